From an optimization exercise on the open Yosys and OpenROAD flow, aimed at small area; shortcuts taken in it are not production practice. Only simulation tests tie the RTL to the original design; equivalence was not proved. Runs are listed by start time; runs that overlapped did not see each other's results, and the first one shown may already differ from the original design. Some runs may be left out. An edit can pass the tests and still lose a function that they never use. No driver is modelled on the clock port, so clocking that relies on it looks cheaper here than on a real chip. Power figures rest on the tool's default switching activity, not on a simulated workload.

<file path="flow/run.sh">
#!/bin/bash
# synth_recipe.tcl (not shown) runs the flow's synth.tcl, then flattens the netlist and writes it again
# the make line also repeats each setting of config.mk as NAME=value (left out here)
make -C /OpenROAD-flow-scripts/flow DESIGN_CONFIG=/design/flow/config.mk WORK_HOME=/design/flow/orfs CLKGATE_MAP_FILE= SYNTH_SCRIPT=/design/flow/synth_recipe.tcl finish
</file>
<file path="flow/config.mk">
export PLATFORM = sky130hd
export DESIGN_NAME = btb_predictor
export DESIGN_NICKNAME = btb_predictor
export VERILOG_FILES = /design/flow/design.v
export SDC_FILE = /design/flow/constraint.sdc
export NUM_CORES = 4
export LEC_CHECK = 0
export CAP_MARGIN = 20
export CORE_MARGIN = 2
export CORE_UTILIZATION = 60
export PLACE_DENSITY = 0.75
export SETUP_SLACK_MARGIN = 0.1
export SLEW_MARGIN = 20
</file>
<file path="flow/constraint.sdc">
create_clock -name core_clock -period 7.5 [get_ports {clk}]
set_input_delay 1.5000 -clock core_clock [delete_from_list [all_inputs] [get_ports {clk}]]
set_output_delay 1.5000 -clock core_clock [all_outputs]
set_load 0.01 [all_outputs]
</file>
<file path="flow/design.v">
package btb_types;
  localparam int MAX_WIDTH = 32;
  typedef logic [1:0] ctr_t;
  localparam ctr_t SNT = 2'd0;
  localparam ctr_t WNT = 2'd1;
  localparam ctr_t WT  = 2'd2;
  localparam ctr_t ST  = 2'd3;
  typedef struct packed {
    logic                 valid;
    logic [MAX_WIDTH-1:0] tag;
    logic [MAX_WIDTH-1:0] target;
    ctr_t                 ctr;
  } btb_entry_t;
  localparam ctr_t CTR_ALLOC_COND = WT;
  localparam ctr_t CTR_ALLOC_JAL  = ST;
  function automatic integer idx_bits(input integer entries);
    idx_bits = $clog2(entries);
  endfunction
  function automatic integer tag_bits(input integer width, input integer entries);
    tag_bits = width - $clog2(entries) - 2;
  endfunction
endpackage
import btb_types::*;
module sat_ctr2
(
  input  logic [1:0] ctr,
  input  logic taken,
  input  logic force_strong,
  output logic [1:0] ctr_next
);
  logic [1:0] ctr_bits;
  assign ctr_bits = ctr;
  always_comb begin
    ctr_next = ctr;
    if (force_strong) begin
      ctr_next = ST;
    end else if (taken) begin
      if (ctr != ST) ctr_next = ctr_bits + 2'd1;
    end else begin
      if (ctr != SNT) ctr_next = ctr_bits - 2'd1;
    end
  end
endmodule
import btb_types::*;
module btb_predictor
#(
  parameter int ENTRIES = 16,
  parameter int WIDTH   = 32
) (
  input  logic             clk,
  input  logic             rst,
  input  logic [WIDTH-1:0] fetch_pc,
  output logic             btb_hit,
  output logic             predict_taken,
  output logic [WIDTH-1:0] predict_target,
  input  logic             ex_update,
  input  logic [WIDTH-1:0] ex_pc,
  input  logic             ex_taken,
  input  logic [WIDTH-1:0] ex_target,
  input  logic             ex_uncond,
  input  logic             ex_jalr
);
  localparam int IDX   = $clog2(ENTRIES);
  localparam int TAG_W = WIDTH - IDX - 2;
  logic [ENTRIES-1:0] valid_q;
  logic [TAG_W-1:0]   tag_q    [0:ENTRIES-1];
  logic [WIDTH-1:0]   target_q [0:ENTRIES-1];
  logic [1:0]         ctr_q    [0:ENTRIES-1];
  logic [IDX-1:0]     fetch_idx;
  logic [IDX-1:0]     ex_idx;
  logic [TAG_W-1:0]   fetch_tag;
  logic [TAG_W-1:0]   ex_tag;
  logic [ENTRIES-1:0] fetch_sel;
  logic [ENTRIES-1:0] ex_sel;
  assign fetch_idx = fetch_pc[IDX+1:2];
  assign ex_idx    = ex_pc[IDX+1:2];
  assign fetch_tag = fetch_pc[WIDTH-1:IDX+2];
  assign ex_tag    = ex_pc[WIDTH-1:IDX+2];
  always_comb begin
    for (int i = 0; i < ENTRIES; i++) begin
      fetch_sel[i] = (fetch_idx == IDX'(i));
      ex_sel[i]    = (ex_idx == IDX'(i));
    end
  end
  logic               f_valid;
  logic [TAG_W-1:0]   f_tag;
  logic [WIDTH-1:0]   f_target;
  logic               f_ctr1;
  logic               e_valid;
  logic [TAG_W-1:0]   e_tag;
  logic [1:0]         e_ctr;
  always_comb begin
    f_valid  = 1'b0;
    f_tag    = '0;
    f_target = '0;
    f_ctr1   = 1'b0;
    e_valid  = 1'b0;
    e_tag    = '0;
    e_ctr    = '0;
    for (int i = 0; i < ENTRIES; i++) begin
      f_valid  = f_valid  | (fetch_sel[i] & valid_q[i]);
      f_tag    = f_tag    | ({TAG_W{fetch_sel[i]}} & tag_q[i]);
      f_target = f_target | ({WIDTH{fetch_sel[i]}} & target_q[i]);
      f_ctr1   = f_ctr1   | (fetch_sel[i] & ctr_q[i][1]);
      e_valid  = e_valid  | (ex_sel[i] & valid_q[i]);
      e_tag    = e_tag    | ({TAG_W{ex_sel[i]}} & tag_q[i]);
      e_ctr    = e_ctr    | ({2{ex_sel[i]}} & ctr_q[i]);
    end
  end
  logic fetch_hit;
  assign fetch_hit      = f_valid & (f_tag == fetch_tag);
  assign btb_hit        = fetch_hit;
  assign predict_taken  = fetch_hit & f_ctr1;
  assign predict_target = {WIDTH{fetch_hit}} & f_target;
  logic       ex_hit;
  logic       ex_take;
  logic       ex_go;
  logic       wr_entry;
  logic       wr_ctr;
  logic [1:0] ctr_next;
  logic [1:0] new_ctr;
  assign ex_hit  = e_valid & (e_tag == ex_tag);
  assign ex_take = ex_taken | ex_uncond;
  assign ex_go   = ex_update & ~ex_jalr;
  assign wr_entry = ex_go & ex_take;
  assign wr_ctr   = ex_go & (ex_take | ex_hit);
  sat_ctr2 u_sat_ctr2 (
    .ctr          (e_ctr),
    .taken        (ex_taken),
    .force_strong (ex_uncond),
    .ctr_next     (ctr_next)
  );
  assign new_ctr = ex_hit ? ctr_next : (ex_uncond ? CTR_ALLOC_JAL : CTR_ALLOC_COND);
  generate
    for (genvar gi = 0; gi < ENTRIES; gi++) begin : g_row
      always_ff @(posedge clk or posedge rst) begin
        if (rst) valid_q[gi] <= 1'b0;
        else if (wr_entry && ex_sel[gi]) valid_q[gi] <= 1'b1;
      end
      always_ff @(posedge clk) begin
        if (wr_entry && ex_sel[gi]) begin
          tag_q[gi]    <= ex_tag;
          target_q[gi] <= ex_target;
        end
        if (wr_ctr && ex_sel[gi]) ctr_q[gi] <= new_ctr;
      end
    end
  endgenerate
endmodule
</file>
==> results of run 1 <==
-- power by group through the flow --
stage / Clock (W) / Sequential [W] / Combinational (W)
finish: 0.00480 / 0.00610 / 0.00102
CTS: 0.00479 / 0.00610 / 0.000971
global route: 0.00500 / 0.00610 / 0.00104
detailed placement: 0 / 0.00621 / 0.000963
global placement: 0 / 0.00621 / 0.000952
floorplan: 0 / 0.00620 / 0.000473
-- through the flow --
step | cells | area (um^2) | util | total power [W] | hold WS [ps]
finish | 3966 | 48900 | 0.712 | 0.0119 | 505
global placement | 3775 | 45600 | 0.664 | 0.00716 | 475
CTS | 3956 | 48800 | 0.710 | 0.0119 | 499
floorplan | 2682 | 41800 | - | 0.00668 | 451
global route | 3960 | 48900 | 0.712 | 0.0121 | 517
detailed placement | 3775 | 45600 | 0.664 | 0.00718 | 482
-- cell type report --
class,instances,area [um^2]
flip-flops and latches,976,29200
fillers,4475,19800
multi-input cells,1487,11800
repair buffers,368,3460
clock buffers,121,2560
well taps,931,1160
clock inverters,60,588
inverters,15,56.3
diodes,8,20.0
-- cells in the mapped netlist, types with 13 or more instances --
cell type  count  area share
nand2b_1      13      0.0019
clkbuf_1      83      0.0075
nand3_1       37      0.0044
buf_6         17      0.0046
nand2_1       75      0.0067
a221oi_1     110       0.023
xnor2_1       18      0.0038
a22o_1       109       0.023
nor2b_1       27      0.0040
nor2_1        74      0.0066
a22oi_1      217       0.039
o2bb2ai_1     14      0.0029
buf_2         77      0.0092
nor4_1        26      0.0039
edfxtp_1     960        0.69
a32o_1        13      0.0031
o22ai_1       25      0.0037
mux4_2        17      0.0092
nand3b_1      35      0.0063
nor3b_1       21      0.0038
and3_1        47      0.0070
dfrtp_1       16      0.0096
a32oi_1       36      0.0075
a221o_1       13      0.0031
a21oi_1       49      0.0059
or2_2         20      0.0030
o21ai_0       41      0.0049
nand4_1       25      0.0037
nor3_1        41      0.0049
mux2i_1       81       0.019
a311oi_2      17      0.0061
mux2_2        64       0.017
buf_1         19      0.0017
-- cells by family after synthesis --
logic type / share of synthesized area
flops: 0.700
compound gates: 0.147
simple gates: 0.0734
buf+inv: 0.0258
mux: 0.0488
xor+xnor: 0.00566
fa+ha+maj: 0.000240
-- cells in the final DEF, fill, tap and decap left out, drive strengths merged, types with 13 or more instances in the layout --
cell type and n:
nor2 74, clkinv 49, nor4 28, a32o 13, clkdlybuf4s50 123, edfxtp 960, mux2 75, mux4 17
buf 244, nand3 37, nand4 25, nor3b 21, inv 14, a32oi 36, a22o 109, o21ai 44
nor3 45, a311oi 23, a221oi 110, a21oi 49, o22ai 25, and3 47, nor2b 27, or2 21
nand3b 35, nand2b 13, o2bb2ai 14, a211oi 15, xnor2 18, mux2i 81, dfrtp 16, nand2 75
a22oi 217, clkbuf 122, a221o 13
-- registers in the layout, indices dropped and copies added, names as in the netlist --
register	cells
tag_q	416
valid_q	16
ctr_q	32
target_q	512
-- worst paths after layout --
kind	endpoint	slack, ps	cells past startpoint
setup / recovery	predict_target[26]	100	16
hold / removal	valid_q[13]	500	1
setup reg to reg	ctr_q[6][1]	3250	11
hold reg to reg	valid_q[13]	500	1
max in group asynchronous	valid_q[8]	5670	2
min in group asynchronous	valid_q[5]	1370	2
-- layer usage --
layer	vias up	GRT usage
li1	11800	-
met1	15100	0.563
met2	3028	0.652
met3	784	0.120
met4	4	0.308
met5	-	0
-- critical path: stages --
cell and delay (ps):
buf_8 190, buf_12 200, and3b_1 250, a221oi_1 360
a31oi_1 90, a211oi_2 390, xnor2_1 130, nor4_2 390
buf_4 200, nand4_1 90, buf_4 170, or4b_4 590
buf_12 220, buf_12 170, nor3_1 280, clkdlybuf4s50_1 610
-- timing repair --
item / 4_1_cts / 5_1_grt
setup buffers: 0 / 1
gates cloned: 0 / 1
endpoints found under the setup margin: 12 / 34
endpoints found under the hold margin: 0 / 0
pin swaps: 1 / 2
resized for setup: 4 / 11
==> flow_summary.json, run 1 <==
{
  "syn_inst": 2682,
  "pwr-share-clk": 0.402,
  "top_layer": "met5",
  "setup-violations-final": 0,
  "pwr-share-seq": 0.512,
  "grt_max_degree": 64,
  "max_slew_margin": 0.133,
  "layout_setup_ws_ps": 104,
  "hold_viol_final": 0,
  "leakage_nw": 15.7,
  "met3_length_um": 21900,
  "antenna_found_initial": 8,
  "ant_nets": 0,
  "grt_pass1_wl_um": 219000,
  "postCtsHoldBufs": 0,
  "cp-start-kind": "primary input",
  "syn_to_final_growth_pct": 17.1,
  "hold_start": "valid_q[13]",
  "first_global_vias": 29800,
  "finalMaxSlewViolations": 0,
  "vias": 30700,
  "worst_pin_slew_ps": 1300,
  "drt_drc_violations_left": 0,
  "layout-drive-gt1-share": 0.191,
  "synth.avg_cell_area_um2": 15.6,
  "synth_nets": 2784,
  "drv_cap": 0,
  "fp.dieArea_mm2": 0.0718,
  "dr_wl_met2_um": 69200,
  "fin_crit_sh": 0.986,
  "path_max_fanout": 15,
  "gp_congestion": 1.06,
  "root_buffer": "clkbuf_16",
  "portBuffers": 131,
  "max_freq_mhz": 135,
  "status": "finished clean",
  "clockBufferDepth": 3,
  "net-switching-power_w": 0.00284,
  "fin_worst_skew_ps": 53.0,
  "cp-end-kind": "output pin",
  "ir_drop_uv": 243,
  "ctsHtreeMaxLevel": 3,
  "ys_seq_elements": 976,
  "swShare": 0.238,
  "reg2reg_from": "tag_q[12][0]",
  "cts_sinks": 976,
  "numCtsBuffers": 98,
  "arrival_ps": 5900,
  "worstSkewPairLatency_ps": 700,
  "synth.distinct_cells": 80,
  "final_nets": 3048,
  "start_util": 0.608,
  "p_per_area_mw_per_mm2": 244,
  "dp_hpwl_um": 95100,
  "dp_slack_ps": -13.9,
  "synthArstFlopShare": 0.0164,
  "synth_area_mm2": 0.0418,
  "first_pass_iters": 9,
  "cts_tree": "built",
  "die_width_um": 268,
  "synth_warnings": 5,
  "io-pin-count": 136,
  "wl_um": 157000,
  "die_h_um": 268,
  "worstSetupPathType": "primary input to output pin",
  "clk_pin_slew_ps": 70,
  "combPwrFrac": 0.086,
  "synth_ff_type": "edfxtp_1",
  "hold_path.class": "register to register",
  "synth_edf_count": 960,
  "drt-met1-wl_um": 52900,
  "setup.worst_path.start": "fetch_pc[4]",
  "routedWlPerCell_um": 39.7,
  "period_minus_slack_ps": 7400,
  "ys_seq_area_frac": 0.700,
  "tns_ps": 0,
  "core.rowCount": 96,
  "viasPerCell": 7.75,
  "internal_power_w": 0.00908,
  "drtIter0Drc": 5412,
  "grt-ovfl-total": 0,
  "grt_usage": 0.438,
  "rsz0062_at_grt": "false",
  "required_ps": 6000,
  "core_area_mm2": 0.0687
}
==> run 2, diff against run 1 <==
==> flow/flow/run.sh (new file) <==
#!/bin/bash
# Own layout flow: the standard synthesis, then its combinational logic
# replaced by a hand-mapped netlist (flow/gen_netlist.py) that keeps every
# register of the standard synthesis, then the standard layout steps.
set -euo pipefail
W=$(pwd)
R=$W/orfs/results/$FLOW_PLATFORM/btb_predictor/base

bash standard.sh synth > "$W/log_synth.txt" 2>&1
cp "$R/1_2_yosys.v" "$W/std_netlist.v"
if python3 flow/gen_netlist.py "$W/std_netlist.v" "$W/gen_netlist.v" > "$W/log_gen.txt" 2>&1; then
  cp "$W/gen_netlist.v" "$R/1_2_yosys.v"
  rm -f "$R/1_synth.odb" "$R/1_synth.sdc"
else
  echo "gen_netlist failed; keeping the standard netlist" >> "$W/log_gen.txt"
fi

CTS="-sink_clustering_enable -repair_clock_nets -dont_use_dummy_load"
CTS="$CTS -buf_list {sky130_fd_sc_hd__clkbuf_4 sky130_fd_sc_hd__clkbuf_8}"
bash standard.sh "CTS_ARGS=$CTS" finish > "$W/log_layout.txt" 2>&1
==> flow/flow/gen_netlist.py (new file) <==
#!/usr/bin/env python3
"""Rewrite the combinational logic of the standard synthesis netlist of
btb_predictor with a hand-mapped structure, keeping every register of the
standard synthesis (instance name and cell type) as it is.

usage: gen_netlist.py STANDARD_NETLIST OUT_NETLIST
Exits non-zero (and writes nothing) if the registers are not the expected ones.
"""
import re
import sys

ENTRIES, TAG_W, WIDTH = 16, 26, 32
P = "sky130_fd_sc_hd__"

src = open(sys.argv[1]).read()

# ---- registers of the standard synthesis -------------------------------
inst_re = re.compile(r"^\s*(sky130_fd_sc_hd__\w+)\s+(\\\S+ |\S+)\s*\(", re.M)
regs = {}
for m in inst_re.finditer(src):
    cell, name = m.group(1), m.group(2)
    base = cell[len(P):]
    if not base.startswith(("df", "edf", "sdf", "dl")):
        continue
    r = re.match(r"\\(valid_q|tag_q|target_q|ctr_q)\[(\d+)\](?:\[(\d+)\])?\$\S+ $", name)
    if not r:
        sys.exit("unexpected register " + name)
    key = (r.group(1), int(r.group(2)), int(r.group(3)) if r.group(3) else 0)
    regs[key] = (cell, name)

expect = {}
for i in range(ENTRIES):
    expect[("valid_q", i, 0)] = "dfrtp"
    for k in range(TAG_W):
        expect[("tag_q", i, k)] = "edfxtp"
    for k in range(WIDTH):
        expect[("target_q", i, k)] = "edfxtp"
    for k in range(2):
        expect[("ctr_q", i, k)] = "edfxtp"
if set(regs) != set(expect):
    sys.exit("register set differs from the expected one")
for key, kind in expect.items():
    if not regs[key][0].startswith(P + kind + "_"):
        sys.exit("unexpected cell type for %s: %s" % (key, regs[key][0]))

# ---- netlist builder ----------------------------------------------------
body = []
wires = []
cnt = [0]


def net():
    cnt[0] += 1
    n = "n%d" % cnt[0]
    wires.append(n)
    return n


def cell(kind, out_pin, out=None, **pins):
    cnt[0] += 1
    inst = "g%d" % cnt[0]
    y = out if out else net()
    conns = ", ".join(".%s(%s)" % (p, v) for p, v in pins.items())
    body.append("  %s%s %s (%s, .%s(%s));" % (P, kind, inst, conns, out_pin, y))
    return y


def inv(a): return cell("inv_1", "Y", A=a)
def nand2(a, b): return cell("nand2_1", "Y", A=a, B=b)
def nor2(a, b): return cell("nor2_1", "Y", A=a, B=b)
def nor3(a, b, c): return cell("nor3_1", "Y", A=a, B=b, C=c)
def nor4(a, b, c, d): return cell("nor4_1", "Y", A=a, B=b, C=c, D=d)
def nand4(a, b, c, d): return cell("nand4_1", "Y", A=a, B=b, C=c, D=d)
def nand3(a, b, c): return cell("nand3_1", "Y", A=a, B=b, C=c)
def and2(a, b, out=None): return cell("and2_1", "X", out=out, A=a, B=b)
def and3(a, b, c, out=None): return cell("and3_1", "X", out=out, A=a, B=b, C=c)
def or2(a, b): return cell("or2_1", "X", A=a, B=b)
def xor2(a, b): return cell("xor2_1", "X", A=a, B=b)
def maj3(a, b, c): return cell("maj3_1", "X", A=a, B=b, C=c)
def a21o(a1, a2, b1): return cell("a21o_1", "X", A1=a1, A2=a2, B1=b1)
def o21a(a1, a2, b1): return cell("o21a_1", "X", A1=a1, A2=a2, B1=b1)
def o22ai(a1, a2, b1, b2): return cell("o22ai_1", "Y", A1=a1, A2=a2, B1=b1, B2=b2)


def and_all(xs, out=None):
    """AND of a list of signals."""
    g = []
    xs = list(xs)
    while xs:
        grp, xs = xs[:4], xs[4:]
        if len(grp) == 4:
            g.append(nand4(*grp))
        elif len(grp) == 3:
            g.append(nand3(*grp))
        elif len(grp) == 2:
            g.append(nand2(*grp))
        else:
            g.append(inv(grp[0]))
    # g are active-low; AND = NOR of g
    h = []
    while g:
        grp, g = g[:4], g[4:]
        if len(grp) == 4:
            h.append(nor4(*grp))
        elif len(grp) == 3:
            h.append(nor3(*grp))
        elif len(grp) == 2:
            h.append(nor2(*grp))
        else:
            h.append(inv(grp[0]))
    if len(h) == 1:
        return h[0]
    if len(h) == 2:
        return and2(*h, out=out)
    if len(h) == 3:
        return and3(*h, out=out)
    return and_all(h, out=out)


def predecode(b0, b1):
    """Active-high and active-low one-hot decode of two bits."""
    n0, n1 = inv(b0), inv(b1)
    lit0 = [n0, b0]
    lit1 = [n1, b1]
    hi = [nor2(lit0[1 - (j & 1)], lit1[1 - (j >> 1)]) for j in range(4)]
    return hi


def selects_n(pcbus):
    """Active-low one-hot row selects for pc[5:2]."""
    la = predecode(pcbus(2), pcbus(3))
    lb = predecode(pcbus(4), pcbus(5))
    return [nand2(la[i % 4], lb[i // 4]) for i in range(ENTRIES)], la, lb


def read(sel_n, data):
    """AND-OR read of one bit over the rows, as a product of sums:
    returns (r1, r2) whose AND is the selected row's bit."""
    y = [o22ai(sel_n[2 * j], data[2 * j], sel_n[2 * j + 1], data[2 * j + 1])
         for j in range(ENTRIES // 2)]
    return nor4(*y[0:4]), nor4(*y[4:8])


q = {key: net() for key in expect}

fpc = lambda b: "fetch_pc[%d]" % b
epc = lambda b: "ex_pc[%d]" % b

# ---- fetch side ---------------------------------------------------------
fs_n, _, _ = selects_n(fpc)
fv = read(fs_n, [q[("valid_q", i, 0)] for i in range(ENTRIES)])
fm = []
for k in range(TAG_W):
    r1, r2 = read(fs_n, [q[("tag_q", i, k)] for i in range(ENTRIES)])
    fm.append(xor2(nand2(r1, r2), fpc(6 + k)))
hit = and_all(fm + list(fv), out="btb_hit")
r1, r2 = read(fs_n, [q[("ctr_q", i, 1)] for i in range(ENTRIES)])
and3(r1, r2, hit, out="predict_taken")
for k in range(WIDTH):
    r1, r2 = read(fs_n, [q[("target_q", i, k)] for i in range(ENTRIES)])
    and3(r1, r2, hit, out="predict_target[%d]" % k)

# ---- EX side ------------------------------------------------------------
es_n, ela, elb = selects_n(epc)
ev = read(es_n, [q[("valid_q", i, 0)] for i in range(ENTRIES)])
em = []
for k in range(TAG_W):
    r1, r2 = read(es_n, [q[("tag_q", i, k)] for i in range(ENTRIES)])
    em.append(xor2(nand2(r1, r2), epc(6 + k)))
ex_hit = and_all(em + list(ev))
c1 = and2(*read(es_n, [q[("ctr_q", i, 1)] for i in range(ENTRIES)]))
c0r = read(es_n, [q[("ctr_q", i, 0)] for i in range(ENTRIES)])
c0 = and2(*c0r)
c0_n = nand2(*c0r)
m1 = maj3(c1, c0, "ex_taken")
m0 = maj3(c1, c0_n, "ex_taken")
new1 = nand2(nor2("ex_uncond", m1), ex_hit)
new0 = a21o(ex_hit, m0, "ex_uncond")
go = nor2(inv("ex_update"), "ex_jalr")
take = or2("ex_taken", "ex_uncond")
wr_entry = and2(go, take)
wr_ctr = o21a(take, ex_hit, go)
ela_n = [inv(x) for x in ela]
lbw_n = [nand2(elb[j], wr_entry) for j in range(4)]
lbc_n = [nand2(elb[j], wr_ctr) for j in range(4)]
en_t = [nor2(ela_n[i % 4], lbw_n[i // 4]) for i in range(ENTRIES)]
en_c = [nor2(ela_n[i % 4], lbc_n[i // 4]) for i in range(ENTRIES)]
rst_n = inv("rst")

# ---- registers ----------------------------------------------------------
for key in sorted(expect):
    cellname, inst = regs[key]
    field, i, k = key
    if field == "valid_q":
        d = or2(q[key], en_t[i])
        pins = ".CLK(clk), .D(%s), .RESET_B(%s), .Q(%s)" % (d, rst_n, q[key])
    elif field == "tag_q":
        pins = ".CLK(clk), .D(ex_pc[%d]), .DE(%s), .Q(%s)" % (6 + k, en_t[i], q[key])
    elif field == "target_q":
        pins = ".CLK(clk), .D(ex_target[%d]), .DE(%s), .Q(%s)" % (k, en_t[i], q[key])
    else:
        pins = ".CLK(clk), .D(%s), .DE(%s), .Q(%s)" % ([new0, new1][k], en_c[i], q[key])
    body.append("  %s %s(%s);" % (cellname, inst, pins))

hdr = """module btb_predictor(clk, rst, fetch_pc, btb_hit, predict_taken, predict_target, ex_update, ex_pc, ex_taken, ex_target, ex_uncond, ex_jalr);
  input clk;
  input rst;
  input [31:0] fetch_pc;
  output btb_hit;
  output predict_taken;
  output [31:0] predict_target;
  input ex_update;
  input [31:0] ex_pc;
  input ex_taken;
  input [31:0] ex_target;
  input ex_uncond;
  input ex_jalr;
"""
with open(sys.argv[2], "w") as f:
    f.write(hdr)
    for w in wires:
        f.write("  wire %s;\n" % w)
    f.write("\n".join(body))
    f.write("\nendmodule\n")
==> flow/standard.sh (new file) <==
#!/bin/bash
# synth_recipe.tcl (not shown) runs the flow's synth.tcl, then flattens the netlist and writes it again
# the make line also repeats each setting of config.mk as NAME=value (left out here)
make -C /OpenROAD-flow-scripts/flow DESIGN_CONFIG=/design/flow/config.mk WORK_HOME=/design/flow/orfs CLKGATE_MAP_FILE= SYNTH_SCRIPT=/design/flow/synth_recipe.tcl "${@:-finish}"
--- a/flow/config.mk
+++ b/flow/config.mk
@@ -9,4 +9,4 @@
 export CORE_MARGIN = 2
-export CORE_UTILIZATION = 60
-export PLACE_DENSITY = 0.75
+export CORE_UTILIZATION = 45
+export PLACE_DENSITY = 0.6
 export SETUP_SLACK_MARGIN = 0.1
removed: flow/run.sh
==> run 2 against run 1 <==
Net effect: clock power shrank 25%; maximum frequency up 1.4%; sequential power barely moved; clock-buffer cell count grew 34; final cell count fell by 8.4%; critical endpoint is now predict_target[18]; largest power group unchanged; highest routed layer unchanged.
==> flow_summary.json, run 2 <==
{
  "top_register": "target_q",
  "clockBufferDepth": 3,
  "antenna_found_initial": 12,
  "synth.avg_cell_area_um2": 16.9,
  "grt_pass1_wl_um": 162000,
  "post_dp_cell_area_mm2": 0.0402,
  "start_util": 0.453,
  "swShare": 0.215,
  "drtIter0Drc": 3267,
  "cts_tree": "built",
  "tns_ps": 0,
  "numCtsBuffers": 155,
  "design_area_mm2": 0.0425,
  "net-switching-power_w": 0.00221,
  "first_global_vias": 24400,
  "grt_usage": 0.273,
  "vias": 24600,
  "drt-met1-wl_um": 44100,
  "hold_path.class": "register to register",
  "max_freq_mhz": 137,
  "worstSetupPathType": "primary input to output pin",
  "root_buffer": "clkbuf_8",
  "layout-drive-gt1-share": 0.126,
  "hold_viol_final": 0,
  "rsz0062_at_grt": "false",
  "io-pin-count": 136,
  "pwr-share-seq": 0.593,
  "wl_um": 114000,
  "grt-ovfl-total": 0,
  "required_ps": 6000,
  "final_nets": 2670,
  "syn_inst": 2153,
  "leakage_nw": 13.6,
  "ir_drop_uv": 154,
  "finalMaxSlewViolations": 0,
  "first_pass_iters": 5,
  "arrival_ps": 5790,
  "synth_nets": 2255,
  "syn_to_final_growth_pct": 16.9,
  "p_total_w": 0.0103,
  "layout_common_cells": "edfxtp_1 (960), o22ai_1 (712), nor4_1 (179)",
  "fin_worst_skew_ps": 37.8,
  "drt_drc_violations_left": 0,
  "met3_length_um": 13400,
  "ant_nets": 0,
  "worst_pin_slew_ps": 1140,
  "die_width_um": 288,
  "ctsHtreeMaxLevel": 4,
  "synth_area_mm2": 0.0363,
  "synth_warnings": 5,
  "dr_wl_met2_um": 52900,
  "combPwrFrac": 0.055,
  "worstSkewPairLatency_ps": 760,
  "top_layer": "met5",
  "pwr-share-clk": 0.352,
  "p_per_area_mw_per_mm2": 242,
  "core.rowCount": 104,
  "dp_hpwl_um": 63600,
  "setup-violations-final": 0,
  "fill_cells": 6407,
  "period_minus_slack_ps": 7290,
  "largest_registers": "target_q: 512 flops, tag_q: 416 flops, ctr_q: 32 flops",
  "cts_sinks": 976,
  "regArea_mm2": 0.0292,
  "path_max_fanout": 34,
  "clk_pin_slew_ps": 50,
  "max_slew_margin": 0.239,
  "largest_reg_flops": 512,
  "drv_cap": 0,
  "grt_max_degree": 52,
  "routedWlPerCell_um": 31.5,
  "final_common_cell": "edfxtp_1",
  "core_area_mm2": 0.0803,
  "internal_power_w": 0.00808,
  "die_h_um": 288,
  "multi_input_area_mm2": 0.00742,
  "fp.dieArea_mm2": 0.0830,
  "cp-start-kind": "primary input",
  "gp_congestion": 0.867,
  "cp-end-kind": "output pin",
  "portBuffers": 131,
  "status": "finished clean",
  "viasPerCell": 6.77,
  "fin_crit_sh": 0.972
}
==> run 2: final cells by class <==
class	instances	share of cell area
inverter	14	0.00124
sequential	976	0.688
multi-input combinational	1163	0.175
tap	1060	0.0312
antenna	8	0.000471
clock buffer	155	0.0502
timing repair buffer	258	0.0545
==> run 2: worst max-delay path, cell delays in order <==
cell and delay, ps:
clkdlybuf4s50_1 530, inv_1 210, nor2_4 110, nand2_4 350
o22ai_1 160, nor4_1 520, nand2_1 240, xor2_1 210
nand4_1 280, nor4_1 310, and2_2 200, buf_12 270
and3_1 300, clkdlybuf4s50_1 570
==> run 2: what timing repair did <==
| action | in CTS | in global routing |
|---|---|---|
| setup buffers | 0 | 3 |
| pin swaps | 0 | 1 |
| endpoints found under the setup margin | 31 | 22 |
| resized for setup | 7 | 16 |
| hold buffers | 0 | 0 |
==> run 2: worst paths after layout <==
check | start | slack (ps) | to | depth (start not counted)
worst max register to register | tag_q[8][5] | 4030 | ctr_q[3][1] | 10
min in group asynchronous | rst | 1120 | valid_q[2] | 2
worst min register to register | valid_q[3] | 490 | valid_q[3] | 1
max in group asynchronous | rst | 5930 | valid_q[14] | 2
worst max-delay path | fetch_pc[3] | 210 | predict_target[18] | 14
worst min-delay path | valid_q[3] | 490 | valid_q[3] | 1
==> run 2: power by group through the flow <==
stage | Combinational, W | Clock [W] | Sequential (W)
after detailed placement | 0.000545 | 0 | 0.00621
after global placement | 0.000533 | 0 | 0.00621
after floorplan | 0.000251 | 0 | 0.00620
after CTS | 0.000547 | 0.00368 | 0.00610
final | 0.000565 | 0.00362 | 0.00610
after global routing | 0.000600 | 0.00390 | 0.00611
==> run 2: stage by stage <==
step	hold WS (ps)	cells	util	setup WS, ps
4_1_cts	495	3622	0.527	143
3_3_place_gp	473	3467	0.500	19.2
5_1_grt	511	3631	0.529	101
6_report	490	3634	0.529	208
2_1_floorplan	458	2153	-	1520
3_5_place_dp	480	3467	0.500	-27.4
==> run 2: routing by layer <==
metal | track usage | up-vias
met5 | 0 | -
met3 | 0.0730 | 300
met2 | 0.427 | 1678
met1 | 0.366 | 12400
li1 | - | 10200
met4 | 0.111 | 12
==> run 3, diff against run 2 <==
--- a/flow/flow/run.sh
+++ b/flow/flow/run.sh
@@ -17,4 +17,6 @@
 
+# Smaller clock tree: no dummy loads, clkbuf_8 leaves over clusters of up to
+# 16 flip-flops; port buffers of the smallest buffer.
 CTS="-sink_clustering_enable -repair_clock_nets -dont_use_dummy_load"
-CTS="$CTS -buf_list {sky130_fd_sc_hd__clkbuf_4 sky130_fd_sc_hd__clkbuf_8}"
-bash standard.sh "CTS_ARGS=$CTS" finish > "$W/log_layout.txt" 2>&1
+CTS="$CTS -buf_list {sky130_fd_sc_hd__clkbuf_8} -sink_clustering_size 16 -sink_clustering_max_diameter 60"
+bash standard.sh "CTS_ARGS=$CTS" "BUFFER_PORTS_ARGS=-buffer_cell sky130_fd_sc_hd__buf_1" finish > "$W/log_layout.txt" 2>&1
==> run 3 against run 2 <==
Net effect: register-to-register slack better by 110 ps; hold slack better by 15 ps; core utilization is 3.0 points lower; combinational power is about 10% lower; routed wire length is 4.0% lower; final cell count is 3.9% lower; sequential share of layout area is 4.2 points higher; clock skew is 70 ps higher.
==> flow_summary.json, run 3 <==
{
  "status": "finished clean",
  "whs_ps": 505,
  "largest_registers": "target_q: 512 flops, tag_q: 416 flops, ctr_q: 32 flops",
  "setup-violations-final": 0,
  "synth.avg_cell_area_um2": 16.9,
  "numCtsBuffers": 75,
  "ant_nets": 0,
  "root_buffer": "clkbuf_8",
  "rr_worst_depth": 10,
  "design_area_mm2": 0.0401,
  "drtIter0Drc": 3165,
  "worstSetupPathType": "primary input to output pin",
  "die_width_um": 288,
  "period_minus_slack_ps": 6840,
  "routedWlPerCell_um": 31.4,
  "setup.worst_path.start": "fetch_pc[2]",
  "leakage_nw": 12.5,
  "met3_length_um": 12100,
  "internal_power_w": 0.00710,
  "postCtsSetupBuffers": 0,
  "fp.dieArea_mm2": 0.0830,
  "ctsHtreeMaxLevel": 3,
  "largest_reg_flops": 512,
  "endpoint": "predict_target[28]",
  "net-switching-power_w": 0.00197,
  "combPwrFrac": 0.056,
  "core_area_mm2": 0.0803,
  "hold_path.class": "register to register",
  "syn_to_final_growth_pct": 10.2,
  "worst_pin_slew_ps": 1200,
  "grt_max_degree": 49,
  "required_ps": 6000,
  "start_util": 0.453,
  "p_total_w": 0.00908,
  "grt-ovfl-total": 0,
  "syn_inst": 2153,
  "dp_hpwl_um": 59200,
  "gp_congestion": 0.838,
  "top_register": "target_q",
  "clockBufferDepth": 3,
  "cp-end-kind": "output pin",
  "worstReg2RegEnd": "ctr_q[11][1]",
  "grt_pass1_wl_um": 157000,
  "io-pin-count": 136,
  "finalMaxSlewViolations": 0,
  "fin_crit_sh": 0.912,
  "post_cts_resize_count": 0,
  "grt_usage": 0.262,
  "clk_pin_slew_ps": 70,
  "drt-met1-wl_um": 42300,
  "pwr-share-seq": 0.671,
  "tns_ps": 0,
  "core.rowCount": 104,
  "cts_tree": "built",
  "final_nets": 2537,
  "swShare": 0.217,
  "die_h_um": 288,
  "drt_drc_violations_left": 0,
  "dr_wl_met2_um": 52000,
  "postCtsHoldBufs": 0,
  "rsz0062_at_grt": "false",
  "wl_um": 110000,
  "first_pass_iters": 8,
  "portBuffers": 131,
  "synth_area_mm2": 0.0363,
  "reg2reg_from": "tag_q[0][5]",
  "max_slew_margin": 0.195,
  "layout-drive-gt1-share": 0.0752,
  "synth_warnings": 5,
  "first_global_vias": 23700,
  "cts_sinks": 976,
  "hold_viol_final": 0,
  "antenna_found_initial": 14,
  "path_max_fanout": 37,
  "final_common_cell": "edfxtp_1",
  "reg2reg_slack_ps": 4140,
  "cp-start-kind": "primary input",
  "p_per_area_mw_per_mm2": 227,
  "fin_worst_skew_ps": 108,
  "max_freq_mhz": 146,
  "post_dp_cell_area_mm2": 0.0390,
  "worstSkewPairLatency_ps": 730,
  "vias": 23600,
  "viasPerCell": 6.76,
  "pwr-share-clk": 0.273,
  "ir_drop_uv": 153,
  "arrival_ps": 5340,
  "synth_nets": 2255,
  "drv_cap": 0,
  "top_layer": "met5",
  "layout_common_cells": "edfxtp_1 (960), o22ai_1 (712), nor4_1 (180)"
}
-- run 3: cell type report --
cell class,instances,area [um^2]
well taps,1060,1330
repair buffers,205,1110
fillers,6614,40200
flip-flops and latches,976,29200
inverters,14,52.6
multi-input cells,1163,7300
diodes,1,2.50
clock buffers,75,1030
-- run 3: layer usage --
layer  global-route usage  vias to the layer above
met5                    0                        -
met3               0.0649                      279
met4               0.0812                       24
met2                0.424                     1513
li1                     -                     9897
met1                0.351                    11900
-- run 3: power by group through the flow --
stage / logic, W / registers, W / clock network [W]
after global placement: 0.000488 / 0.00621 / 0
after floorplan: 0.000251 / 0.00620 / 0
final: 0.000508 / 0.00609 / 0.00248
after detailed placement: 0.000499 / 0.00621 / 0
after global routing: 0.000543 / 0.00609 / 0.00270
after CTS: 0.000499 / 0.00609 / 0.00252
-- run 3: how the worst min path moves through the flow --
stage	depth (start not counted)	slack (ps)	end	from
after floorplan	1	460	valid_q[11]	valid_q[11]
after global placement	1	470	valid_q[4]	valid_q[4]
after detailed placement	1	480	valid_q[9]	valid_q[9]
after CTS	1	500	valid_q[0]	valid_q[0]
after global routing	1	530	valid_q[8]	valid_q[8]
final	1	500	valid_q[0]	valid_q[0]
-- run 3: through the flow --
stage	utilization	setup slack [ps]	cells
finish	0.499	658	3494
global placement	0.485	672	3415
detailed placement	0.485	666	3415
floorplan	-	1520	2153
global route	0.499	464	3494
CTS	0.498	655	3490
-- run 3: worst max-delay path, cell delays in order --
cell and delay, ps:
buf_1 120, inv_1 70, nor2_1 570, nand2_4 640, o22ai_1 300, nor4_1 80
nand2_1 200, xor2_1 220, nand4_1 240, nor4_1 300, and2_2 290, buf_12 270
and3_1 290, buf_1 170
==> run 4, diff against run 3 <==
--- a/flow/design.v
+++ b/flow/design.v
@@ -74,4 +74,9 @@
   logic [ENTRIES-1:0] ex_sel;
-  assign fetch_idx = fetch_pc[IDX+1:2];
-  assign ex_idx    = ex_pc[IDX+1:2];
+  logic swap_q;
+  always_ff @(posedge clk or posedge rst) begin
+    if (rst) swap_q <= 1'b0;
+    else     swap_q <= ~swap_q;
+  end
+  assign fetch_idx = fetch_pc[IDX+1:2] ^ IDX'(swap_q);
+  assign ex_idx    = ex_pc[IDX+1:2] ^ IDX'(swap_q);
   assign fetch_tag = fetch_pc[WIDTH-1:IDX+2];
@@ -135,12 +140,12 @@
     for (genvar gi = 0; gi < ENTRIES; gi++) begin : g_row
+      logic wr_here;
+      assign wr_here = ex_sel[gi ^ 1];
       always_ff @(posedge clk or posedge rst) begin
         if (rst) valid_q[gi] <= 1'b0;
-        else if (wr_entry && ex_sel[gi]) valid_q[gi] <= 1'b1;
+        else     valid_q[gi] <= (wr_entry && wr_here) || valid_q[gi ^ 1];
       end
       always_ff @(posedge clk) begin
-        if (wr_entry && ex_sel[gi]) begin
-          tag_q[gi]    <= ex_tag;
-          target_q[gi] <= ex_target;
-        end
-        if (wr_ctr && ex_sel[gi]) ctr_q[gi] <= new_ctr;
+        tag_q[gi]    <= (wr_entry && wr_here) ? ex_tag    : tag_q[gi ^ 1];
+        target_q[gi] <= (wr_entry && wr_here) ? ex_target : target_q[gi ^ 1];
+        ctr_q[gi]    <= (wr_ctr && wr_here)   ? new_ctr   : ctr_q[gi ^ 1];
       end
--- a/flow/flow/run.sh
+++ b/flow/flow/run.sh
@@ -3,3 +3,4 @@
 # replaced by a hand-mapped netlist (flow/gen_netlist.py) that keeps every
-# register of the standard synthesis, then the standard layout steps.
+# register of the standard synthesis (name and cell type), then the standard
+# layout steps. Each tool's output goes to a log_*.txt file here.
 set -euo pipefail
@@ -18,5 +19,5 @@
 # Smaller clock tree: no dummy loads, clkbuf_8 leaves over clusters of up to
-# 16 flip-flops; port buffers of the smallest buffer.
+# 16 flip-flops; port buffers buf_2.
 CTS="-sink_clustering_enable -repair_clock_nets -dont_use_dummy_load"
 CTS="$CTS -buf_list {sky130_fd_sc_hd__clkbuf_8} -sink_clustering_size 16 -sink_clustering_max_diameter 60"
-bash standard.sh "CTS_ARGS=$CTS" "BUFFER_PORTS_ARGS=-buffer_cell sky130_fd_sc_hd__buf_1" finish > "$W/log_layout.txt" 2>&1
+bash standard.sh "CTS_ARGS=$CTS" "BUFFER_PORTS_ARGS=-buffer_cell sky130_fd_sc_hd__buf_2" finish > "$W/log_layout.txt" 2>&1
--- a/flow/flow/gen_netlist.py
+++ b/flow/flow/gen_netlist.py
@@ -24,2 +24,5 @@
         continue
+    if re.match(r"\\swap_q\$\S+ $", name):
+        regs[("swap_q", 0, 0)] = (cell, name)
+        continue
     r = re.match(r"\\(valid_q|tag_q|target_q|ctr_q)\[(\d+)\](?:\[(\d+)\])?\$\S+ $", name)
@@ -30,3 +33,3 @@
 
-expect = {}
+expect = {("swap_q", 0, 0): "dfrtp"}
 for i in range(ENTRIES):
@@ -34,7 +37,7 @@
     for k in range(TAG_W):
-        expect[("tag_q", i, k)] = "edfxtp"
+        expect[("tag_q", i, k)] = "dfxtp"
     for k in range(WIDTH):
-        expect[("target_q", i, k)] = "edfxtp"
+        expect[("target_q", i, k)] = "dfxtp"
     for k in range(2):
-        expect[("ctr_q", i, k)] = "edfxtp"
+        expect[("ctr_q", i, k)] = "dfxtp"
 if set(regs) != set(expect):
@@ -68,2 +71,4 @@
 def inv(a): return cell("inv_1", "Y", A=a)
+def inv2(a): return cell("inv_2", "Y", A=a)
+def inv4(a): return cell("inv_4", "Y", A=a)
 def nand2(a, b): return cell("nand2_1", "Y", A=a, B=b)
@@ -81,3 +86,18 @@
 def o21a(a1, a2, b1): return cell("o21a_1", "X", A1=a1, A2=a2, B1=b1)
+def a22o(a1, a2, b1, b2): return cell("a22o_1", "X", A1=a1, A2=a2, B1=b1, B2=b2)
 def o22ai(a1, a2, b1, b2): return cell("o22ai_1", "Y", A1=a1, A2=a2, B1=b1, B2=b2)
+
+
+def nand_all(xs):
+    """NAND of a list of signals (at most 16)."""
+    g = []
+    xs = list(xs)
+    while xs:
+        grp, xs = xs[:4], xs[4:]
+        g.append({4: nand4, 3: nand3, 2: nand2, 1: inv}[len(grp)](*grp))
+    h = []
+    while g:
+        grp, g = g[:4], g[4:]
+        h.append({4: nor4, 3: nor3, 2: nor2, 1: inv}[len(grp)](*grp))
+    return {4: nand4, 3: nand3, 2: nand2, 1: inv}[len(h)](*h)
 
@@ -128,7 +148,17 @@
 
+def predecode_n(b0, b1):
+    """Active-low one-hot decode of two bits."""
+    n0, n1 = inv(b0), inv(b1)
+    lit0 = [n0, b0]
+    lit1 = [n1, b1]
+    return [nand2(lit0[j & 1], lit1[j >> 1]) for j in range(4)]
+
+
 def selects_n(pcbus):
-    """Active-low one-hot row selects for pc[5:2]."""
-    la = predecode(pcbus(2), pcbus(3))
-    lb = predecode(pcbus(4), pcbus(5))
-    return [nand2(la[i % 4], lb[i // 4]) for i in range(ENTRIES)], la, lb
+    """Active-low one-hot row selects for pc[5:2] ^ swap_q (the row that
+    holds the entry now), each from a strong inverter."""
+    la_n = predecode_n(xor2(pcbus(2), q[("swap_q", 0, 0)]), pcbus(3))
+    lb_n = predecode_n(pcbus(4), pcbus(5))
+    sel_n = [inv4(nor2(la_n[i % 4], lb_n[i // 4])) for i in range(ENTRIES)]
+    return sel_n, la_n, lb_n
 
@@ -155,3 +185,4 @@
     fm.append(xor2(nand2(r1, r2), fpc(6 + k)))
-hit = and_all(fm + list(fv), out="btb_hit")
+hit = inv4(nand_all(fm + list(fv)))
+cell("buf_1", "X", out="btb_hit", A=hit)
 r1, r2 = read(fs_n, [q[("ctr_q", i, 1)] for i in range(ENTRIES)])
@@ -163,3 +194,3 @@
 # ---- EX side ------------------------------------------------------------
-es_n, ela, elb = selects_n(epc)
+es_n, ela_n, elb_n = selects_n(epc)
 ev = read(es_n, [q[("valid_q", i, 0)] for i in range(ENTRIES)])
@@ -170,2 +201,3 @@
 ex_hit = and_all(em + list(ev))
+
 c1 = and2(*read(es_n, [q[("ctr_q", i, 1)] for i in range(ENTRIES)]))
@@ -176,4 +208,4 @@
 m0 = maj3(c1, c0_n, "ex_taken")
-new1 = nand2(nor2("ex_uncond", m1), ex_hit)
-new0 = a21o(ex_hit, m0, "ex_uncond")
+new1 = inv2(and2(nor2("ex_uncond", m1), ex_hit))
+new0 = inv2(cell("a21oi_1", "Y", A1=ex_hit, A2=m0, B1="ex_uncond"))
 go = nor2(inv("ex_update"), "ex_jalr")
@@ -182,8 +214,14 @@
 wr_ctr = o21a(take, ex_hit, go)
-ela_n = [inv(x) for x in ela]
-lbw_n = [nand2(elb[j], wr_entry) for j in range(4)]
-lbc_n = [nand2(elb[j], wr_ctr) for j in range(4)]
-en_t = [nor2(ela_n[i % 4], lbw_n[i // 4]) for i in range(ENTRIES)]
-en_c = [nor2(ela_n[i % 4], lbc_n[i // 4]) for i in range(ENTRIES)]
-rst_n = inv("rst")
+ela = [inv(x) for x in ela_n]
+lbw = [nor2(elb_n[j], inv(wr_entry)) for j in range(4)]
+lbc = [nor2(elb_n[j], inv(wr_ctr)) for j in range(4)]
+# The entry trained at this edge sits in row ex_idx now and in row ex_idx ^ 1
+# after the edge: row r is written when row r ^ 1 is selected.
+sel_t_n = [nand2(ela[i % 4], lbw[i // 4]) for i in range(ENTRIES)]
+sel_c_n = [nand2(ela[i % 4], lbc[i // 4]) for i in range(ENTRIES)]
+en_t = [inv4(sel_t_n[r ^ 1]) for r in range(ENTRIES)]
+en_tn = [inv4(en_t[r]) for r in range(ENTRIES)]
+en_c = [inv(sel_c_n[r ^ 1]) for r in range(ENTRIES)]
+en_cn = [inv(en_c[r]) for r in range(ENTRIES)]
+rst_n = inv2("rst")
 
@@ -193,11 +231,16 @@
     field, i, k = key
-    if field == "valid_q":
-        d = or2(q[key], en_t[i])
+    if field == "swap_q":
+        pins = ".CLK(clk), .D(%s), .RESET_B(%s), .Q(%s)" % (inv(q[key]), rst_n, q[key])
+    elif field == "valid_q":
+        d = or2(q[(field, i ^ 1, k)], en_t[i])
         pins = ".CLK(clk), .D(%s), .RESET_B(%s), .Q(%s)" % (d, rst_n, q[key])
-    elif field == "tag_q":
-        pins = ".CLK(clk), .D(ex_pc[%d]), .DE(%s), .Q(%s)" % (6 + k, en_t[i], q[key])
-    elif field == "target_q":
-        pins = ".CLK(clk), .D(ex_target[%d]), .DE(%s), .Q(%s)" % (k, en_t[i], q[key])
     else:
-        pins = ".CLK(clk), .D(%s), .DE(%s), .Q(%s)" % ([new0, new1][k], en_c[i], q[key])
+        if field == "tag_q":
+            x, e, en = "ex_pc[%d]" % (6 + k), en_t[i], en_tn[i]
+        elif field == "target_q":
+            x, e, en = "ex_target[%d]" % k, en_t[i], en_tn[i]
+        else:
+            x, e, en = [new0, new1][k], en_c[i], en_cn[i]
+        d = a22o(e, x, en, q[(field, i ^ 1, k)])
+        pins = ".CLK(clk), .D(%s), .Q(%s)" % (d, q[key])
     body.append("  %s %s(%s);" % (cellname, inst, pins))
==> run 4 against run 3 <==
Net effect: synthesized area is 1.6% lower; largest cell class unchanged; worst setup slack worse by 290 ps; still clean; maximum frequency is 4.1% lower; largest power group unchanged; sequential cell count is 1 higher; critical endpoint is now predict_target[19].
==> flow_summary.json, run 4 <==
{
  "largest_registers": "target_q: 512 flops, tag_q: 416 flops, ctr_q: 32 flops",
  "crit_slowest_cell": "nor4_1",
  "postCtsHoldBufs": 0,
  "cp.buffers_inverters": 8,
  "finalMaxSlewViolations": 0,
  "drv_cap": 0,
  "portBuffers": 131,
  "dp_slack_ps": 645,
  "postCtsSetupBuffers": 0,
  "viasPerCell": 7.49,
  "start_util": 0.453,
  "first_pass_iters": 9,
  "antenna_found_initial": 10,
  "syn_to_final_growth_pct": 9.96,
  "vias": 34100,
  "grt_use_met3": 0.0761,
  "arrival_ps": 5630,
  "layout_setup_ws_ps": 366,
  "clockBufferDepth": 3,
  "crit_family": "simple AND/OR/NAND/NOR gates",
  "ant_nets": 0,
  "final_nets": 3601,
  "post_cts_resize_count": 0,
  "reg2reg_from": "swap_q",
  "crit_path_frequent_cell": "nand2_1",
  "fp.dieArea_mm2": 0.0817,
  "ctsHtreeMaxLevel": 3,
  "dp_hpwl_um": 76600,
  "status": "finished clean",
  "synth.avg_cell_area_um2": 11.1,
  "synth_area_mm2": 0.0357,
  "worstSetupPathType": "primary input to output pin",
  "cpPeakStageDelay_ps": 720,
  "whs_ps": 439,
  "layout_common_cells": "dfxtp_1 (960), a22o_1 (960), o22ai_1 (712)",
  "grt_usage": 0.345,
  "die_h_um": 286,
  "p_total_w": 0.0110,
  "top_usage_layer": "met2",
  "synth_warnings": 5,
  "hold_path.class": "register to register",
  "max_freq_mhz": 140,
  "io-pin-count": 136,
  "cts_tree": "built",
  "period_minus_slack_ps": 7130,
  "root_buffer": "clkbuf_8",
  "synth_nets": 3327,
  "die_width_um": 286,
  "numCtsBuffers": 77,
  "gp_congestion": 0.848,
  "routedWlPerCell_um": 32.3,
  "setup.worst_path.start": "fetch_pc[2]",
  "fin_crit_sh": 0.951,
  "path_max_fanout": 34,
  "tns_ps": 0,
  "setup-violations-final": 0,
  "drt_drc_violations_left": 0,
  "ir_drop_uv": 198,
  "rsz0062_at_grt": "false",
  "dp_cells": 4470,
  "crit_chain": "buf_2 -> xor2_1 -> inv_1 -> nand2_1 -> nor2_1 -> inv_4 -> buf_4 -> o22ai_1 -> nor4_1 -> nand2_1 -> xor2_1 -> nand4_1 -> nor4_1 -> buf_4 -> nand2_1 -> inv_4 -> buf_12 -> and3_1 -> buf_2",
  "syn_inst": 3225,
  "p_per_area_mw_per_mm2": 279,
  "final_cells": 4550,
  "max_slew_margin": 0.258,
  "grt_pass1_wl_um": 217000,
  "grt_use_met1": 0.459,
  "drtIter0Drc": 4900,
  "grt-ovfl-total": 0,
  "clk_pin_slew_ps": 90,
  "largest_reg_flops": 512,
  "leakage_nw": 16.9,
  "fill_cells": 7192,
  "fin_worst_skew_ps": 89.3,
  "hold_start": "target_q[6][22]",
  "required_ps": 6000,
  "first_global_vias": 33600,
  "grt_max_degree": 61,
  "top_register": "target_q",
  "layout-drive-gt1-share": 0.0975,
  "worstSkewPairLatency_ps": 760,
  "cp-end-kind": "output pin",
  "core.rowCount": 103,
  "cts_sinks": 977,
  "cp-start-kind": "primary input",
  "core_area_mm2": 0.0789,
  "wl_um": 147000,
  "hold_viol_final": 0,
  "grt.met2_usage": 0.532,
  "worst_pin_slew_ps": 1110
}
run 4: worst paths after layout:
path                                            to  slack (ps)  depth (start not counted)
worst max-delay path            predict_target[19]         370                         19
worst min-delay path               target_q[7][22]         440                          1
worst max register to register        ctr_q[12][0]        2320                         19
worst min register to register     target_q[7][22]         440                          1
max in group asynchronous                   swap_q        6380                          2
min in group asynchronous              valid_q[12]         750                          2
run 4: where the power goes:
group | internal [W] | switching (W) | total, W | leakage (nW)
Combinational | 0.000878 | 0.000687 | 0.00157 | 8.15
Clock | 0.000922 | 0.00171 | 0.00263 | 0.554
Sequential | 0.00614 | 0.000650 | 0.00679 | 8.16
Total | 0.00794 | 0.00304 | 0.0110 | 16.9
run 4: stage by stage:
step	cell area, um^2	util
6_report	39300	0.498
5_1_grt	39300	0.498
4_1_cts	39300	0.498
3_5_place_dp	38200	0.485
3_3_place_gp	38200	0.485
2_1_floorplan	35700	-
run 4: worst reg2reg max path, cell delays in order, from the launching register on:
cell     delay [ps]
dfrtp_1         410
xor2_1          240
inv_1            90
nand2_1         180
nor2_1          110
inv_4           410
o22ai_1         220
nor4_1          720
nand2_1         160
xor2_1          200
nand4_1         200
nor4_1          820
and2_1          350
o21a_1          210
inv_1            50
nor2_1          310
nand2_1         110
inv_1           110
inv_1            60
a22o_1          180
run 4: final cells by class:
type                            count  area (um^2)  share of cell area
Antenna cell                        3         7.51            0.000191
Clock buffer                       77         1060              0.0270
Inverter                          122          621              0.0158
Tap cell                         1050         1310              0.0334
Multi-Input combinational cell   2125        15500               0.394
Sequential cell                   977        19600               0.500
Timing Repair Buffer              196         1180              0.0301
run 4: metal layers:
metal / vias to the layer above / share of wire / routed length [um]
met5: - / 0.00047 / 69
met4: 10 / 0.049 / 7230
met3: 600 / 0.11 / 16900
met2: 2649 / 0.44 / 65000
met1: 16800 / 0.39 / 57700
li1: 14000 / - / -
==> run 5, diff against run 4 <==
--- a/flow/flow/run.sh
+++ b/flow/flow/run.sh
@@ -18,6 +18,25 @@
 
-# Smaller clock tree: no dummy loads, clkbuf_8 leaves over clusters of up to
-# 16 flip-flops; port buffers buf_2.
-CTS="-sink_clustering_enable -repair_clock_nets -dont_use_dummy_load"
-CTS="$CTS -buf_list {sky130_fd_sc_hd__clkbuf_8} -sink_clustering_size 16 -sink_clustering_max_diameter 60"
-bash standard.sh "CTS_ARGS=$CTS" "BUFFER_PORTS_ARGS=-buffer_cell sky130_fd_sc_hd__buf_2" finish > "$W/log_layout.txt" 2>&1
+# Port buffers are buf_2. The clock tree has no dummy loads and is built
+# from clkbuf_8 leaves over small clusters; if the flip-flop clock-pin slew
+# it gives (estimated from placement) is high, it is rebuilt with smaller
+# clusters, then with the default settings.
+PORTS="BUFFER_PORTS_ARGS=-buffer_cell sky130_fd_sc_hd__buf_2"
+BASE="-sink_clustering_enable -repair_clock_nets"
+TRIES=(
+  "$BASE -dont_use_dummy_load -buf_list {sky130_fd_sc_hd__clkbuf_8} -sink_clustering_size 16 -sink_clustering_max_diameter 60"
+  "$BASE -dont_use_dummy_load -buf_list {sky130_fd_sc_hd__clkbuf_8} -sink_clustering_size 12 -sink_clustering_max_diameter 40"
+  "$BASE"
+)
+n=0
+for CTS in "${TRIES[@]}"; do
+  n=$((n + 1))
+  rm -f "$R/4_1_cts.odb" "$R/4_cts.odb" "$R/4_cts.sdc"
+  bash standard.sh "CTS_ARGS=$CTS" "$PORTS" cts > "$W/log_cts$n.txt" 2>&1
+  ODB="$R/4_cts.odb" SDC="$R/4_cts.sdc" openroad -no_init -exit flow/clk_slew.tcl > "$W/log_slew$n.txt" 2>&1 || true
+  slew=$(awk '/^WORST_CLK_SLEW/ {print $2}' "$W/log_slew$n.txt")
+  echo "try $n: worst clock-pin slew ${slew:-unknown}" >> "$W/log_slew.txt"
+  if [[ -n "$slew" ]] && awk -v s="$slew" 'BEGIN {exit !(s < 0.110)}'; then
+    break
+  fi
+done
+bash standard.sh "CTS_ARGS=$CTS" "$PORTS" finish > "$W/log_layout.txt" 2>&1
==> flow/flow/clk_slew.tcl (new file) <==
set P /OpenROAD-flow-scripts/flow/platforms/sky130hd
read_lef $P/lef/sky130_fd_sc_hd.tlef
read_lef $P/lef/sky130_fd_sc_hd_merged.lef
read_liberty $P/lib/sky130_fd_sc_hd__tt_025C_1v80.lib
read_db $::env(ODB)
read_sdc $::env(SDC)
source $P/setRC.tcl
set_propagated_clock [all_clocks]
estimate_parasitics -placement
set worst 0
foreach p [get_pins -hierarchical */CLK] {
  set s [get_property $p slew_max]
  if {$s > $worst} {set worst $s}
}
puts "WORST_CLK_SLEW $worst"
--- a/flow/flow/gen_netlist.py
+++ b/flow/flow/gen_netlist.py
@@ -156,3 +156,3 @@
 
-def selects_n(pcbus):
+def selects_n(pcbus, copies=1):
     """Active-low one-hot row selects for pc[5:2] ^ swap_q (the row that
@@ -161,3 +161,4 @@
     lb_n = predecode_n(pcbus(4), pcbus(5))
-    sel_n = [inv4(nor2(la_n[i % 4], lb_n[i // 4])) for i in range(ENTRIES)]
+    sel = [nor2(la_n[i % 4], lb_n[i // 4]) for i in range(ENTRIES)]
+    sel_n = [[inv4(x) for x in sel] for _ in range(copies)]
     return sel_n, la_n, lb_n
@@ -179,3 +180,5 @@
 # ---- fetch side ---------------------------------------------------------
-fs_n, _, _ = selects_n(fpc)
+# Two copies of the fetch row selects: one for valid, tag and counter, one
+# for the target.
+(fs_n, ft_n), _, _ = selects_n(fpc, 2)
 fv = read(fs_n, [q[("valid_q", i, 0)] for i in range(ENTRIES)])
@@ -190,3 +193,3 @@
 for k in range(WIDTH):
-    r1, r2 = read(fs_n, [q[("target_q", i, k)] for i in range(ENTRIES)])
+    r1, r2 = read(ft_n, [q[("target_q", i, k)] for i in range(ENTRIES)])
     and3(r1, r2, hit, out="predict_target[%d]" % k)
@@ -194,3 +197,3 @@
 # ---- EX side ------------------------------------------------------------
-es_n, ela_n, elb_n = selects_n(epc)
+(es_n,), ela_n, elb_n = selects_n(epc)
 ev = read(es_n, [q[("valid_q", i, 0)] for i in range(ENTRIES)])
==> run 5 against run 4 <==
Net effect: critical path depth down 1; sequential cell count is the same; die area is 0.28% higher; clock power about the same; maximum frequency is 1.9% higher; hold slack better by 7.1 ps; clock skew shrank 34 ps; final area fell by 0.19%.
==> flow_summary.json, run 5 <==
{
  "hold_path.class": "register to register",
  "syn_inst": 3241,
  "top_register": "target_q",
  "ctsHtreeMaxLevel": 3,
  "p_per_area_mw_per_mm2": 280,
  "cp-end-kind": "output pin",
  "portBuffers": 131,
  "whs_ps": 446,
  "dp_hpwl_um": 78400,
  "drtIter0Drc": 4899,
  "grt-ovfl-total": 0,
  "drt-met1-wl_um": 58600,
  "whs_endpoint": "target_q[9][11]",
  "synth_area_mm2": 0.0358,
  "status": "finished clean",
  "rsz0062_at_grt": "false",
  "wl_um": 152000,
  "synth.avg_cell_area_um2": 11.1,
  "top_layer": "met5",
  "met3_length_um": 18600,
  "layout_common_cells": "dfxtp_1 (960), a22o_1 (960), o22ai_1 (712)",
  "clk_pin_slew_ps": 100,
  "vias": 34200,
  "clockBufferDepth": 3,
  "arrival_ps": 5500,
  "dr_wl_met2_um": 66200,
  "cp-start-kind": "primary input",
  "first_pass_iters": 9,
  "grt_pass1_wl_um": 220000,
  "worst_pin_slew_ps": 1160,
  "hold_start": "target_q[8][11]",
  "syn_to_final_growth_pct": 9.44,
  "fin_worst_skew_ps": 55.3,
  "postCtsSetupBuffers": 0,
  "core_area_mm2": 0.0789,
  "synth_warnings": 5,
  "first_global_vias": 33400,
  "routedWlPerCell_um": 33.5,
  "finalMaxSlewViolations": 0,
  "fin_crit_sh": 0.934,
  "postCtsHoldBufs": 0,
  "root_buffer": "clkbuf_8",
  "tns_ps": 0,
  "post_cts_resize_count": 0,
  "cts_sinks": 977,
  "final_nets": 3596,
  "antenna_found_initial": 11,
  "max_slew_margin": 0.226,
  "setup-violations-final": 0,
  "largest_registers": "target_q: 512 flops, tag_q: 416 flops, ctr_q: 32 flops",
  "ant_nets": 0,
  "required_ps": 6000,
  "fp.dieArea_mm2": 0.0819,
  "viasPerCell": 7.52,
  "start_util": 0.454,
  "reg2reg_slack_ps": 2600,
  "layout_setup_ws_ps": 498,
  "path_max_fanout": 18,
  "dp_slack_ps": 714,
  "post_dp_cell_area_mm2": 0.0381,
  "grt_usage": 0.355,
  "ir_drop_uv": 191,
  "gp_congestion": 0.888,
  "io-pin-count": 136,
  "synth_nets": 3343,
  "period_minus_slack_ps": 7000,
  "max_freq_mhz": 143,
  "p_total_w": 0.0110,
  "worstSkewPairLatency_ps": 730,
  "layout-drive-gt1-share": 0.0962,
  "rr_worst_depth": 19,
  "core.rowCount": 103,
  "largest_reg_flops": 512,
  "hold_viol_final": 0,
  "worstSetupPathType": "primary input to output pin",
  "numCtsBuffers": 79,
  "cts_tree": "built",
  "die_width_um": 286,
  "drt_drc_violations_left": 0,
  "design_area_mm2": 0.0392,
  "die_h_um": 286,
  "reg2reg_from": "swap_q",
  "drv_cap": 0,
  "min_path_cells": 1,
  "worstReg2RegEnd": "ctr_q[13][1]",
  "grt_max_degree": 59,
  "leakage_nw": 16.8
}
run 5: area by class of cell:
| type | instances | area (um^2) |
|---|---|---|
| inverters | 138 | 721 |
| well taps | 1050 | 1310 |
| repair buffers | 173 | 971 |
| multi-input cells | 2125 | 15500 |
| diodes | 6 | 15.0 |
| flip-flops and latches | 977 | 19600 |
| clock buffers | 79 | 1090 |
| fillers | 7206 | 39600 |
run 5: per-stage QoR:
step / utilization / std cells
after floorplan: - / 3241
after global placement: 0.483 / 4463
after detailed placement: 0.483 / 4463
after CTS: 0.497 / 4542
after global routing: 0.497 / 4545
final: 0.497 / 4548
run 5: how the worst max path moves through the flow:
stage	slack (ps)	cells after the start	to	from
after floorplan	2390	14	predict_taken	fetch_pc[2]
after global routing	480	18	predict_target[11]	fetch_pc[2]
after CTS	680	18	predict_target[5]	fetch_pc[2]
after global placement	790	18	predict_target[5]	fetch_pc[2]
after detailed placement	710	18	predict_target[5]	fetch_pc[2]
final	500	18	predict_target[11]	fetch_pc[2]
run 5: routing by layer:
layer  global-route usage  up-vias
met2                0.538     2802
met5                    0        -
li1                     -    14000
met4                0.191        8
met3               0.0859      652
met1                0.467    16800
run 5: where the power goes:
part           total (W)  leakage, nW  internal [W]  switching, W
clock network    0.00264        0.568      0.000945       0.00170
logic            0.00154         8.08      0.000871      0.000673
registers        0.00680         8.16       0.00614      0.000663
run 5: worst max-delay path: stages:
cell and delay, ps:
buf_2 100, xor2_1 310, inv_1 110, nand2_1 160, nor2_1 140, inv_4 310
buf_4 260, o22ai_1 120, nor4_1 450, nand2_1 170, xor2_1 190, nand4_1 250
nor4_1 320, nand2_1 130, inv_4 240, buf_4 270, and3_1 260, buf_2 160
==> run 6, diff against run 5 <==
--- a/flow/design.v
+++ b/flow/design.v
@@ -96,20 +96,30 @@
   logic [1:0]         e_ctr;
+  logic [TAG_W-1:0]   f_tag_q;
+  logic [WIDTH-1:0]   f_target_q;
+  logic               f_ctr1_q;
+  logic [TAG_W-1:0]   e_tag_q;
+  logic [1:0]         e_ctr_q;
   always_comb begin
     f_valid  = 1'b0;
-    f_tag    = '0;
-    f_target = '0;
-    f_ctr1   = 1'b0;
-    e_valid  = 1'b0;
-    e_tag    = '0;
-    e_ctr    = '0;
+    f_tag_q    = '0;
+    f_target_q = '0;
+    f_ctr1_q   = 1'b0;
+    e_valid    = 1'b0;
+    e_tag_q    = '0;
+    e_ctr_q    = '0;
     for (int i = 0; i < ENTRIES; i++) begin
       f_valid  = f_valid  | (fetch_sel[i] & valid_q[i]);
-      f_tag    = f_tag    | ({TAG_W{fetch_sel[i]}} & tag_q[i]);
-      f_target = f_target | ({WIDTH{fetch_sel[i]}} & target_q[i]);
-      f_ctr1   = f_ctr1   | (fetch_sel[i] & ctr_q[i][1]);
-      e_valid  = e_valid  | (ex_sel[i] & valid_q[i]);
-      e_tag    = e_tag    | ({TAG_W{ex_sel[i]}} & tag_q[i]);
-      e_ctr    = e_ctr    | ({2{ex_sel[i]}} & ctr_q[i]);
+      f_tag_q    = f_tag_q    | ({TAG_W{fetch_sel[i]}} & tag_q[i]);
+      f_target_q = f_target_q | ({WIDTH{fetch_sel[i]}} & target_q[i]);
+      f_ctr1_q   = f_ctr1_q   | (fetch_sel[i] & ctr_q[i][1]);
+      e_valid    = e_valid    | (ex_sel[i] & valid_q[i]);
+      e_tag_q    = e_tag_q    | ({TAG_W{ex_sel[i]}} & tag_q[i]);
+      e_ctr_q    = e_ctr_q    | ({2{ex_sel[i]}} & ctr_q[i]);
     end
   end
+  assign f_tag    = f_tag_q ^ {TAG_W{swap_q}};
+  assign f_target = f_target_q ^ {WIDTH{swap_q}};
+  assign f_ctr1   = f_ctr1_q ^ swap_q;
+  assign e_tag    = e_tag_q ^ {TAG_W{swap_q}};
+  assign e_ctr    = e_ctr_q ^ {2{swap_q}};
   logic fetch_hit;
@@ -147,5 +157,5 @@
       always_ff @(posedge clk) begin
-        tag_q[gi]    <= (wr_entry && wr_here) ? ex_tag    : tag_q[gi ^ 1];
-        target_q[gi] <= (wr_entry && wr_here) ? ex_target : target_q[gi ^ 1];
-        ctr_q[gi]    <= (wr_ctr && wr_here)   ? new_ctr   : ctr_q[gi ^ 1];
+        tag_q[gi]    <= ~((wr_entry && wr_here) ? (ex_tag ^ {TAG_W{swap_q}})    : tag_q[gi ^ 1]);
+        target_q[gi] <= ~((wr_entry && wr_here) ? (ex_target ^ {WIDTH{swap_q}}) : target_q[gi ^ 1]);
+        ctr_q[gi]    <= ~((wr_ctr && wr_here)   ? (new_ctr ^ {2{swap_q}})       : ctr_q[gi ^ 1]);
       end
--- a/flow/flow/run.sh
+++ b/flow/flow/run.sh
@@ -18,3 +18,3 @@
 
-# Port buffers are buf_2. The clock tree has no dummy loads and is built
+# Port buffers are buf_1. The clock tree has no dummy loads and is built
 # from clkbuf_8 leaves over small clusters; if the flip-flop clock-pin slew
@@ -22,3 +22,3 @@
 # clusters, then with the default settings.
-PORTS="BUFFER_PORTS_ARGS=-buffer_cell sky130_fd_sc_hd__buf_2"
+PORTS="BUFFER_PORTS_ARGS=-buffer_cell sky130_fd_sc_hd__buf_1"
 BASE="-sink_clustering_enable -repair_clock_nets"
--- a/flow/flow/gen_netlist.py
+++ b/flow/flow/gen_netlist.py
@@ -83,2 +83,5 @@
 def xor2(a, b): return cell("xor2_1", "X", A=a, B=b)
+def xnor2(a, b): return cell("xnor2_1", "Y", A=a, B=b)
+def a32o(a1, a2, a3, b1, b2, out=None):
+    return cell("a32o_1", "X", out=out, A1=a1, A2=a2, A3=a3, B1=b1, B2=b2)
 def maj3(a, b, c): return cell("maj3_1", "X", A=a, B=b, C=c)
@@ -179,2 +182,13 @@
 
+# The tag, target and counter rows hold their fields XOR swap_q (phase p).
+p_n = inv2(q[("swap_q", 0, 0)])
+p_bus = inv4(p_n)
+p = inv2(p_n)
+
+
+def flip_bus(x):
+    """x ^ p, with a strong driver for the 16 rows it is written to."""
+    return inv2(xnor2(x, p_bus))
+
+
 # ---- fetch side ---------------------------------------------------------
@@ -187,10 +201,13 @@
     r1, r2 = read(fs_n, [q[("tag_q", i, k)] for i in range(ENTRIES)])
-    fm.append(xor2(nand2(r1, r2), fpc(6 + k)))
-hit = inv4(nand_all(fm + list(fv)))
-cell("buf_1", "X", out="btb_hit", A=hit)
+    fm.append(xor2(nand2(r1, r2), xor2(fpc(6 + k), p)))
+hit_n = nand_all(fm + list(fv))
+cell("inv_1", "Y", out="btb_hit", A=hit_n)
+# out = hit & (row ^ p) = (hit & !p & row) | (hit & p & !row)
+hit_np = inv4(or2(hit_n, p))
+hit_p = inv4(or2(hit_n, p_n))
 r1, r2 = read(fs_n, [q[("ctr_q", i, 1)] for i in range(ENTRIES)])
-and3(r1, r2, hit, out="predict_taken")
+a32o(hit_np, r1, r2, hit_p, nand2(r1, r2), out="predict_taken")
 for k in range(WIDTH):
     r1, r2 = read(ft_n, [q[("target_q", i, k)] for i in range(ENTRIES)])
-    and3(r1, r2, hit, out="predict_target[%d]" % k)
+    a32o(hit_np, r1, r2, hit_p, nand2(r1, r2), out="predict_target[%d]" % k)
 
@@ -200,15 +217,16 @@
 em = []
+ex_tag_p = [flip_bus(epc(6 + k)) for k in range(TAG_W)]
+ex_target_p = [flip_bus("ex_target[%d]" % k) for k in range(WIDTH)]
 for k in range(TAG_W):
     r1, r2 = read(es_n, [q[("tag_q", i, k)] for i in range(ENTRIES)])
-    em.append(xor2(nand2(r1, r2), epc(6 + k)))
+    em.append(xor2(nand2(r1, r2), ex_tag_p[k]))
 ex_hit = and_all(em + list(ev))
 
-c1 = and2(*read(es_n, [q[("ctr_q", i, 1)] for i in range(ENTRIES)]))
-c0r = read(es_n, [q[("ctr_q", i, 0)] for i in range(ENTRIES)])
-c0 = and2(*c0r)
-c0_n = nand2(*c0r)
+c1 = xor2(nand2(*read(es_n, [q[("ctr_q", i, 1)] for i in range(ENTRIES)])), p_n)
+c0 = xor2(nand2(*read(es_n, [q[("ctr_q", i, 0)] for i in range(ENTRIES)])), p_n)
+c0_n = inv(c0)
 m1 = maj3(c1, c0, "ex_taken")
 m0 = maj3(c1, c0_n, "ex_taken")
-new1 = inv2(and2(nor2("ex_uncond", m1), ex_hit))
-new0 = inv2(cell("a21oi_1", "Y", A1=ex_hit, A2=m0, B1="ex_uncond"))
+new1 = flip_bus(nand2(nor2("ex_uncond", m1), ex_hit))
+new0 = flip_bus(a21o(ex_hit, m0, "ex_uncond"))
 go = nor2(inv("ex_update"), "ex_jalr")
@@ -235,3 +253,3 @@
     if field == "swap_q":
-        pins = ".CLK(clk), .D(%s), .RESET_B(%s), .Q(%s)" % (inv(q[key]), rst_n, q[key])
+        pins = ".CLK(clk), .D(%s), .RESET_B(%s), .Q(%s)" % (p_n, rst_n, q[key])
     elif field == "valid_q":
@@ -240,9 +258,10 @@
     else:
+        # loaded inverted: !(write ? field ^ p : partner row)
         if field == "tag_q":
-            x, e, en = "ex_pc[%d]" % (6 + k), en_t[i], en_tn[i]
+            x, e, en = ex_tag_p[k], en_t[i], en_tn[i]
         elif field == "target_q":
-            x, e, en = "ex_target[%d]" % k, en_t[i], en_tn[i]
+            x, e, en = ex_target_p[k], en_t[i], en_tn[i]
         else:
             x, e, en = [new0, new1][k], en_c[i], en_cn[i]
-        d = a22o(e, x, en, q[(field, i ^ 1, k)])
+        d = o22ai(en, x, e, q[(field, i ^ 1, k)])
         pins = ".CLK(clk), .D(%s), .Q(%s)" % (d, q[key])
==> run 6 against run 5 <==
Net effect: clock skew grew 21 ps; critical path depth grew 1; final cell count grew 3.7%; core utilization grew 0.054 points; sequential power grew 4.7%; hold slack lost 48 ps; first-iteration DRC count shrank 3.9%; die area shrank 3.1%; highest routed layer unchanged.
==> flow_summary.json, run 6 <==
{
  "root_buffer": "clkbuf_8",
  "gp_congestion": 0.846,
  "top_register": "target_q",
  "pwr-share-clk": 0.231,
  "grt_pass1_wl_um": 211000,
  "pwr-share-seq": 0.638,
  "fin_crit_sh": 0.955,
  "final_cells": 4716,
  "worstSkewPairLatency_ps": 720,
  "vias": 34500,
  "postCtsHoldBufs": 0,
  "cts_tree": "built",
  "drt_drc_violations_left": 0,
  "dp_hpwl_um": 72900,
  "clk_pin_slew_ps": 100,
  "first_global_vias": 32500,
  "cp-start-kind": "primary input",
  "cts_sinks": 977,
  "ant_nets": 0,
  "setup-violations-final": 0,
  "routedWlPerCell_um": 30.8,
  "fin_worst_skew_ps": 76.1,
  "core.rowCount": 101,
  "finalMaxSlewViolations": 0,
  "grt-ovfl-total": 0,
  "die_width_um": 282,
  "start_util": 0.455,
  "hold_path.class": "register to register",
  "required_ps": 6000,
  "p_total_w": 0.0111,
  "layout_common_cells": "o22ai_1 (1672), dfxtp_1 (960), nor4_1 (180)",
  "worstSetupPathType": "primary input to output pin",
  "antenna_found_initial": 6,
  "ir_drop_uv": 185,
  "die_h_um": 282,
  "min_path_cells": 1,
  "p_per_area_mw_per_mm2": 294,
  "layout-drive-gt1-share": 0.0739,
  "status": "finished clean",
  "rsz0062_at_grt": "false",
  "drv_cap": 0,
  "final_common_cell": "o22ai_1",
  "combPwrFrac": 0.131,
  "dp_slack_ps": 391,
  "synth_warnings": 5,
  "syn_to_final_growth_pct": 9.33,
  "clockBufferDepth": 3,
  "layout_setup_ws_ps": 335,
  "largest_reg_flops": 512,
  "arrival_ps": 5670,
  "fill_cells": 7335,
  "path_max_fanout": 18,
  "synth.avg_cell_area_um2": 10.1,
  "period_minus_slack_ps": 7170,
  "design_area_mm2": 0.0379,
  "leakage_nw": 14.2,
  "wl_um": 145000,
  "cp-end-kind": "output pin",
  "drtIter0Drc": 4709,
  "net-switching-power_w": 0.00323,
  "ctsHtreeMaxLevel": 3,
  "final_nets": 3786,
  "viasPerCell": 7.31,
  "first_pass_iters": 7,
  "worst_pin_slew_ps": 1200,
  "numCtsBuffers": 74,
  "swShare": 0.290,
  "max_freq_mhz": 140,
  "tns_ps": 0,
  "portBuffers": 131,
  "fp.dieArea_mm2": 0.0794,
  "grt_usage": 0.355,
  "synth_area_mm2": 0.0347,
  "internal_power_w": 0.00792,
  "max_slew_margin": 0.198,
  "largest_registers": "target_q: 512 flops, tag_q: 416 flops, ctr_q: 32 flops",
  "core_area_mm2": 0.0762,
  "syn_inst": 3425,
  "io-pin-count": 136,
  "dp_cells": 4638,
  "rr_worst_depth": 19,
  "post_dp_cell_area_mm2": 0.0369,
  "synth_nets": 3527,
  "grt_max_degree": 61,
  "hold_viol_final": 0
}
[run 6: final timing paths]
kind | start | slack [ps] | end
worst min-delay path | tag_q[8][5] | 400 | tag_q[9][5]
min in group asynchronous | rst | 730 | valid_q[9]
max in group asynchronous | rst | 6450 | valid_q[0]
worst min register to register | tag_q[8][5] | 400 | tag_q[9][5]
worst max register to register | swap_q | 2570 | ctr_q[13][0]
worst max-delay path | fetch_pc[2] | 330 | predict_target[19]
[run 6: metal layers]
metal  GRT usage  share of wire
met5     0.00122        0.00016
met4       0.191          0.058
met3      0.0850           0.11
met2       0.549           0.44
met1       0.459           0.39
[run 6: per-stage QoR]
step / utilization / hold slack [ps]
after detailed placement: 0.484 / 423
after global placement: 0.484 / 413
final: 0.498 / 399
after CTS: 0.498 / 408
after global routing: 0.498 / 417
after floorplan: - / 412
[run 6: what timing repair did]
| item | CTS | global route |
|---|---|---|
| setup buffers | 0 | 0 |
| endpoints found under the setup margin | 0 | 9 |
| gates resized for setup | 0 | 1 |
[run 6: cell type report]
class | count | area [um^2] | area share
inverters | 201 | 965 | 0.0254
well taps | 1030 | 1290 | 0.0340
repair buffers | 183 | 920 | 0.0242
flip-flops and latches | 977 | 19600 | 0.518
clock buffers | 74 | 1020 | 0.0268
diodes | 4 | 10.0 | 0.000264
multi-input cells | 2247 | 14100 | 0.372
[run 6: critical path: stages]
cell	delay [ps]
buf_1	90
xor2_1	230
inv_1	90
nand2_1	140
nor2_1	140
clkinv_4	240
buf_4	250
o22ai_1	110
nor4_1	460
nand2_1	190
xor2_1	190
nand4_1	300
nor4_1	320
nand2_1	140
or2_1	280
inv_4	310
buf_4	270
a32o_1	200
buf_1	170
[run 6: power by group through the flow]
stage | Combinational, W | Clock [W] | Sequential (W)
final | 0.00146 | 0.00257 | 0.00712
after global routing | 0.00159 | 0.00280 | 0.00724
after CTS | 0.00142 | 0.00259 | 0.00708
after detailed placement | 0.00142 | 0 | 0.00718
after global placement | 0.00136 | 0 | 0.00718
after floorplan | 0.00107 | 0 | 0.00701
==> run 7, diff against run 6 <==
--- a/flow/config.mk
+++ b/flow/config.mk
@@ -9,4 +9,4 @@
 export CORE_MARGIN = 2
-export CORE_UTILIZATION = 45
-export PLACE_DENSITY = 0.6
+export CORE_UTILIZATION = 55
+export PLACE_DENSITY = 0.7
 export SETUP_SLACK_MARGIN = 0.1
==> run 7 against run 6 <==
Net effect: the layout now fails its checks (negative setup slack); sequential power barely moved; critical endpoint is now predict_target[20]; non-clock buffer count fell by 7; largest power group unchanged; worst setup slack got worse by 360 ps; combinational power rose by 3%; core utilization rose by 10 points; register-to-register slack got worse by 20 ps; total power rose by 0.48%; sequential share of layout area rose by 0.36 points; via count rose by 4.4%; critical path depth did not move; final cell count fell by 4.1%.
==> flow_summary.json, run 7 <==
{
  "clk_pin_slew_ps": 110,
  "synth.avg_cell_area_um2": 10.1,
  "grt-ovfl-total": 0,
  "wl_um": 147000,
  "antenna_found_initial": 2,
  "path_max_fanout": 20,
  "die_h_um": 255,
  "worstSkewPairLatency_ps": 710,
  "whs_ps": 405,
  "rsz0062_at_grt": "false",
  "setup-violations-final": 1,
  "ant_nets": 0,
  "post_cts_resize_count": 0,
  "routedWlPerCell_um": 32.4,
  "p_per_area_mw_per_mm2": 297,
  "leakage_nw": 14.2,
  "grt_max_degree": 59,
  "period_minus_slack_ps": 7520,
  "violations": "negative setup slack",
  "cts_sinks": 977,
  "grt_usage": 0.431,
  "final_common_cell": "o22ai_1",
  "core_area_mm2": 0.0627,
  "finalMaxSlewViolations": 0,
  "gp_congestion": 0.885,
  "postCtsHoldBufs": 0,
  "ir_drop_uv": 205,
  "hold_start": "tag_q[3][23]",
  "root_buffer": "clkbuf_8",
  "grt_pass1_wl_um": 209000,
  "dp_hpwl_um": 74100,
  "cts_tree": "built",
  "fin_worst_skew_ps": 84.7,
  "largest_reg_flops": 512,
  "final_core_util": 0.601,
  "die_width_um": 255,
  "dp_slack_ps": 376,
  "setup.worst_path.start": "fetch_pc[2]",
  "top_register": "target_q",
  "drv_cap": 0,
  "first_global_vias": 34400,
  "hold_path.class": "register to register",
  "worstSetupPathType": "primary input to output pin",
  "cp-start-kind": "primary input",
  "layout-drive-gt1-share": 0.0727,
  "viasPerCell": 7.96,
  "layout_setup_ws_ps": -20.7,
  "hold_viol_final": 0,
  "fin_crit_sh": 1.00,
  "portBuffers": 131,
  "start_util": 0.553,
  "clockBufferDepth": 3,
  "postCtsSetupBuffers": 0,
  "max_freq_mhz": 133,
  "status": "complete, but fails checks",
  "ctsHtreeMaxLevel": 3,
  "syn_inst": 3425,
  "reg2reg_from": "swap_q",
  "first_pass_iters": 14,
  "fp.dieArea_mm2": 0.0651,
  "syn_to_final_growth_pct": 8.58,
  "drt_drc_violations_left": 0,
  "largest_registers": "target_q: 512 flops, tag_q: 416 flops, ctr_q: 32 flops",
  "final_nets": 3779,
  "drtIter0Drc": 6550,
  "worst_pin_slew_ps": 1190,
  "required_ps": 6000,
  "synth_nets": 3527,
  "max_slew_margin": 0.209,
  "synth_area_mm2": 0.0347,
  "vias": 36000,
  "arrival_ps": 6020,
  "core.rowCount": 92,
  "numCtsBuffers": 74,
  "synth_warnings": 5,
  "cp-end-kind": "output pin",
  "layout_common_cells": "o22ai_1 (1672), dfxtp_1 (960), nor4_1 (179)",
  "io-pin-count": 136
}
[run 7: worst paths after layout]
kind | slack (ps) | depth (start not counted) | end
hold / removal | 400 | 1 | tag_q[2][23]
setup / recovery | -20 | 19 | predict_target[20]
max in group asynchronous | 6430 | 2 | valid_q[13]
min in group asynchronous | 760 | 2 | valid_q[5]
setup reg to reg | 2550 | 19 | ctr_q[1][1]
hold reg to reg | 400 | 1 | tag_q[2][23]
[run 7: critical path: stages]
cell and delay, ps:
buf_1 170, xor2_2 310, inv_1 100, nand2_1 150, nor2_1 130, inv_4 350
buf_4 270, o22ai_1 100, nor4_1 390, nand2_1 220, xor2_1 200, nand4_1 300
nor4_1 410, nand2_1 140, or2_1 290, inv_4 350, buf_12 210, a32o_1 230
buf_1 170
[run 7: report_power, final]
group / internal, W / total [W] / switching (W)
clock: 0.000888 / 0.00255 / 0.00166
combinational: 0.000664 / 0.00150 / 0.000835
sequential: 0.00636 / 0.00715 / 0.000789
[run 7: final cells by class]
class	count	area [um^2]
well taps	846	1060
repair buffers	176	880
diodes	3	7.51
multi-input cells	2247	14100
fillers	5321	25100
flip-flops and latches	977	19600
inverters	201	962
clock buffers	74	1020
[run 7: through the flow]
stage / std cells / total power, W / TNS, ps / area, um^2
6_report: 4524 / 0.0112 / -20.7 / 37700
5_1_grt: 4522 / 0.0116 / 0 / 37700
4_1_cts: 4521 / 0.0111 / 0 / 37700
3_5_place_dp: 4447 / 0.00864 / 0 / 36600
3_3_place_gp: 4447 / 0.00844 / 0 / 36600
2_1_floorplan: 3425 / 0.00808 / 0 / 34700
[run 7: metal layers]
metal / part of all wire / GRT usage / vias to the layer above
li1: - / - / 14600
met1: 0.35 / 0.533 / 16800
met2: 0.42 / 0.641 / 3631
met3: 0.16 / 0.149 / 974
met4: 0.073 / 0.281 / 2
met5: 0.00011 / 0 / -
==> run 8, diff against run 7 <==
--- a/flow/config.mk
+++ b/flow/config.mk
@@ -7,7 +7,7 @@
 export LEC_CHECK = 0
-export CAP_MARGIN = 20
+export CAP_MARGIN = 10
 export CORE_MARGIN = 2
-export CORE_UTILIZATION = 55
-export PLACE_DENSITY = 0.7
+export CORE_UTILIZATION = 45
+export PLACE_DENSITY = 0.6
 export SETUP_SLACK_MARGIN = 0.1
-export SLEW_MARGIN = 20
+export SLEW_MARGIN = 10
==> run 8 against run 7 <==
Net effect: synthesized cell count unchanged; the run now finishes clean; via count decreased by 4.2%; total power decreased by 0.47%; final area increased by 0.69%.
==> flow_summary.json, run 8 <==
{
  "leakage_nw": 14.2,
  "synth_area_mm2": 0.0347,
  "finalMaxSlewViolations": 0,
  "worstSkewPairLatency_ps": 720,
  "fp.dieArea_mm2": 0.0794,
  "worst_pin_slew_ps": 1200,
  "reg2reg_from": "swap_q",
  "post_cts_resize_count": 0,
  "wl_um": 145000,
  "grt_usage": 0.355,
  "rr_worst_depth": 19,
  "core_area_mm2": 0.0762,
  "multi_input_area_mm2": 0.0141,
  "postCtsSetupBuffers": 0,
  "largest_registers": "target_q: 512 flops, tag_q: 416 flops, ctr_q: 32 flops",
  "rsz0062_at_grt": "false",
  "die_h_um": 282,
  "max_slew_margin": 0.198,
  "regArea_mm2": 0.0196,
  "hold_path.class": "register to register",
  "grt_pass1_wl_um": 211000,
  "fin_worst_skew_ps": 76.1,
  "ir_drop_uv": 185,
  "hold_start": "tag_q[8][5]",
  "worstReg2RegEnd": "ctr_q[13][0]",
  "ant_nets": 0,
  "fill_cells": 7335,
  "first_global_vias": 32500,
  "cts_tree": "built",
  "core.rowCount": 101,
  "whs_endpoint": "tag_q[9][5]",
  "cts_sinks": 977,
  "final_nets": 3786,
  "synth_nets": 3527,
  "min_path_cells": 1,
  "final_common_cell": "o22ai_1",
  "portBuffers": 131,
  "clk_pin_slew_ps": 100,
  "dp_hpwl_um": 72900,
  "root_buffer": "clkbuf_8",
  "fin_crit_sh": 0.955,
  "setup-violations-final": 0,
  "path_max_fanout": 18,
  "numCtsBuffers": 74,
  "dp_slack_ps": 391,
  "postCtsHoldBufs": 0,
  "required_ps": 6000,
  "cp-start-kind": "primary input",
  "period_minus_slack_ps": 7170,
  "synth_warnings": 5,
  "synth.avg_cell_area_um2": 10.1,
  "viasPerCell": 7.31,
  "routedWlPerCell_um": 30.8,
  "layout-drive-gt1-share": 0.0739,
  "max_freq_mhz": 140,
  "tns_ps": 0,
  "vias": 34500,
  "ctsHtreeMaxLevel": 3,
  "drv_cap": 0,
  "hold_viol_final": 0,
  "layout_common_cells": "o22ai_1 (1672), dfxtp_1 (960), nor4_1 (180)",
  "layout_setup_ws_ps": 335,
  "status": "finished clean",
  "io-pin-count": 136,
  "largest_reg_flops": 512,
  "start_util": 0.455,
  "clockBufferDepth": 3,
  "grt_max_degree": 61,
  "reg2reg_slack_ps": 2570,
  "top_register": "target_q",
  "first_pass_iters": 7,
  "drtIter0Drc": 4709,
  "drt_drc_violations_left": 0,
  "syn_inst": 3425,
  "gp_congestion": 0.846,
  "cp-end-kind": "output pin",
  "die_width_um": 282,
  "antenna_found_initial": 6,
  "p_per_area_mw_per_mm2": 294,
  "syn_to_final_growth_pct": 9.33,
  "grt-ovfl-total": 0,
  "whs_ps": 399,
  "worstSetupPathType": "primary input to output pin",
  "arrival_ps": 5670
}
-- run 8: layer usage --
layer,routed length (um),GRT usage,share of wire,up-vias
met5,24,0.00122,0.00016,-
met2,64400,0.549,0.44,2516
met1,56200,0.459,0.39,16700
li1,-,-,-,14600
met4,8370,0.191,0.058,4
met3,16500,0.0850,0.11,631
-- run 8: area by class of cell --
class                   count  share of cell area
diodes                      4            0.000264
repair buffers            183              0.0242
clock buffers              74              0.0268
inverters                 201              0.0254
flip-flops and latches    977               0.518
multi-input cells        2247               0.372
well taps                1030              0.0340
-- run 8: critical path, cell delays in order --
cell and delay, ps:
buf_1 90, xor2_1 230, inv_1 90, nand2_1 140, nor2_1 140, clkinv_4 240
buf_4 250, o22ai_1 110, nor4_1 460, nand2_1 190, xor2_1 190, nand4_1 300
nor4_1 320, nand2_1 140, or2_1 280, inv_4 310, buf_4 270, a32o_1 200
buf_1 170
-- run 8: how the worst max path moves through the flow --
| stage | start | to | cells after the start |
|---|---|---|---|
| 2_1_floorplan | fetch_pc[2] | predict_taken | 15 |
| 3_3_place_gp | fetch_pc[2] | predict_target[19] | 19 |
| 3_5_place_dp | fetch_pc[2] | predict_target[19] | 19 |
| 4_1_cts | fetch_pc[2] | predict_target[19] | 19 |
| 5_1_grt | fetch_pc[2] | predict_target[22] | 19 |
| 6_report | fetch_pc[2] | predict_target[19] | 19 |
-- run 8: through the flow --
step / area (um^2) / instances / total power [W] / utilization
after global placement: 36900 / 4638 / 0.00853 / 0.484
after global routing: 37900 / 4714 / 0.0116 / 0.498
after CTS: 37900 / 4712 / 0.0111 / 0.498
after floorplan: 34700 / 3425 / 0.00808 / -
after detailed placement: 36900 / 4638 / 0.00860 / 0.484
final: 37900 / 4716 / 0.0111 / 0.498
-- run 8: power breakdown --
group          switching (W)  internal [W]
registers           0.000755       0.00636
clock network        0.00168      0.000889
logic               0.000794      0.000665
total                0.00323       0.00792
==> run 9, diff against run 8 <==
--- a/flow/flow/gen_netlist.py
+++ b/flow/flow/gen_netlist.py
@@ -94,3 +94,3 @@
 def nand_all(xs):
-    """NAND of a list of signals (at most 16)."""
+    """NAND of a list of signals (at most 32), in three fast levels."""
     g = []
@@ -102,4 +102,4 @@
     while g:
-        grp, g = g[:4], g[4:]
-        h.append({4: nor4, 3: nor3, 2: nor2, 1: inv}[len(grp)](*grp))
+        grp, g = g[:2], g[2:]
+        h.append({2: nor2, 1: inv}[len(grp)](*grp))
     return {4: nand4, 3: nand3, 2: nand2, 1: inv}[len(h)](*h)
@@ -151,5 +151,5 @@
 
-def predecode_n(b0, b1):
-    """Active-low one-hot decode of two bits."""
-    n0, n1 = inv(b0), inv(b1)
+def predecode_n(b0, b1, n0=None):
+    """Active-low one-hot decode of two bits (n0: b0's complement, if at hand)."""
+    n0, n1 = n0 or inv(b0), inv(b1)
     lit0 = [n0, b0]
@@ -162,3 +162,4 @@
     holds the entry now), each from a strong inverter."""
-    la_n = predecode_n(xor2(pcbus(2), q[("swap_q", 0, 0)]), pcbus(3))
+    sw = q[("swap_q", 0, 0)]
+    la_n = predecode_n(xor2(pcbus(2), sw), pcbus(3), xnor2(pcbus(2), sw))
     lb_n = predecode_n(pcbus(4), pcbus(5))
@@ -205,9 +206,12 @@
 # out = hit & (row ^ p) = (hit & !p & row) | (hit & p & !row)
-hit_np = inv4(or2(hit_n, p))
-hit_p = inv4(or2(hit_n, p_n))
+# two copies of each gate, each for half of the outputs
+hnp, hp = or2(hit_n, p), or2(hit_n, p_n)
+hit_np = [inv4(hnp), inv4(hnp)]
+hit_p = [inv4(hp), inv4(hp)]
 r1, r2 = read(fs_n, [q[("ctr_q", i, 1)] for i in range(ENTRIES)])
-a32o(hit_np, r1, r2, hit_p, nand2(r1, r2), out="predict_taken")
+a32o(hit_np[1], r1, r2, hit_p[1], nand2(r1, r2), out="predict_taken")
 for k in range(WIDTH):
     r1, r2 = read(ft_n, [q[("target_q", i, k)] for i in range(ENTRIES)])
-    a32o(hit_np, r1, r2, hit_p, nand2(r1, r2), out="predict_target[%d]" % k)
+    h = k * 2 // WIDTH
+    a32o(hit_np[h], r1, r2, hit_p[h], nand2(r1, r2), out="predict_target[%d]" % k)
 
--- a/flow/config.mk
+++ b/flow/config.mk
@@ -7,3 +7,3 @@
 export LEC_CHECK = 0
-export CAP_MARGIN = 10
+export CAP_MARGIN = 20
 export CORE_MARGIN = 2
@@ -12,2 +12,2 @@
 export SETUP_SLACK_MARGIN = 0.1
-export SLEW_MARGIN = 10
+export SLEW_MARGIN = 20
==> run 9 against run 8 <==
Net effect: sequential cell count is the same; register-to-register slack gained 90 ps; final cell count shrank 0.55%; clock skew shrank 14 ps; maximum frequency grew 2.0%; critical path type unchanged; critical endpoint is now predict_target[25]; largest power group unchanged.
==> flow_summary.json, run 9 <==
{
  "cp-end-kind": "output pin",
  "fin_worst_skew_ps": 61.9,
  "numCtsBuffers": 73,
  "cts_tree": "built",
  "io-pin-count": 136,
  "postCtsHoldBufs": 0,
  "core.rowCount": 101,
  "die_width_um": 282,
  "synth.avg_cell_area_um2": 10.1,
  "largest_reg_flops": 512,
  "final_common_cell": "o22ai_1",
  "rsz0062_at_grt": "false",
  "drt_drc_violations_left": 0,
  "root_buffer": "clkbuf_8",
  "synth_warnings": 5,
  "crit_chain": "buf_1 -> xor2_1 -> nand2_1 -> nor2_1 -> inv_4 -> o22ai_1 -> nor4_1 -> nand2_1 -> xor2_1 -> nand4_1 -> nor2_1 -> nand4_1 -> or2_1 -> inv_4 -> a32o_1 -> buf_1",
  "min_path_cells": 1,
  "syn_to_final_growth_pct": 8.57,
  "ctsHtreeMaxLevel": 3,
  "worstSetupPathType": "primary input to output pin",
  "dp_hpwl_um": 73200,
  "worst_pin_slew_ps": 1150,
  "period_minus_slack_ps": 7020,
  "grt_max_degree": 61,
  "arrival_ps": 5520,
  "grt-ovfl-total": 0,
  "status": "finished clean",
  "clockBufferDepth": 3,
  "rr_worst_depth": 18,
  "syn_inst": 3429,
  "core_area_mm2": 0.0762,
  "finalMaxSlewViolations": 0,
  "fin_crit_sh": 0.936,
  "start_util": 0.456,
  "max_freq_mhz": 142,
  "portBuffers": 131,
  "required_ps": 6000,
  "post_dp_cell_area_mm2": 0.0367,
  "clk_pin_slew_ps": 100,
  "first_global_vias": 31700,
  "design_area_mm2": 0.0377,
  "path_max_fanout": 21,
  "setup-violations-final": 0,
  "dp_cells": 4615,
  "cts_sinks": 977,
  "post_cts_resize_count": 0,
  "postCtsSetupBuffers": 0,
  "layout-drive-gt1-share": 0.0672,
  "grt_pass1_wl_um": 209000,
  "routedWlPerCell_um": 31.0,
  "leakage_nw": 14.1,
  "largest_registers": "target_q: 512 flops, tag_q: 416 flops, ctr_q: 32 flops",
  "drv_cap": 0,
  "fp.dieArea_mm2": 0.0794,
  "ir_drop_uv": 157,
  "top_register": "target_q",
  "vias": 34200,
  "final_cells": 4690,
  "synth_nets": 3531,
  "final_nets": 3762,
  "drtIter0Drc": 4800,
  "tns_ps": 0,
  "ant_nets": 0,
  "first_pass_iters": 8,
  "die_h_um": 282,
  "wl_um": 146000,
  "cp-start-kind": "primary input",
  "crit_slowest_cell": "nor4_1",
  "hold_path.class": "register to register",
  "grt_usage": 0.352,
  "hold_viol_final": 0,
  "max_slew_margin": 0.236,
  "antenna_found_initial": 1,
  "synth_area_mm2": 0.0347,
  "p_per_area_mw_per_mm2": 295,
  "cpPeakStageDelay_ps": 660,
  "worstSkewPairLatency_ps": 720,
  "gp_congestion": 0.851,
  "layout_common_cells": "o22ai_1 (1672), dfxtp_1 (960), nor4_1 (179)",
  "viasPerCell": 7.29
}
## run 9: worst max-delay path, delay by kind of cell
family | cells | cell delay [ps]
simple gates | 8 | 2130
buf+inv | 4 | 980
xor+xnor | 2 | 380
compound gates | 2 | 510
## run 9: power by group
| group | switching [W] | total, W | internal [W] |
|---|---|---|---|
| clock | 0.00166 | 0.00254 | 0.000878 |
| combinational | 0.000799 | 0.00146 | 0.000660 |
| sequential | 0.000752 | 0.00711 | 0.00636 |
| total | 0.00321 | 0.0111 | 0.00790 |
## run 9: area by class of cell
cell class                 instances  area, um^2
fill                            7284       38500
multi-input combinational       2250       14100
tap                             1030        1290
antenna                            2        5.00
sequential                       977       19600
clock buffer                      73        1000
inverter                         202         971
timing repair buffer             156         679
## run 9: per-stage QoR
stage	utilization	worst slack [ps]	hold slack [ps]	total power, W
5_1_grt	0.495	445	432	0.0116
2_1_floorplan	-	2330	412	0.00808
4_1_cts	0.495	655	420	0.0110
3_3_place_gp	0.482	703	414	0.00853
6_report	0.495	478	416	0.0111
3_5_place_dp	0.482	665	422	0.00859
## run 9: final timing paths
path | startpoint | end | slack [ps]
max in group asynchronous | rst | swap_q | 6420
worst min-delay path | target_q[15][3] | target_q[14][3] | 420
worst min register to register | target_q[15][3] | target_q[14][3] | 420
worst max register to register | swap_q | ctr_q[15][1] | 2660
worst max-delay path | fetch_pc[2] | predict_target[25] | 480
min in group asynchronous | rst | valid_q[14] | 760
## run 9: metal layers
layer | part of all wire | track usage | vias to the layer above | wire length, um
met5 | 0 | 0 | - | 0
met4 | 0.052 | 0.185 | 0 | 7570
met1 | 0.39 | 0.461 | 16500 | 56500
met2 | 0.44 | 0.542 | 2603 | 64200
li1 | - | - | 14600 | -
met3 | 0.12 | 0.0795 | 521 | 17300
==> run 10, diff against run 9 <==
--- a/flow/config.mk
+++ b/flow/config.mk
@@ -10,2 +10,3 @@
 export CORE_UTILIZATION = 45
+export GPL_TIMING_DRIVEN = 0
 export PLACE_DENSITY = 0.6
==> run 10 against run 9 <==
Net effect: clock skew up 3.3 ps; routed wire length rose by 1.7%; via count rose by 0.33%; sequential cell count unchanged; final area down 0.38%.
==> flow_summary.json, run 10 <==
{
  "max_freq_mhz": 136,
  "grt_pass1_wl_um": 212000,
  "vias": 34300,
  "status": "finished clean",
  "routedWlPerCell_um": 31.7,
  "period_minus_slack_ps": 7360,
  "grt.met2_usage": 0.554,
  "die_h_um": 282,
  "fin_crit_sh": 0.981,
  "grt_use_met3": 0.0892,
  "path_max_fanout": 28,
  "layout_common_cells": "o22ai_1 (1672), dfxtp_1 (960), nor4_1 (179)",
  "die_width_um": 282,
  "synth_nets": 3531,
  "drt_drc_violations_left": 0,
  "p_per_area_mw_per_mm2": 297,
  "grt_use_met1": 0.472,
  "tns_ps": 0,
  "layout-drive-gt1-share": 0.0614,
  "numCtsBuffers": 74,
  "core_area_mm2": 0.0762,
  "reg2reg_from": "swap_q",
  "grt_max_degree": 61,
  "leakage_nw": 14.0,
  "arrival_ps": 5860,
  "final_common_cell": "o22ai_1",
  "fp.dieArea_mm2": 0.0794,
  "grt_usage": 0.359,
  "postCtsHoldBufs": 0,
  "grt-ovfl-total": 0,
  "drtIter0Drc": 5555,
  "gp_congestion": 0.817,
  "first_pass_iters": 7,
  "synth_area_mm2": 0.0347,
  "max_slew_margin": 0.170,
  "worstSetupPathType": "primary input to output pin",
  "synth.avg_cell_area_um2": 10.1,
  "core.rowCount": 101,
  "fin_worst_skew_ps": 65.2,
  "cts_sinks": 977,
  "min_path_cells": 1,
  "setup-violations-final": 0,
  "clockBufferDepth": 3,
  "layout_setup_ws_ps": 144,
  "worstSkewPairLatency_ps": 740,
  "viasPerCell": 7.35,
  "rsz0062_at_grt": "true",
  "p_total_w": 0.0112,
  "setup.worst_path.start": "fetch_pc[2]",
  "top_register": "target_q",
  "required_ps": 6000,
  "io-pin-count": 136,
  "dp_hpwl_um": 66900,
  "antenna_found_initial": 1,
  "first_global_vias": 32100,
  "start_util": 0.456,
  "ctsHtreeMaxLevel": 3,
  "clk_pin_slew_ps": 110,
  "cp-end-kind": "output pin",
  "worst_pin_slew_ps": 1250,
  "cts_tree": "built",
  "postCtsSetupBuffers": 0,
  "top_usage_layer": "met2",
  "synth_warnings": 5,
  "root_buffer": "clkbuf_8",
  "hold_path.class": "register to register",
  "cp-start-kind": "primary input",
  "syn_to_final_growth_pct": 8.16,
  "largest_registers": "target_q: 512 flops, tag_q: 416 flops, ctr_q: 32 flops",
  "finalMaxSlewViolations": 0,
  "fill_cells": 7259,
  "wl_um": 148000,
  "rr_worst_depth": 18,
  "hold_start": "target_q[13][29]",
  "syn_inst": 3429,
  "hold_viol_final": 0,
  "post_cts_resize_count": 0,
  "ant_nets": 0,
  "drv_cap": 0,
  "ir_drop_uv": 158,
  "largest_reg_flops": 512,
  "dp_slack_ps": 349,
  "final_nets": 3738,
  "portBuffers": 131
}
run 10: layer usage:
layer / routed length (um) / vias up / part of all wire
met1: 57200 / 16400 / 0.39
met3: 18500 / 585 / 0.13
met5: 0 / - / 0
li1: - / 14500 / -
met4: 7550 / 0 / 0.051
met2: 64800 / 2736 / 0.44
run 10: layout make-up:
| class | count | area (um^2) | area share |
|---|---|---|---|
| sequential | 977 | 19600 | 0.523 |
| timing repair buffer | 131 | 492 | 0.0131 |
| tap | 1030 | 1290 | 0.0343 |
| antenna | 1 | 2.50 | 0.0000666 |
| multi-input combinational | 2250 | 14100 | 0.376 |
| clock buffer | 74 | 1020 | 0.0271 |
| inverter | 202 | 1000 | 0.0267 |
run 10: critical path, stage by stage:
cell and delay (ps):
buf_1 110, xor2_1 180, nand2_1 180, nor2_1 130, bufinv_8 420, o22ai_1 150, nor4_1 370, nand2_1 280
xor2_1 210, nand4_1 350, nor2_2 310, nand4_1 330, or2_1 450, inv_4 350, a32o_1 310, buf_1 190
run 10: path summary, 6_finish.rpt:
check,endpoint,slack (ps)
setup / recovery,predict_target[30],140
hold / removal,target_q[12][29],360
setup reg to reg,ctr_q[3][1],2540
hold reg to reg,target_q[12][29],360
max in group asynchronous,valid_q[6],6450
min in group asynchronous,valid_q[13],720
run 10: per-stage QoR:
stage / hold slack (ps) / instances / instance area, um^2 / util
floorplan: 412 / 3429 / 34700 / -
global placement: 414 / 4590 / 36500 / 0.479
detailed placement: 422 / 4590 / 36500 / 0.479
CTS: 351 / 4664 / 37500 / 0.493
global route: 365 / 4665 / 37600 / 0.493
finish: 355 / 4665 / 37600 / 0.493
run 10: where the power goes:
group	internal [W]	leakage (nW)	switching, W
registers	0.00636	8.51	0.000747
logic	0.000659	4.93	0.000808
clock network	0.000888	0.532	0.00169
==> run 11, diff against run 10 <==
--- a/flow/flow/run.sh
+++ b/flow/flow/run.sh
@@ -25,2 +25,3 @@
 TRIES=(
+  "$BASE -dont_use_dummy_load -buf_list {sky130_fd_sc_hd__clkbuf_8} -sink_clustering_size 20 -sink_clustering_max_diameter 60"
   "$BASE -dont_use_dummy_load -buf_list {sky130_fd_sc_hd__clkbuf_8} -sink_clustering_size 16 -sink_clustering_max_diameter 60"
==> run 11 against run 10 <==
Net effect: core utilization unchanged; maximum frequency unchanged; synthesized cell count unchanged; combinational power about the same; worst setup slack unchanged; die area unchanged; sequential cell count unchanged; critical path type unchanged; critical endpoint unchanged.
==> flow_summary.json, run 11 <==
{
  "internal_power_w": 0.00791,
  "status": "finished clean",
  "rr_worst_depth": 18,
  "layout_common_cells": "o22ai_1 (1672), dfxtp_1 (960), nor4_1 (179)",
  "crit_slowest_cell": "or2_1",
  "drv_cap": 0,
  "clk_pin_slew_ps": 110,
  "ant_nets": 0,
  "net-switching-power_w": 0.00325,
  "fin_worst_skew_ps": 65.2,
  "finalMaxSlewViolations": 0,
  "syn_inst": 3429,
  "worst_pin_slew_ps": 1250,
  "synth_warnings": 5,
  "grt_max_degree": 61,
  "ctsHtreeMaxLevel": 3,
  "final_nets": 3738,
  "viasPerCell": 7.35,
  "cpPeakStageDelay_ps": 450,
  "final_common_cell": "o22ai_1",
  "cp.buffers_inverters": 4,
  "arrival_ps": 5860,
  "postCtsSetupBuffers": 0,
  "fin_crit_sh": 0.981,
  "cts_tree": "built",
  "combPwrFrac": 0.131,
  "synth_nets": 3531,
  "worst-path-stages": 16,
  "drt_drc_violations_left": 0,
  "rsz0062_at_grt": "true",
  "hold_path.class": "register to register",
  "portBuffers": 131,
  "p_per_area_mw_per_mm2": 297,
  "grt_usage": 0.359,
  "crit_family": "simple AND/OR/NAND/NOR gates",
  "vias": 34300,
  "wl_um": 148000,
  "ir_drop_uv": 158,
  "gp_congestion": 0.817,
  "worstSkewPairLatency_ps": 740,
  "cp-start-kind": "primary input",
  "numCtsBuffers": 74,
  "first_pass_iters": 7,
  "tns_ps": 0,
  "final_cells": 4665,
  "layout-drive-gt1-share": 0.0614,
  "core.rowCount": 101,
  "regArea_mm2": 0.0196,
  "cts_sinks": 977,
  "pwr-share-seq": 0.637,
  "clockBufferDepth": 3,
  "grt-ovfl-total": 0,
  "top_register": "target_q",
  "largest_reg_flops": 512,
  "fill_cells": 7259,
  "syn_to_final_growth_pct": 8.16,
  "routedWlPerCell_um": 31.7,
  "max_freq_mhz": 136,
  "io-pin-count": 136,
  "dp_cells": 4590,
  "dp_hpwl_um": 66900,
  "core_area_mm2": 0.0762,
  "hold_viol_final": 0,
  "fp.dieArea_mm2": 0.0794,
  "first_global_vias": 32100,
  "cp-end-kind": "output pin",
  "largest_registers": "target_q: 512 flops, tag_q: 416 flops, ctr_q: 32 flops",
  "min_path_cells": 1,
  "start_util": 0.456,
  "grt_pass1_wl_um": 212000,
  "crit_chain": "buf_1 -> xor2_1 -> nand2_1 -> nor2_1 -> bufinv_8 -> o22ai_1 -> nor4_1 -> nand2_1 -> xor2_1 -> nand4_1 -> nor2_2 -> nand4_1 -> or2_1 -> inv_4 -> a32o_1 -> buf_1",
  "drtIter0Drc": 5555,
  "synth_area_mm2": 0.0347,
  "period_minus_slack_ps": 7360,
  "max_slew_margin": 0.170,
  "swShare": 0.291,
  "die_h_um": 282,
  "synth.avg_cell_area_um2": 10.1,
  "multi_input_area_mm2": 0.0141,
  "required_ps": 6000,
  "path_max_fanout": 28,
  "setup-violations-final": 0,
  "leakage_nw": 14.0,
  "pwr-share-clk": 0.231,
  "root_buffer": "clkbuf_8",
  "die_width_um": 282,
  "worstSetupPathType": "primary input to output pin",
  "antenna_found_initial": 1
}
## run 11: area by class of cell
type | count | share of cell area
diodes | 1 | 0.0000666
clock buffers | 74 | 0.0271
inverters | 202 | 0.0267
multi-input cells | 2250 | 0.376
flip-flops and latches | 977 | 0.523
well taps | 1030 | 0.0343
repair buffers | 131 | 0.0131
## run 11: final timing paths
check	slack (ps)	startpoint	end
min in group asynchronous	720	rst	valid_q[13]
max reg2reg	2540	swap_q	ctr_q[3][1]
max	140	fetch_pc[2]	predict_target[30]
min reg2reg	360	target_q[13][29]	target_q[12][29]
max in group asynchronous	6450	rst	valid_q[6]
min	360	target_q[13][29]	target_q[12][29]
## run 11: power groups by stage
stage                     clock network [W]  logic [W]  registers, W
after floorplan                           0    0.00107       0.00701
after global placement                    0    0.00136       0.00717
after detailed placement                  0    0.00142       0.00717
after CTS                           0.00258    0.00141       0.00707
after global routing                0.00278    0.00159       0.00723
final                               0.00258    0.00147       0.00711
## run 11: routing by layer
layer	routed length, um	vias to the layer above	GRT usage	share of wire
met4	7550	0	0.171	0.051
met1	57200	16400	0.472	0.39
met5	0	-	0	0
li1	-	14500	-	-
met2	64800	2736	0.554	0.44
met3	18500	585	0.0892	0.13
## run 11: what timing repair did
action,in CTS,in global routing
hold endpoints to repair,0,0
gates resized for setup,0,11
endpoints found under the setup margin,0,33
hold buffers,0,0
## run 11: metrics by stage
| step | area (um^2) | setup WS [ps] | total power (W) | utilization | hold slack [ps] |
|---|---|---|---|---|---|
| final | 37600 | 144 | 0.0112 | 0.493 | 355 |
| after global routing | 37600 | 78.1 | 0.0116 | 0.493 | 365 |
| after CTS | 37500 | 333 | 0.0111 | 0.493 | 351 |
| after detailed placement | 36500 | 349 | 0.00859 | 0.479 | 422 |
| after global placement | 36500 | 338 | 0.00852 | 0.479 | 414 |
| after floorplan | 34700 | 2330 | 0.00808 | - | 412 |
==> run 12, diff against run 11 <==
--- a/flow/flow/run.sh
+++ b/flow/flow/run.sh
@@ -25,3 +25,2 @@
 TRIES=(
-  "$BASE -dont_use_dummy_load -buf_list {sky130_fd_sc_hd__clkbuf_8} -sink_clustering_size 20 -sink_clustering_max_diameter 60"
   "$BASE -dont_use_dummy_load -buf_list {sky130_fd_sc_hd__clkbuf_8} -sink_clustering_size 16 -sink_clustering_max_diameter 60"
--- a/flow/config.mk
+++ b/flow/config.mk
@@ -9,5 +9,5 @@
 export CORE_MARGIN = 2
-export CORE_UTILIZATION = 45
+export CORE_UTILIZATION = 50
 export GPL_TIMING_DRIVEN = 0
-export PLACE_DENSITY = 0.6
+export PLACE_DENSITY = 0.65
 export SETUP_SLACK_MARGIN = 0.1
==> run 12 against run 11 <==
Net effect: critical endpoint is now predict_target[23]; largest cell class unchanged; final cell count fell by 2.1%; combinational power hardly changed; worst setup slack got worse by 36 ps; via count grew 0.70%; still clean; critical path type unchanged; hold slack improved by 38 ps.
==> flow_summary.json, run 12 <==
{
  "ctsHtreeMaxLevel": 3,
  "final_common_cell": "o22ai_1",
  "cp-end-kind": "output pin",
  "core_area_mm2": 0.0687,
  "largest_reg_flops": 512,
  "start_util": 0.505,
  "hold_viol_final": 0,
  "post_cts_resize_count": 0,
  "synth_area_mm2": 0.0347,
  "portBuffers": 131,
  "crit_family": "simple AND/OR/NAND/NOR gates",
  "synth_warnings": 5,
  "hold_path.class": "register to register",
  "synth_nets": 3531,
  "cts_sinks": 977,
  "period_minus_slack_ps": 7390,
  "ir_drop_uv": 172,
  "synth.avg_cell_area_um2": 10.1,
  "tns_ps": 0,
  "fp.dieArea_mm2": 0.0716,
  "syn_inst": 3429,
  "core.rowCount": 96,
  "worstSetupPathType": "primary input to output pin",
  "clockBufferDepth": 3,
  "max_slew_margin": 0.209,
  "ant_nets": 0,
  "syn_to_final_growth_pct": 7.68,
  "max_freq_mhz": 135,
  "whs_ps": 393,
  "antenna_found_initial": 1,
  "fin_worst_skew_ps": 60.5,
  "viasPerCell": 7.56,
  "grt_max_degree": 61,
  "first_global_vias": 31900,
  "layout_common_cells": "o22ai_1 (1672), dfxtp_1 (960), nor4_1 (179)",
  "gp_congestion": 0.843,
  "top_register": "target_q",
  "drt_drc_violations_left": 0,
  "wl_um": 142000,
  "crit_slowest_cell": "or2_1",
  "vias": 34500,
  "worst_pin_slew_ps": 1190,
  "die_h_um": 268,
  "setup-violations-final": 0,
  "clk_pin_slew_ps": 90,
  "cp.buffers_inverters": 4,
  "dp_slack_ps": 447,
  "dp_hpwl_um": 64800,
  "required_ps": 6000,
  "worstSkewPairLatency_ps": 730,
  "grt-ovfl-total": 0,
  "grt_pass1_wl_um": 205000,
  "routedWlPerCell_um": 31.1,
  "path_max_fanout": 28,
  "grt_usage": 0.383,
  "largest_registers": "target_q: 512 flops, tag_q: 416 flops, ctr_q: 32 flops",
  "postCtsHoldBufs": 0,
  "postCtsSetupBuffers": 0,
  "p_per_area_mw_per_mm2": 297,
  "layout-drive-gt1-share": 0.0608,
  "layout_setup_ws_ps": 108,
  "first_pass_iters": 7,
  "rsz0062_at_grt": "false",
  "die_width_um": 268,
  "status": "finished clean",
  "cts_tree": "built",
  "cp-start-kind": "primary input",
  "drv_cap": 0,
  "root_buffer": "clkbuf_8",
  "crit_chain": "buf_1 -> xor2_1 -> nand2_1 -> nor2_1 -> inv_4 -> o22ai_1 -> nor4_1 -> nand2_1 -> xor2_1 -> nand4_1 -> nor2_1 -> nand4_1 -> or2_1 -> inv_4 -> a32o_1 -> buf_1",
  "arrival_ps": 5890,
  "drtIter0Drc": 5868,
  "finalMaxSlewViolations": 0,
  "leakage_nw": 14.0,
  "numCtsBuffers": 73,
  "io-pin-count": 136,
  "fin_crit_sh": 0.986,
  "cpPeakStageDelay_ps": 430,
  "final_nets": 3737
}
-- run 12: final timing paths --
path	startpoint	depth (start not counted)	to	slack [ps]
max	fetch_pc[2]	16	predict_target[23]	110
min	target_q[15][4]	1	target_q[14][4]	390
max reg2reg	swap_q	18	ctr_q[1][0]	2690
min reg2reg	target_q[15][4]	1	target_q[14][4]	390
max in group asynchronous	rst	2	valid_q[1]	6470
min in group asynchronous	rst	2	swap_q	720
-- run 12: metal layers --
layer  global-route usage  up-vias  part of all wire
li1                     -    14500                 -
met3               0.0945      640              0.13
met5                    0        -                 0
met1                0.505    16500              0.38
met2                0.587     2890              0.43
met4                0.187        0             0.054
-- run 12: cell type report --
cell class              instances  area [um^2]
flip-flops and latches        977        19600
fillers                      6453        31300
clock buffers                  73         1000
inverters                     202          973
multi-input cells            2250        14100
repair buffers                131          492
diodes                          1         2.50
well taps                     931         1160
-- run 12: stage by stage --
stage	instance area, um^2	util	total power [W]	cells
after floorplan	34700	-	0.00808	3429
after global placement	36400	0.530	0.00851	4491
after detailed placement	36400	0.530	0.00858	4491
after CTS	37400	0.544	0.0110	4564
after global routing	37400	0.544	0.0115	4565
final	37400	0.544	0.0111	4565
-- run 12: power breakdown --
group	internal [W]	leakage, nW	switching [W]
clock	0.000877	0.525	0.00167
sequential	0.00636	8.51	0.000756
combinational	0.000658	4.92	0.000798
total	0.00790	14.0	0.00322
==> run 13, diff against run 12 <==
--- a/flow/flow/gen_netlist.py
+++ b/flow/flow/gen_netlist.py
@@ -73,3 +73,3 @@
 def inv4(a): return cell("inv_4", "Y", A=a)
-def nand2(a, b): return cell("nand2_1", "Y", A=a, B=b)
+def nand2(a, b, out=None): return cell("nand2_1", "Y", out=out, A=a, B=b)
 def nor2(a, b): return cell("nor2_1", "Y", A=a, B=b)
@@ -202,8 +202,15 @@
     r1, r2 = read(fs_n, [q[("tag_q", i, k)] for i in range(ENTRIES)])
-    fm.append(xor2(nand2(r1, r2), xor2(fpc(6 + k), p)))
-hit_n = nand_all(fm + list(fv))
-cell("inv_1", "Y", out="btb_hit", A=hit_n)
+    # 1 when the row's stored tag bit equals the PC's
+    fm.append(xor2(nand2(r1, r2), fpc(6 + k)))
+# The rows hold tags XOR p: a hit is a valid row whose stored tag equals the
+# PC's when p is 0 and differs from it in every bit when p is 1.
+ne = []
+for j in range(0, TAG_W, 4):
+    grp = fm[j:j + 4]
+    ne.append({4: nor4, 3: nor3, 2: nor2, 1: inv}[len(grp)](*grp))
+hnp = nand_all(fm + list(fv) + [p_n])
+hp = nand_all(ne + list(fv) + [p])
+nand2(hnp, hp, out="btb_hit")
 # out = hit & (row ^ p) = (hit & !p & row) | (hit & p & !row)
 # two copies of each gate, each for half of the outputs
-hnp, hp = or2(hit_n, p), or2(hit_n, p_n)
 hit_np = [inv4(hnp), inv4(hnp)]
==> run 13 against run 12 <==
Net effect: non-clock buffer count unchanged; sequential power about the same; worst setup slack better by 130 ps; synthesized area down 0.48%; still clean; critical endpoint is now predict_target[31]; via count up 2.1%; die area down 0.47%; clock-buffer cell count up 1; combinational power up 3%; global-route usage up 1.1 points.
==> flow_summary.json, run 13 <==
{
  "p_per_area_mw_per_mm2": 301,
  "routedWlPerCell_um": 32.4,
  "worst_pin_slew_ps": 1210,
  "grt-ovfl-total": 0,
  "grt_max_degree": 61,
  "final_core_util": 0.543,
  "fin_crit_sh": 0.968,
  "max_slew_margin": 0.191,
  "core.rowCount": 96,
  "first_pass_iters": 6,
  "cp-start-kind": "primary input",
  "drt_drc_violations_left": 0,
  "top_register": "target_q",
  "setup-violations-final": 0,
  "status": "finished clean",
  "whs_ps": 413,
  "cts_tree": "built",
  "cp-end-kind": "output pin",
  "hold_path.class": "register to register",
  "tns_ps": 0,
  "largest_reg_flops": 512,
  "core_area_mm2": 0.0685,
  "io-pin-count": 136,
  "min_path_cells": 1,
  "start_util": 0.505,
  "rr_worst_depth": 18,
  "ant_nets": 0,
  "hold_viol_final": 0,
  "endpoint": "predict_target[31]",
  "final_nets": 3724,
  "dp_hpwl_um": 69600,
  "worstReg2RegEnd": "ctr_q[7][1]",
  "period_minus_slack_ps": 7260,
  "postCtsHoldBufs": 0,
  "root_buffer": "clkbuf_8",
  "synth_nets": 3517,
  "viasPerCell": 7.83,
  "path_max_fanout": 28,
  "fp.dieArea_mm2": 0.0712,
  "numCtsBuffers": 74,
  "portBuffers": 131,
  "setup.worst_path.start": "fetch_pc[2]",
  "grt_pass1_wl_um": 212000,
  "layout-drive-gt1-share": 0.0619,
  "arrival_ps": 5760,
  "antenna_found_initial": 1,
  "wl_um": 146000,
  "worstSkewPairLatency_ps": 730,
  "max_freq_mhz": 138,
  "layout_common_cells": "o22ai_1 (1672), dfxtp_1 (960), nor4_1 (183)",
  "die_width_um": 267,
  "first_global_vias": 34300,
  "finalMaxSlewViolations": 0,
  "worstSetupPathType": "primary input to output pin",
  "syn_to_final_growth_pct": 7.61,
  "ir_drop_uv": 193,
  "clk_pin_slew_ps": 100,
  "leakage_nw": 13.9,
  "largest_registers": "target_q: 512 flops, tag_q: 416 flops, ctr_q: 32 flops",
  "reg2reg_from": "swap_q",
  "synth_area_mm2": 0.0346,
  "final_common_cell": "o22ai_1",
  "rsz0062_at_grt": "false",
  "drtIter0Drc": 6117,
  "grt_usage": 0.393,
  "gp_congestion": 0.837,
  "syn_inst": 3415,
  "fin_worst_skew_ps": 35.5,
  "die_h_um": 267,
  "clockBufferDepth": 3,
  "reg2reg_slack_ps": 2410,
  "cts_sinks": 977,
  "synth.avg_cell_area_um2": 10.1,
  "synth_warnings": 5,
  "required_ps": 6000,
  "vias": 35300,
  "drv_cap": 0,
  "ctsHtreeMaxLevel": 3
}
[run 13: final cells by class]
type,instances,area [um^2]
Multi-Input combinational cell,2236,14000
Timing Repair Buffer,131,492
Clock buffer,74,1020
Fill cell,6115,31300
Inverter,202,973
Tap cell,882,1100
Antenna cell,1,2.50
Sequential cell,977,19600
[run 13: what timing repair did]
item                       CTS  global route
setup buffers                0             0
gates resized for setup      1             0
setup endpoints to repair    5             0
[run 13: power by group]
part	switching, W	internal (W)	total (W)	leakage, nW
registers	0.000785	0.00637	0.00715	8.51
clock network	0.00165	0.000888	0.00254	0.532
logic	0.000846	0.000659	0.00150	4.84
total	0.00328	0.00791	0.0112	13.9
[run 13: critical path: stages]
cell	delay, ps
buf_1	110
xor2_1	190
nand2_1	180
nor2_1	140
inv_4	450
o22ai_1	200
nor4_1	420
nand2_1	130
xor2_1	200
nor4_1	600
nand4_1	300
nor2_1	160
nand2_1	230
inv_4	390
a32o_1	320
buf_1	210
[run 13: metrics by stage]
step	instances	instance area, um^2	power [W]	worst slack [ps]
floorplan	3415	34600	0.00809	2360
finish	4503	37200	0.0112	237
CTS	4502	37200	0.0111	435
detailed placement	4428	36200	0.00865	69.4
global placement	4428	36200	0.00846	180
global route	4503	37200	0.0116	212
[run 13: worst min-delay path by stage]
stage | startpoint | slack, ps | endpoint
finish | target_q[11][0] | 410 | target_q[10][0]
global route | target_q[5][12] | 420 | target_q[4][12]
CTS | target_q[11][0] | 420 | target_q[10][0]
detailed placement | target_q[0][28] | 420 | target_q[1][28]
global placement | target_q[0][23] | 420 | target_q[1][23]
floorplan | ctr_q[10][0] | 410 | ctr_q[11][0]
[run 13: routing by layer]
layer	track usage	share of wire	up-vias
li1	-	-	14500
met1	0.501	0.37	16800
met2	0.605	0.43	3252
met3	0.110	0.14	746
met4	0.212	0.060	0
met5	0	0	-
==> run 14, diff against run 13 <==
--- a/flow/flow/gen_netlist.py
+++ b/flow/flow/gen_netlist.py
@@ -206,6 +206,3 @@
 # PC's when p is 0 and differs from it in every bit when p is 1.
-ne = []
-for j in range(0, TAG_W, 4):
-    grp = fm[j:j + 4]
-    ne.append({4: nor4, 3: nor3, 2: nor2, 1: inv}[len(grp)](*grp))
+ne = [nor2(fm[j], fm[j + 1]) for j in range(0, TAG_W, 2)]
 hnp = nand_all(fm + list(fv) + [p_n])
==> run 14 against run 13 <==
Net effect: still clean on timing, DRC and antenna; first-iteration DRC count decreased by 2.3%; core utilization barely moved; final area rose by 0.21%; final cell count increased by 1.3%; critical path depth shrank 1; critical path type unchanged; critical endpoint is now predict_target[30]; largest cell class unchanged.
==> flow_summary.json, run 14 <==
{
  "status": "finished clean",
  "first_pass_iters": 7,
  "swShare": 0.295,
  "synth_nets": 3524,
  "pwr-share-clk": 0.229,
  "synth_area_mm2": 0.0346,
  "path_max_fanout": 28,
  "antenna_found_initial": 1,
  "postCtsHoldBufs": 0,
  "die_width_um": 267,
  "top_register": "target_q",
  "vias": 35300,
  "layout_common_cells": "o22ai_1 (1672), dfxtp_1 (960), nor4_1 (179)",
  "required_ps": 6000,
  "crit_chain": "buf_1 -> xor2_1 -> nand2_1 -> nor2_1 -> inv_4 -> o22ai_1 -> nor4_1 -> nand2_1 -> xor2_1 -> nand4_1 -> nor2_1 -> nand4_1 -> inv_4 -> a32o_1 -> buf_1",
  "ir_drop_uv": 215,
  "final_core_util": 0.543,
  "die_h_um": 267,
  "tns_ps": 0,
  "cp-start-kind": "primary input",
  "ctsHtreeMaxLevel": 3,
  "largest_registers": "target_q: 512 flops, tag_q: 416 flops, ctr_q: 32 flops",
  "post_cts_resize_count": 0,
  "gp_congestion": 0.869,
  "setup-violations-final": 0,
  "final_nets": 3732,
  "combPwrFrac": 0.135,
  "wl_um": 146000,
  "leakage_nw": 13.9,
  "cp.buffers_inverters": 4,
  "io-pin-count": 136,
  "syn_inst": 3422,
  "clockBufferDepth": 3,
  "fin_crit_sh": 0.964,
  "dp_slack_ps": 593,
  "first_global_vias": 34600,
  "dp_hpwl_um": 69600,
  "core_area_mm2": 0.0686,
  "worstSkewPairLatency_ps": 720,
  "crit_slowest_cell": "nor4_1",
  "rsz0062_at_grt": "false",
  "fin_worst_skew_ps": 69.8,
  "grt_max_degree": 61,
  "hold_viol_final": 0,
  "start_util": 0.504,
  "grt_pass1_wl_um": 211000,
  "grt_usage": 0.392,
  "period_minus_slack_ps": 7230,
  "layout_setup_ws_ps": 271,
  "largest_reg_flops": 512,
  "worst_pin_slew_ps": 1250,
  "worstSetupPathType": "primary input to output pin",
  "syn_to_final_growth_pct": 7.79,
  "drv_cap": 0,
  "numCtsBuffers": 75,
  "cp-end-kind": "output pin",
  "portBuffers": 131,
  "drt_drc_violations_left": 0,
  "crit_family": "simple AND/OR/NAND/NOR gates",
  "viasPerCell": 7.74,
  "net-switching-power_w": 0.00331,
  "cts_sinks": 977,
  "pwr-share-seq": 0.637,
  "internal_power_w": 0.00793,
  "arrival_ps": 5730,
  "finalMaxSlewViolations": 0,
  "synth_warnings": 5,
  "fp.dieArea_mm2": 0.0713,
  "clk_pin_slew_ps": 100,
  "cpPeakStageDelay_ps": 590,
  "max_freq_mhz": 138,
  "ant_nets": 0,
  "whs_ps": 386,
  "cts_tree": "built",
  "grt-ovfl-total": 0,
  "postCtsSetupBuffers": 0,
  "final_common_cell": "o22ai_1",
  "hold_path.class": "register to register",
  "p_per_area_mw_per_mm2": 301,
  "synth.avg_cell_area_um2": 10.1,
  "root_buffer": "clkbuf_8",
  "drtIter0Drc": 5976,
  "core.rowCount": 96,
  "routedWlPerCell_um": 32.0,
  "layout-drive-gt1-share": 0.0615,
  "max_slew_margin": 0.169
}
[run 14: path summary, 6_finish.rpt]
| path | from | end | cells after the start | slack (ps) |
|---|---|---|---|---|
| min in group asynchronous | rst | valid_q[5] | 2 | 720 |
| max in group asynchronous | rst | valid_q[7] | 2 | 6490 |
| min | target_q[14][26] | target_q[15][26] | 1 | 390 |
| max reg2reg | swap_q | ctr_q[0][0] | 15 | 2660 |
| max | fetch_pc[2] | predict_target[30] | 15 | 270 |
| min reg2reg | target_q[14][26] | target_q[15][26] | 1 | 390 |
[run 14: cell type report]
class / instances / area (um^2)
timing repair buffer: 131 / 492
inverter: 201 / 970
clock buffer: 75 / 1030
sequential: 977 / 19600
tap: 931 / 1160
fill: 6092 / 31300
multi-input combinational: 2244 / 14000
antenna: 1 / 2.50
[run 14: power groups by stage]
stage                     Sequential (W)  Clock, W  Combinational [W]
after global placement           0.00711         0            0.00135
after floorplan                  0.00701         0            0.00109
final                            0.00716   0.00257            0.00151
after detailed placement         0.00721         0            0.00145
after CTS                        0.00710   0.00256            0.00145
after global routing             0.00726   0.00275            0.00163
[run 14: metal layers]
layer / GRT usage / part of all wire
met5: 0.00139 / 0
met4: 0.236 / 0.064
met3: 0.106 / 0.14
met2: 0.605 / 0.44
met1: 0.491 / 0.36
[run 14: through the flow]
| step | cells | power (W) | cell area (um^2) |
|---|---|---|---|
| CTS | 4559 | 0.0111 | 37300 |
| floorplan | 3422 | 0.00809 | 34600 |
| global placement | 4484 | 0.00846 | 36200 |
| finish | 4560 | 0.0112 | 37300 |
| detailed placement | 4484 | 0.00866 | 36200 |
| global route | 4560 | 0.0116 | 37300 |
[run 14: worst reg2reg max path, cell delays in order, from the launching register on]
cell and delay, ps:
dfrtp_1 630, inv_2 220, inv_6 690, xnor2_1 390, inv_2 340, xor2_1 240, nand4_1 190, nor4_1 650
and2_1 410, o21a_1 230, inv_1 60, nor2_1 250, nand2_1 110, inv_1 110, inv_1 60, o22ai_1 150

[static timing again, ports no longer ideal]
The flow's constraints put no driver on any port. The routed layouts listed below were extracted and timed again, unchanged, in two steps.
Step 1 (the two cells are an assumption about what drives the block):
set clk [get_ports {clk}]
set_driving_cell -lib_cell sky130_fd_sc_hd__clkbuf_16 $clk
set_driving_cell -lib_cell sky130_fd_sc_hd__buf_2 [delete_from_list [all_inputs] $clk]
Step 2 moves the port delays by t, midway between the first and last clock arrival at a register: inputs arrive t later, outputs are due t later. That takes back most of the time a late clock gives input paths.
a / b / c = ideal / step 1 / step 2; a / b = the first two.
run | shift t [ns] | slack for setup (ns) | hold slack, ns
run 1 | 0.742 | 0.104 / 0.050 / 0.050 | 0.505 / 0.505 / 0.505
run 2 | 0.828 | 0.208 / 0.126 / 0.126 | 0.490 / 0.490 / 0.490
run 3 | 0.736 | 0.658 / 0.547 / 0.547 | 0.505 / 0.505 / 0.505
run 4 | 0.781 | 0.366 / 0.346 / 0.346 | 0.439 / 0.439 / 0.439
run 5 | 0.770 | 0.498 / 0.477 / 0.477 | 0.446 / 0.446 / 0.446
run 6 | 0.757 | 0.335 / 0.297 / 0.297 | 0.399 / 0.399 / 0.399
run 7 | 0.738 | -0.021 / -0.045 / -0.045 | 0.405 / 0.405 / 0.405
run 8 | 0.757 | 0.335 / 0.297 / 0.297 | 0.399 / 0.399 / 0.399
run 9 | 0.744 | 0.478 / 0.451 / 0.451 | 0.416 / 0.416 / 0.416
run 10 | 0.778 | 0.144 / 0.113 / 0.113 | 0.355 / 0.355 / 0.355
run 11 | 0.778 | 0.144 / 0.113 / 0.113 | 0.355 / 0.355 / 0.355
run 12 | 0.771 | 0.108 / 0.083 / 0.083 | 0.393 / 0.393 / 0.393
run 13 | 0.764 | 0.237 / 0.215 / 0.215 | 0.413 / 0.413 / 0.413
run 14 | 0.756 | 0.271 / 0.244 / 0.244 | 0.386 / 0.386 / 0.386
For run 3, which loses most, drivers alone change the setup slack by -0.111 ns; drivers and shift together by -0.111 ns.
